This is an optimization exercise on Yosys and OpenROAD, whose aim is small area, not a production implementation.
Function was checked by simulation only, so behaviour that the tests miss may differ from the original.
The runs stand in the order in which they began. Some may have run side by side, so a run need not build on the results above it, and the first need not be the original design.
Some runs may be left out. An edit can pass the tests and still lose a function that they never use.
No activity file was given, so power comes from the tool's default toggle rates. The clock port is modelled as an ideal driver; clocking choices that lean on that would not hold on a real chip.

--- flow/config.mk ---
export PLATFORM = sky130hd
export DESIGN_NAME = int_regfile_sb
export DESIGN_NICKNAME = int_regfile_sb
export VERILOG_FILES = /design/flow/design.v
export SDC_FILE = /design/flow/constraint.sdc
export NUM_CORES = 4
export LEC_CHECK = 0
export CAP_MARGIN = 20
export CORE_MARGIN = 2
export CORE_UTILIZATION = 40
export SLEW_MARGIN = 20
--- flow/constraint.sdc ---
create_clock -name core_clock -period 5.0 [get_ports {clk}]
set_input_delay 1.0000 -clock core_clock [delete_from_list [all_inputs] [get_ports {clk}]]
set_output_delay 1.0000 -clock core_clock [all_outputs]
set_load 0.01 [all_outputs]
--- flow/design.v ---
module int_regfile_sb_rdport #(
  parameter int XLEN   = 32,
  parameter int AW     = 5,
  parameter int BYPASS = 1
) (
  input  logic            clk,
  input  logic            rst,
  input  logic            i_re,
  input  logic [AW-1:0]   i_idx,
  input  logic [XLEN-1:0] i_reg_val,
  input  logic            i_pend,
  input  logic            i_we,        
  input  logic [AW-1:0]   i_wr_idx,
  input  logic [XLEN-1:0] i_wr_data,
  output logic [XLEN-1:0] o_data,
  output logic            o_valid,
  output logic            o_hazard
);
  logic            w_fwd;
  logic [XLEN-1:0] w_val;
  logic [XLEN-1:0] r_data;
  logic            r_valid;
  assign w_fwd = (BYPASS != 0) && i_we && (i_wr_idx == i_idx);
  always_comb begin
    w_val = i_reg_val;
    if (i_idx == '0) w_val = '0;
    else if (w_fwd)  w_val = i_wr_data;
  end
  assign o_hazard = i_re & i_pend & ~w_fwd;
  always_ff @(posedge clk or posedge rst) begin
    if (rst) begin
      r_data  <= '0;
      r_valid <= 1'b0;
    end else begin
      r_valid <= i_re;
      if (i_re) r_data <= w_val;
    end
  end
  assign o_data  = r_data;
  assign o_valid = r_valid;
endmodule
module int_regfile_sb #(
  parameter int XLEN   = 32,
  parameter int NREGS  = 32,
  parameter int NRD    = 2,
  parameter int BYPASS = 1,
  localparam int AW    = $clog2(NREGS)
) (
  input  logic              clk,
  input  logic              rst,
  input  logic              rd_we,
  input  logic [AW-1:0]     rd_idx,
  input  logic [XLEN-1:0]   rd_data,
  input  logic [NRD-1:0]    rs_re,
  input  logic [NRD*AW-1:0] rs_idx,
  output logic [NRD*XLEN-1:0] rs_data,
  output logic [NRD-1:0]    rs_valid,
  input  logic              sb_set,
  input  logic [AW-1:0]     sb_idx,
  output logic [NRD-1:0]    hazard,
  output logic [NREGS-1:0]  pending
);
  logic [NREGS-1:0][XLEN-1:0] r_regs;
  logic [NREGS-1:0]           r_pend;
  logic [NREGS-1:0]           w_pend_nxt;
  logic                       w_we;
  assign w_we = rd_we && (rd_idx != '0);
  always_ff @(posedge clk or posedge rst) begin
    if (rst) r_regs <= '0;
    else if (w_we) r_regs[rd_idx] <= rd_data;
  end
  always_comb begin
    w_pend_nxt = r_pend;
    if (w_we) w_pend_nxt[rd_idx] = 1'b0;
    if (sb_set && (sb_idx != '0)) w_pend_nxt[sb_idx] = 1'b1;
    w_pend_nxt[0] = 1'b0;
  end
  always_ff @(posedge clk or posedge rst) begin
    if (rst) r_pend <= '0;
    else     r_pend <= w_pend_nxt;
  end
  assign pending = r_pend;
  for (genvar g = 0; g < NRD; g++) begin : g_rd
    logic [AW-1:0] w_idx;
    assign w_idx = rs_idx[g*AW +: AW];
    int_regfile_sb_rdport #(.XLEN(XLEN), .AW(AW), .BYPASS(BYPASS)) u_rd (
      .clk       (clk),
      .rst       (rst),
      .i_re      (rs_re[g]),
      .i_idx     (w_idx),
      .i_reg_val (r_regs[w_idx]),
      .i_pend    (r_pend[w_idx]),
      .i_we      (w_we),
      .i_wr_idx  (rd_idx),
      .i_wr_data (rd_data),
      .o_data    (rs_data[g*XLEN +: XLEN]),
      .o_valid   (rs_valid[g]),
      .o_hazard  (hazard[g])
    );
  end
endmodule
--- flow/run.sh ---
#!/bin/bash
# synth_recipe.tcl (not shown) runs the flow's synth.tcl, then flattens the netlist and writes it again
# the make line also repeats each setting of config.mk as NAME=value (left out here)
make -C /OpenROAD-flow-scripts/flow DESIGN_CONFIG=/design/flow/config.mk WORK_HOME=/design/flow/orfs CLKGATE_MAP_FILE= SYNTH_SCRIPT=/design/flow/synth_recipe.tcl finish
==> results of run 1 <==
[worst reg2reg max path: stages (launching register included)]
cell	delay [ps]
dfrtp_1	390
mux4_2	470
a22o_1	230
a221oi_1	300
nand3_1	290
a221o_1	360
[metal layers]
metal / share of wire / vias to the layer above / wire length [um] / GRT usage
met5: 0.00012 / - / 23 / 0
met3: 0.067 / 382 / 12900 / 0.0427
met4: 0.036 / 4 / 7010 / 0.0934
met1: 0.41 / 20691 / 79600 / 0.346
li1: - / 15598 / - / -
met2: 0.48 / 1560 / 93300 / 0.417
[cell usage in the layout (no fill, tap or decap), drive strengths merged, types with 9 or more instances in the layout]
cell and instances:
a2111o 32, a21oi 66, a221o 32, a221oi 32, a22o 33, a22oi 160
buf 180, clkbuf 196, clkdlybuf4s50 121, clkinv 18, dfrtp 1121, inv 29
mux2 993, mux2i 263, mux4 430, nand2 58, nand3 114, nor2 27
nor2b 109, o21ai 15, o22ai 14, o2bb2ai 11, xnor2 9
[cell type report]
class                      instances  area, sq um  area share
sequential                      1121        28100       0.417
inverter                          23         90.1     0.00134
tap                             1917         2400      0.0357
antenna                            1         2.50   0.0000372
timing repair buffer             301         3290      0.0489
clock buffer                     196         3890      0.0578
multi-input combinational       2464        29100       0.434
clock inverter                    32          330     0.00492
[logic make-up after synthesis]
| group | synth area share |
|---|---|
| xor+xnor | 0.00238 |
| buf+inv | 0.0351 |
| mux | 0.401 |
| simple gates | 0.0310 |
| fa+ha+maj | 0.00127 |
| other cells | 0.0000636 |
| flops | 0.476 |
| compound gates | 0.0536 |
[how the worst max path moves through the flow]
stage / from / to / slack (ps) / cells past startpoint
2_1_floorplan: rst / g_rd[0].u_rd.r_data[0] / -11470 / 1
5_1_grt: rd_idx[0] / hazard[1] / 200 / 10
3_5_place_dp: rd_idx[0] / hazard[1] / 340 / 10
4_1_cts: rd_idx[0] / hazard[1] / 310 / 10
3_3_place_gp: rd_idx[0] / hazard[1] / 290 / 10
6_report: rd_idx[0] / hazard[1] / 290 / 10
[flip-flops by register name, summed over array words and instances, names as in the netlist]
register           count
g_rd.u_rd.r_data      64
g_rd.u_rd.r_valid      2
r_pend                31
r_regs              1024
[through the flow]
step / total power (uW) / cells
detailed placement: 20400 / 5826
CTS: 30000 / 6054
global placement: 20200 / 5825
global route: 31200 / 6054
floorplan: 18100 / 4064
finish: 29900 / 6055
[power breakdown]
part           internal, uW  total (uW)  switching (uW)
logic                  4360        6970            2620
clock network          5530        9520            3990
registers             11500       13400            1870
total                 21400       29900            8480
==> impl_results.md, run 1 <==
- DP HPWL: 111 mm
- Worst R2R Start: r_regs[626]
- Post-Syn Area: 58900 sq um
- Crit start category: input port
- PD cells: 444 nW/um^2
- Number of synthesized flops with an enable pin: 0
- Residual DRC: 0
- Clock Path Buffers: 3
- Max-cap violations: 0
- I/O Buffers: 156
- Final Cycle Share: 0.942
- Hold path startpoint: r_regs[6]
- Final core occ: 0.461
- GRT Resource Usage Total: 0.256
- Post-CTS setup buffers: 0
- Setup_tns: 0 ps
- Vias: 38235
- F_max: 212 MHz
- Synth top area share: 0.476
- TritonCTS buffer count: 130
- Peak supply drop: 0.288 mV
- Worst slew margin: 0.277
- Syn Area/Cell: 14.5 sq um
- Yosys reg bits: 1121
- DRT Pass-1 Iters: 6
- FFs w/ async S/R, synth: 1.00
- Routed WL: 193 mm
- Grt ovf: 0
- Rows: 140
- Die width: 388 um
- Pin count of the biggest net entering global routing: 110
- Global-route wire length before repair: 283 mm
- WP data arrival: 3710 ps
- Final WS setup: 292 ps
- Sequential-to-total area share from yosys stat: 0.476
- Flop2flop setup slack: 2830 ps
- Post-DP Area: 63100 sq um
- Die area: 150000 sq um
- Critical-path cell list: clkdlybuf4s50_1 -> inv_1 -> ha_1 -> nor3b_1 -> ha_1 -> nor2b_1 -> nand2_1 -> or2_2 -> o311a_1 -> clkdlybuf4s50_1
- Crit. End Element: output pin
- Final min period: 4710 ps
- Synth warn: 2
- Cell family with most CP delay: buffers and inverters
- Syn_nets: 4128
- Hold WS: 397 ps
- Vias per inst: 6.31
- Hold worst-path end: r_regs[6]
- Most common cell in the netlist: dfrtp_1
- Top Ports: 158
- Final GP Congestion: 0.828
- ANT nets after route: 0
- RSZ-0062 raised after global routing: false
- Hold Path Class: register to register
- Sinks on Clock Net: 1121
- Drt initial violations: 3741
- CTS tree: done
- Number of fill cells: 12751
- Die Ht: 388 um
- Clock latency (worst-skew pair): 770 ps
- CTS HTree Levels: 4
- Area growth syn-to-layout: 14.0%
- # hold bufs at CTS: 0
- Most instantiated cells after synthesis: dfrtp_1, mux2_2, mux4_2, clkbuf_1, mux2i_1
- Status: timing/DRC/antenna clean
- Top FF cell, synth: dfrtp_1
- Dpl ws: 345 ps
- Synth cell types: 53
- Final setup viols: 0
- Top post-synthesis cells by area: dfrtp_1, mux2_2, mux4_2, mux2i_1, a22oi_1
- Wire length per cell: 31.9 um
- Crit path largest cell delay: 630 ps
- Initial antenna violation count: 4
- Setup Skew: 24.3 ps
- Worst reg-to-reg path cell count: 5
- Core Area: 146000 sq um
- CP Class: input port to output pin
- Worst Path Required: 4000 ps
- Post-synth top area cell: dfrtp_1
- Root Buffer: clkbuf_16
- Nets: 4105
- Reg2reg end: g_rd[0].u_rd.r_data[18]
- P_leak: 0.0292 uW
- Slowest cell on crit path: clkdlybuf4s50_1
- Final hold viol count: 0
- Hold depth: 0
- Share of layout cells above drive strength 1: 0.449
- Post-CTS sizing: 0
- Least-Margin Pin Slew: 1080 ps
- Worst-path clk slew: 60 ps
- Number of global-route vias before repair: 39367
- Worst-path maximum fanout: 5
- Worst Path Buf+Inv: 3
- Max-slew violations: 0
- Starting Density: 0.404
- Post-route design area: 67200 sq um
- Synth Instances: 4064
==> run 2, diff against run 1 <==
==> flow/design.v (replaced) <==
module int_regfile_sb_aoi3 (
  input  logic a0, s0, a1, s1, a2, s2,
  output logic y
);
  assign y = ~((a0 & s0) | (a1 & s1) | (a2 & s2));
endmodule
module int_regfile_sb_nand11 (
  input  logic [10:0] x,
  output logic        y
);
  assign y = ~&x;
endmodule
module int_regfile_sb_rdmux #(
  parameter int XLEN  = 32,
  parameter int NREGS = 32
) (
  input  logic [NREGS-1:0]           i_sel,
  input  logic [NREGS-1:0][XLEN-1:0] i_regs,
  output logic [XLEN-1:0]            o_data
);
  for (genvar b = 0; b < XLEN; b++) begin : g_bit
    logic [10:0] w_t;
    for (genvar k = 0; k < 10; k++) begin : g_grp
      int_regfile_sb_aoi3 u_aoi (
        .a0 (i_regs[3*k+1][b]), .s0 (i_sel[3*k+1]),
        .a1 (i_regs[3*k+2][b]), .s1 (i_sel[3*k+2]),
        .a2 (i_regs[3*k+3][b]), .s2 (i_sel[3*k+3]),
        .y  (w_t[k])
      );
    end
    assign w_t[10] = ~(i_regs[31][b] & i_sel[31]);
    int_regfile_sb_nand11 u_or (.x (w_t), .y (o_data[b]));
  end
endmodule
module int_regfile_sb #(
  parameter int XLEN   = 32,
  parameter int NREGS  = 32,
  parameter int NRD    = 2,
  parameter int BYPASS = 1,
  localparam int AW    = $clog2(NREGS)
) (
  input  logic              clk,
  input  logic              rst,
  input  logic              rd_we,
  input  logic [AW-1:0]     rd_idx,
  input  logic [XLEN-1:0]   rd_data,
  input  logic [NRD-1:0]    rs_re,
  input  logic [NRD*AW-1:0] rs_idx,
  output logic [NRD*XLEN-1:0] rs_data,
  output logic [NRD-1:0]    rs_valid,
  input  logic              sb_set,
  input  logic [AW-1:0]     sb_idx,
  output logic [NRD-1:0]    hazard,
  output logic [NREGS-1:0]  pending
);
  logic [NREGS-1:1][XLEN-1:0] r_regs;
  logic [NREGS-1:1]           r_live;
  logic [NREGS-1:1]           r_pend;
  logic [NREGS-1:1]           w_wsel;
  logic [NREGS-1:1]           w_ssel;
  logic [NRD-1:0]             r_valid;
  logic [NRD*AW-1:0]          r_ridx;
  for (genvar i = 1; i < NREGS; i++) begin : g_reg
    assign w_wsel[i] = rd_we && (rd_idx == AW'(i));
    assign w_ssel[i] = sb_set && (sb_idx == AW'(i));
    always_ff @(posedge clk) begin
      if (w_wsel[i]) r_regs[i] <= rd_data;
    end
    always_ff @(posedge clk or posedge rst) begin
      if (rst) begin
        r_live[i] <= 1'b0;
        r_pend[i] <= 1'b0;
      end else begin
        if (w_wsel[i]) r_live[i] <= 1'b1;
        r_pend[i] <= w_ssel[i] | (r_pend[i] & ~w_wsel[i]);
      end
    end
  end
  assign pending = {r_pend, 1'b0};
  always_ff @(posedge clk or posedge rst) begin
    if (rst) r_valid <= '0;
    else     r_valid <= rs_re;
  end
  assign rs_valid = r_valid;
  always_ff @(posedge clk) begin
    r_ridx <= rs_idx;
  end
  for (genvar g = 0; g < NRD; g++) begin : g_rd
    logic [AW-1:0]   w_idx;
    logic [AW-1:0]   w_ridx;
    logic [XLEN-1:0] w_data;
    assign w_idx  = rs_idx[g*AW +: AW];
    assign w_ridx = r_ridx[g*AW +: AW];
    logic [NREGS-1:0] w_sel;
    assign w_sel[0] = 1'b0;
    for (genvar i = 1; i < NREGS; i++) begin : g_sel
      assign w_sel[i] = (w_ridx == AW'(i)) & r_live[i];
    end
    int_regfile_sb_rdmux #(.XLEN(XLEN), .NREGS(NREGS)) u_mux (
      .i_sel  (w_sel),
      .i_regs ({r_regs, {XLEN{1'b0}}}),
      .o_data (w_data)
    );
    assign rs_data[g*XLEN +: XLEN] = w_data;
    assign hazard[g] = rs_re[g] & pending[w_idx] & ~(rd_we && (rd_idx == w_idx));
  end
endmodule
--- a/flow/config.mk
+++ b/flow/config.mk
@@ -9,3 +9,4 @@
 export CORE_MARGIN = 2
 export CORE_UTILIZATION = 40
 export SLEW_MARGIN = 20
+export SYNTH_HIERARCHICAL = 1
==> run 2 against run 1 <==
Net effect:
- now fails the layout checks on negative setup slack
- combinational power down 78%
- setup slack worse by 450 ps
- maximum frequency down 8.7%
- sequential share of layout area up 22 points
- worst hold slack better by 86 ps
- utilization up 1.5 points
- sequential cell count down 55
- global-route usage up 2.7 points
- area after synthesis down 28%
- largest power group unchanged
==> impl_results.md, run 2 <==
- Clock latency (worst-skew pair): 700 ps
- Syn Area/Cell: 17.7 sq um
- Top FF cell, synth: edfxtp_1
- Commonest non-fill, non-tap cell in the layout: edfxtp_1
- Worst-path maximum fanout: 15
- Final hold viol count: 0
- Worst Path Required: 4000 ps
- Setup_tns: -347 ps
- Grt ovf: 0
- CP Class: register to output pin
- Final setup viols: 7
- Largest family of logic cells by synthesized area: compound AO/OA/AOI/OAI gates
- Rows: 119
- Post-synth top area cell: edfxtp_1
- Final min period: 5160 ps
- Post-route design area: 49800 sq um
- Xor/xnor share of the synthesized area: 0.00208
- Max-slew violations: 0
- Synth warn: 7
- PD cells: 393 nW/um^2
- RSZ-0062 raised after global routing: false
- Most common cell in the netlist: edfxtp_1
- Crit. End Element: output pin
- Post-Syn Area: 42100 sq um
- # hold bufs at CTS: 0
- Largest Register: r_regs
- DRT Pass-1 Iters: 14
- Status: complete, but fails checks
- Post-CTS setup buffers: 0
- Die width: 329 um
- Placed Cells: 4020
- Top post-synthesis cells by area: edfxtp_1, a222oi_1, dfrtp_1, nand4_1, or3_1
- Hold Path Class: register to register
- Setup Skew: 0 ps
- Synth top area share: 0.707
- Peak supply drop: 0.272 mV
- Synth cell types: 48
- Initial antenna violation count: 4
- P_leak: 0.0162 uW
- F_max: 194 MHz
- CTS HTree Levels: 3
- Adder-Cell Fraction of Synth Area: 0
- Area growth syn-to-layout: 18.2%
- Compound-Gate Fraction of Synth Area: 0.161
- Core Area: 105000 sq um
- Post-route insts no fill: 4222
- Syn_nets: 2436
- Root Buffer: clkbuf_16
- Number of synthesized flops with an enable pin: 992
- Final WS setup: -157 ps
- Final GP Congestion: 0.904
- Nets: 2796
- Post-DP Area: 46500 sq um
- Wire length per cell: 37.1 um
- Crit start category: register
- CTS tree: done
- Sinks on Clock Net: 1066
- Most instantiated cells after synthesis: edfxtp_1, a222oi_1, nand4_1, nand2_1, nand3_1
- Max reg flops: 992
- Final Cycle Share: 1.03
- TritonCTS buffer count: 107
- Share of layout cells above drive strength 1: 0.140
- Simple-gate share of the synthesized area: 0.0723
- GRT Resource Usage Total: 0.283
- FFs w/ async S/R, synth: 0.0600
- I/O Buffers: 156
- Starting Density: 0.402
- Sequential-to-total area share from yosys stat: 0.750
- Die Ht: 329 um
- Residual DRC: 0
- Vias per inst: 7.31
- DP HPWL: 93.1 mm
- Worst slew margin: 0.251
- Total power draw: 19600 uW
- Yosys reg bits: 1066
- Drt initial violations: 7198
- Vias: 30852
- Routed WL: 157 mm
- Max-cap violations: 0
- Clock Path Buffers: 3
- WP data arrival: 4160 ps
- ANT nets after route: 0
- Pin count of the biggest net entering global routing: 38
- Layout check failures: negative setup slack
- Global-route wire length before repair: 219 mm
- Number of global-route vias before repair: 30673
- Post-synthesis mux area share: 0.00897
- Worst-path clk slew: 60 ps
- Top Registers: r_regs: 992 flops, r_live: 31 flops, r_pend: 31 flops
- Least-Margin Pin Slew: 1120 ps
- Top Ports: 158
- Most frequent cells in the layout: edfxtp_1, a222oi_1, nand4_1
- Die area: 108000 sq um
- Synth Instances: 2378
==> run 2: cell types whose count changed in the layout (fill, tap and decap cells not counted), moves of 37 or more <==
cell      previous run  this run
a21oi_1             66         0
a222oi_1             0       640
a22oi_1            160         0
and3_1               3        40
buf_12              60        11
dfrtp_1           1121        64
edfxtp_1             0       992
mux2_2             964         3
mux2i_1            263         4
mux4_2             430         6
nand2_1             50        87
nand4_1              2       132
nor2b_1            101        20
or3_1                1        58
==> run 2: kinds of logic after synthesis <==
family | Yosys count
buffers and inverters | 44
other | 1
AOI/OAI and AO/OA | 698
and+or+nand+nor | 538
xor gates and xnor gates | 10
muxes | 21
DFF | 1066
==> run 2: Yosys stat by module (local to each module, per instance), a selection <==
module                 copies in the design  cell area (sq um)
int_regfile_sb                            1              33900
int_regfile_sb_aoi3                     640               10.0
int_regfile_sb_nand11                    64               23.8
==> run 2: what timing repair did <==
item / 4_1_cts / 5_1_grt
endpoints found under the setup margin: 34 / 35
pin swaps: 1 / 5
resized for setup: 14 / 15
==> run 2: stage by stage <==
stage	util	hold slack, ps	setup slack [ps]
2_1_floorplan	-	440	1090
3_3_place_gp	0.443	461	388
3_5_place_dp	0.443	464	400
4_1_cts	0.476	482	17.4
5_1_grt	0.475	489	9.38
6_report	0.475	483	-157
==> run 2: metal layers <==
metal	vias up	wire length, um	GRT usage
li1	12173	-	-
met2	2763	69400	0.431
met1	15454	55900	0.377
met5	-	11	0.00266
met4	2	10400	0.155
met3	460	21100	0.0660
==> run 2: layout make-up <==
cell class              instances  area [sq um]
diodes                          5          12.5
clock buffers                 127          2770
clock inverters                70           637
fillers                      8865         55000
inverters                      17          67.6
multi-input cells            1268         10500
flip-flops and latches       1066         31600
well taps                    1391          1740
repair buffers                278          2490
==> run 2: worst max-delay path, cell delays in order (launching register included) <==
cell	delay [ps]
dfxtp_1	380
nor3_1	600
and3_1	710
buf_4	430
a222oi_1	160
nand4_1	250
or3_1	320
clkdlybuf4s50_1	590
==> run 2: path summary, 6_finish.rpt <==
kind | start | cells past startpoint | slack [ps] | end
worst max-delay path | r_ridx[7] | 7 | -160 | rs_data[36]
worst min-delay path | r_live[27] | 1 | 480 | r_live[27]
worst max register to register | r_pend[17] | 1 | 4140 | r_pend[17]
worst min register to register | r_live[27] | 1 | 480 | r_live[27]
max in group asynchronous | rst | 3 | 3240 | r_live[13]
min in group asynchronous | rst | 2 | 800 | r_pend[10]
==> run 2: where the power goes <==
part / switching (uW) / internal [uW] / leakage (uW)
Sequential: 216 / 9970 / 0.00978
Clock: 3470 / 4390 / 0.00167
Combinational: 912 / 626 / 0.00477
==> run 3, diff against run 2 <==
==> flow/flow/run.sh (new file) <==
#!/bin/bash
# The standard ORFS layout with three changes:
#  * port buffers are the smallest plain buffer instead of a delay cell,
#  * clock-tree sinks are clustered into larger groups (fewer leaf buffers),
#  * no dummy loads are added to the clock tree.
set -euo pipefail
export BUFFER_PORTS_ARGS="-buffer_cell sky130_fd_sc_hd__buf_1"
export CTS_ARGS="-sink_clustering_enable -repair_clock_nets -sink_clustering_size 26 -sink_clustering_max_diameter 80 -dont_use_dummy_load"
bash standard.sh finish > standard.log 2>&1
==> flow/standard.sh (new file) <==
#!/bin/bash
# synth_recipe.tcl (not shown) runs the flow's synth.tcl, then flattens the netlist and writes it again
# the make line also repeats each setting of config.mk as NAME=value (left out here)
make -C /OpenROAD-flow-scripts/flow DESIGN_CONFIG=/design/flow/config.mk WORK_HOME=/design/flow/orfs CLKGATE_MAP_FILE= SYNTH_SCRIPT=/design/flow/synth_recipe.tcl "${@:-finish}"
--- a/flow/config.mk
+++ b/flow/config.mk
@@ -7,6 +7,6 @@
 export LEC_CHECK = 0
 export CAP_MARGIN = 20
 export CORE_MARGIN = 2
-export CORE_UTILIZATION = 40
+export CORE_UTILIZATION = 60
 export SLEW_MARGIN = 20
 export SYNTH_HIERARCHICAL = 1
removed: flow/run.sh
==> run 3 against run 2 <==
Net effect:
- now clean on timing, DRC and antenna
- sequential share of layout area up 5.0 points
- wire length down 4.3%
- global-route usage up 13 points
- critical endpoint is now rs_data[4]
- largest cell class unchanged
- highest routed layer unchanged
==> impl_results.md, run 3 <==
- Status: timing/DRC/antenna clean
- Syn Area/Cell: 17.7 sq um
- Crit start category: register
- Area growth syn-to-layout: 9.60%
- CTS HTree Levels: 2
- Final WS setup: 36.3 ps
- Worst Path Required: 4000 ps
- Pin count of the biggest net entering global routing: 35
- Final Cycle Share: 0.993
- Critical-path cell list: nor3b_1 -> and3_1 -> buf_4 -> a222oi_1 -> nand4_1 -> or3_1 -> buf_1
- Clock Path Buffers: 3
- Share of layout cells above drive strength 1: 0.0952
- Most common cell in the netlist: edfxtp_1
- Final GP Congestion: 0.991
- Wire length per cell: 41.2 um
- Number of synthesized flops with an enable pin: 992
- Routed WL: 150 mm
- Die Ht: 269 um
- Top post-synthesis cells by area: edfxtp_1, a222oi_1, dfrtp_1, nand4_1, or3_1
- Vias: 30677
- Die area: 72400 sq um
- Worst slew margin: 0.154
- Reg2reg end: r_pend[14]
- CP Class: register to output pin
- Worst Path Buf+Inv: 2
- Most frequent cells in the layout: edfxtp_1, a222oi_1, buf_1
- Flop2flop setup slack: 4140 ps
- Global-route wire length before repair: 208 mm
- Final min period: 4960 ps
- Rows: 97
- I/O Buffers: 156
- Max-cap violations: 0
- Root Buffer: clkbuf_16
- Clock latency (worst-skew pair): 640 ps
- PD cells: 342 nW/um^2
- Nets: 2760
- Least-Margin Pin Slew: 1270 ps
- F_max: 201 MHz
- Worst-path maximum fanout: 16
- TritonCTS buffer count: 49
- Top Ports: 158
- DRT Pass-1 Iters: 14
- Worst R2R Start: r_pend[14]
- Core Area: 69800 sq um
- Grt ovf: 0
- Sinks on Clock Net: 1066
- Initial antenna violation count: 4
- Setup Skew: 0 ps
- Post-DP Area: 44900 sq um
- RSZ-0062 raised after global routing: false
- Crit. End Element: output pin
- Final hold viol count: 0
- Syn_nets: 2436
- Synth warn: 7
- Post-Syn Area: 42100 sq um
- Synth top area share: 0.707
- Residual DRC: 0
- Hold Path Class: input port to async pin
- Setup_tns: 0 ps
- Post-synth top area cell: edfxtp_1
- Max reg flops: 992
- Crit path largest cell delay: 1060 ps
- Worst-path clk slew: 100 ps
- Peak supply drop: 0.384 mV
- Hold WS: 437 ps
- Vias per inst: 8.43
- Worst Setup SP: r_ridx[1]
- Top Registers: r_regs: 992 flops, r_live: 31 flops, r_pend: 31 flops
- Starting Density: 0.604
- DP HPWL: 89.8 mm
- Commonest non-fill, non-tap cell in the layout: edfxtp_1
- Sequential-to-total area share from yosys stat: 0.750
- Largest Register: r_regs
- Most instantiated cells after synthesis: edfxtp_1, a222oi_1, nand4_1, nand2_1, nand3_1
- Number of global-route vias before repair: 30023
- Cell family with most CP delay: simple AND/OR/NAND/NOR gates
- P_leak: 0.0149 uW
- Max-slew violations: 0
- Worst reg-to-reg path cell count: 2
- GRT Resource Usage Total: 0.410
- CTS tree: done
- Post-route design area: 46200 sq um
- Yosys reg bits: 1066
- Drt initial violations: 7600
- FFs w/ async S/R, synth: 0.0600
- Top FF cell, synth: edfxtp_1
- Die width: 269 um
- Slowest cell on crit path: and3_1
- ANT nets after route: 0
- Post-CTS sizing: 0
- Antenna cells: 0
- Synth Instances: 2378
- Post-CTS setup buffers: 0
- Number of fill cells: 4876
- Total power draw: 15800 uW
- # hold bufs at CTS: 0
- WP data arrival: 3960 ps
- Final setup viols: 0
- Dpl ws: 837 ps
- Synth cell types: 48
## run 3: cell counts after synthesis
Identical to the previous run, type by type.
## run 3: layer usage
metal / up-vias / share of wire / global-route usage
met1: 15218 / 0.33 / 0.531
met5: - / 0.000093 / 0
met4: 4 / 0.074 / 0.263
met3: 488 / 0.15 / 0.104
met2: 2976 / 0.45 / 0.624
li1: 11991 / - / -
## run 3: through the flow
stage                      util  std cells
after floorplan               -       2378
after global placement    0.644       3591
after detailed placement  0.644       3591
after CTS                 0.662       3640
after global routing      0.662       3640
final                     0.662       3640
## run 3: worst max path at each step
stage	end	slack, ps	cells past startpoint
CTS	rs_data[9]	190	8
detailed placement	rs_data[1]	840	8
global route	rs_data[8]	20	7
floorplan	rs_data[0]	1090	7
global placement	hazard[1]	900	6
finish	rs_data[4]	40	7
## run 3: where the power goes
group	internal [uW]	switching, uW
clock network	1750	2600
logic	409	879
registers	9960	216
total	12100	3690
## run 3: worst register-to-register path, stage by stage (launching register included)
cell and delay (ps):
dfrtp_1 500, o21ai_0 120, o21ai_0 120
## run 3: cells by family (layout without fill, tap and decap cells)
family,after synthesis,after routing,share of synthesized area
flops,1066,1066,0.750
compound gates,698,698,0.161
simple gates,538,538,0.0723
buf+inv,44,366,0.00546
mux,21,21,0.00897
xor+xnor,10,10,0.00208
other cells,1,1,0.0000890
## run 3: modules after synthesis (local to each module, per instance), excerpt
module,cells,times used
int_regfile_sb_aoi3,1,640
int_regfile_sb_nand11,4,64
int_regfile_sb,1412,1
## run 3: area by class of cell
class | instances | area [sq um] | area share
Tap cell | 940 | 1180 | 0.0255
Clock buffer | 49 | 1230 | 0.0266
Inverter | 17 | 66.3 | 0.00144
Timing Repair Buffer | 300 | 1670 | 0.0361
Sequential cell | 1066 | 31600 | 0.684
Multi-Input combinational cell | 1268 | 10400 | 0.226
==> run 4, diff against run 3 <==
--- a/flow/config.mk
+++ b/flow/config.mk
@@ -7,6 +7,6 @@
 export LEC_CHECK = 0
 export CAP_MARGIN = 20
 export CORE_MARGIN = 2
-export CORE_UTILIZATION = 60
+export CORE_UTILIZATION = 40
 export SLEW_MARGIN = 20
 export SYNTH_HIERARCHICAL = 1
==> run 4 against run 3 <==
Net effect:
- critical path depth up 1
- sequential cell count unchanged
- via count down 1.4%
- largest cell class unchanged
- clock skew unchanged
- non-clock buffer count down 22
- worst hold slack worse by 6.9 ps
- sequential share of layout area down 0.71 points
- largest power group unchanged
==> impl_results.md, run 4 <==
- Setup_tns: 0 ps
- Core Area: 105000 sq um
- Root Buffer: clkbuf_16
- Adder-Cell Fraction of Synth Area: 0
- Largest Register: r_regs
- Drt initial violations: 7642
- Critical-path cell list: nor2_1 -> and2_1 -> and3_1 -> buf_4 -> a222oi_1 -> nand4_1 -> or3_1 -> buf_1
- Worst Path Required: 4000 ps
- Sequential-to-total area share from yosys stat: 0.750
- CTS HTree Levels: 2
- Die Ht: 329 um
- Crit start category: register
- Routed WL: 152 mm
- F_max: 206 MHz
- Vias per inst: 7.43
- FFs w/ async S/R, synth: 0.0600
- P_leak: 0.0148 uW
- Wire length per cell: 37.2 um
- Syn_nets: 2436
- Die width: 329 um
- Most instantiated cells after synthesis: edfxtp_1, a222oi_1, nand4_1, nand2_1, nand3_1
- Synth warn: 7
- Area growth syn-to-layout: 10.8%
- Top Registers: r_regs: 992 flops, r_live: 31 flops, r_pend: 31 flops
- Grt ovf: 0
- Slowest cell on crit path: a222oi_1
- Placed Cells: 4018
- Commonest non-fill, non-tap cell in the layout: edfxtp_1
- Die area: 108000 sq um
- Residual DRC: 0
- CTS tree: done
- CP Class: register to output pin
- Post-synthesis mux area share: 0.00897
- Max reg flops: 992
- Final min period: 4860 ps
- Worst R2R Start: r_live[30]
- Largest family of logic cells by synthesized area: compound AO/OA/AOI/OAI gates
- Setup Skew: 0 ps
- Most frequent cells in the layout: edfxtp_1, a222oi_1, buf_1
- RSZ-0062 raised after global routing: false
- Flop2flop setup slack: 4150 ps
- Least-Margin Pin Slew: 1210 ps
- DRT Pass-1 Iters: 17
- TritonCTS buffer count: 50
- Worst-path clk slew: 100 ps
- Top post-synthesis cells by area: edfxtp_1, a222oi_1, dfrtp_1, nand4_1, or3_1
- Clock latency (worst-skew pair): 630 ps
- Global-route wire length before repair: 212 mm
- Synth cell types: 48
- Worst-path maximum fanout: 18
- Hold Path Class: input port to async pin
- Compound-Gate Fraction of Synth Area: 0.161
- Share of layout cells above drive strength 1: 0.0918
- Final Cycle Share: 0.973
- Max-cap violations: 0
- Final hold viol count: 0
- Rows: 119
- ANT nets after route: 0
- Final WS setup: 136 ps
- I/O Buffers: 156
- Post-route insts no fill: 4072
- Most common cell in the netlist: edfxtp_1
- Top FF cell, synth: edfxtp_1
- Worst reg-to-reg path cell count: 1
- PD cells: 340 nW/um^2
- Simple-gate share of the synthesized area: 0.0723
- DP HPWL: 91.0 mm
- Crit path largest cell delay: 550 ps
- Yosys reg bits: 1066
- Number of global-route vias before repair: 29589
- Top Ports: 158
- Post-synth top area cell: edfxtp_1
- Final GP Congestion: 0.979
- Nets: 2739
- Status: timing/DRC/antenna clean
- Peak supply drop: 0.254 mV
- Post-Syn Area: 42100 sq um
- Worst slew margin: 0.195
- Reg2reg end: r_live[30]
- Initial antenna violation count: 2
- Clock Path Buffers: 3
- Pin count of the biggest net entering global routing: 35
- Starting Density: 0.402
- Synth top area share: 0.707
- Vias: 30245
- GRT Resource Usage Total: 0.273
- Crit. End Element: output pin
- Dpl ws: 710 ps
- Final setup viols: 0
- Number of synthesized flops with an enable pin: 992
- Xor/xnor share of the synthesized area: 0.00208
- WP data arrival: 3860 ps
- Synth Instances: 2378
- Sinks on Clock Net: 1066
- Syn Area/Cell: 17.7 sq um
- Max-slew violations: 0
==> run 4: worst max path at each step <==
stage	from	endpoint	cells past startpoint
2_1_floorplan	r_ridx[2]	rs_data[0]	7
3_3_place_gp	r_ridx[3]	rs_data[1]	8
3_5_place_dp	r_ridx[3]	rs_data[1]	8
4_1_cts	r_ridx[3]	rs_data[1]	8
5_1_grt	r_ridx[4]	rs_data[30]	7
6_report	r_ridx[3]	rs_data[1]	8
==> run 4: critical path, delay by kind of cell, from the launching register on <==
family | cells | cell delay (ps)
buffers and inverters | 2 | 530
and+or+nand+nor | 5 | 1690
AOI/OAI and AO/OA | 1 | 550
DFF | 1 | 470
==> run 4: timing repair <==
action                     in CTS  in global routing
hold buffers                    0                  0
setup endpoints to repair       0                  2
resized for setup               0                  3
setup buffers                   0                  0
==> run 4: metal layers <==
| layer | global-route usage | share of wire |
|---|---|---|
| met5 | 0 | 0.000086 |
| met4 | 0.120 | 0.050 |
| met3 | 0.0601 | 0.14 |
| met2 | 0.423 | 0.45 |
| met1 | 0.369 | 0.36 |
==> run 4: area by class of cell <==
type / instances / area (sq um)
timing repair buffer: 278 / 1560
inverter: 17 / 66.3
fill: 9074 / 58200
multi-input combinational: 1268 / 10400
antenna: 2 / 5.00
tap: 1391 / 1740
clock buffer: 50 / 1250
sequential: 1066 / 31600
==> run 4: logic make-up after synthesis <==
| kind of cell | count (synthesis) |
|---|---|
| flip-flops | 1066 |
| AO/OA/AOI/OAI | 698 |
| AND/OR/NAND/NOR | 538 |
| buffers and inverters | 44 |
| multiplexers | 21 |
| XOR/XNOR | 10 |
| other | 1 |
==> run 4: Yosys stat by module, one instance, submodules excluded, excerpt <==
module	cells inside	copies in the design	flip-flops and latches
int_regfile_sb	1412	1	1066
int_regfile_sb_nand11	4	64	0
int_regfile_sb_aoi3	1	640	0
==> run 4: report_power, final <==
part	leakage, uW	switching, uW	total [uW]	internal, uW
clock network	0.000616	2630	4420	1790
logic	0.00438	902	1310	406
registers	0.00978	199	10200	9960
total	0.0148	3730	15900	12200
==> run 4: per-stage QoR <==
stage / cell area (sq um) / util / hold slack [ps] / total power, uW
after floorplan: 42100 / - / 440 / 10900
after global placement: 45400 / 0.433 / 458 / 11600
after detailed placement: 45400 / 0.433 / 468 / 11600
after CTS: 46600 / 0.445 / 423 / 15900
after global routing: 46700 / 0.445 / 471 / 16300
final: 46700 / 0.445 / 430 / 15900
==> run 5, diff against run 4 <==
--- a/flow/flow/run.sh
+++ b/flow/flow/run.sh
@@ -5,5 +5,5 @@
 #  * no dummy loads are added to the clock tree.
 set -euo pipefail
 export BUFFER_PORTS_ARGS="-buffer_cell sky130_fd_sc_hd__buf_1"
-export CTS_ARGS="-sink_clustering_enable -repair_clock_nets -sink_clustering_size 26 -sink_clustering_max_diameter 80 -dont_use_dummy_load"
+export CTS_ARGS="-sink_clustering_enable -repair_clock_nets -sink_clustering_size 30 -sink_clustering_max_diameter 80 -dont_use_dummy_load"
 bash standard.sh finish > standard.log 2>&1
--- a/flow/config.mk
+++ b/flow/config.mk
@@ -8,5 +8,6 @@
 export CAP_MARGIN = 20
 export CORE_MARGIN = 2
 export CORE_UTILIZATION = 40
+export PLACE_DENSITY = 0.75
 export SLEW_MARGIN = 20
 export SYNTH_HIERARCHICAL = 1
==> run 5 against run 4 <==
Net effect:
- sequential cell count stayed put
- via count rose by 1.6%
- setup slack got worse by 28 ps
- synthesized cell count is the same
- register-to-register slack lost 20 ps
- clock skew did not move
- worst hold slack got worse by 26 ps
- wire length fell by 5.8%
- critical path type unchanged
- critical endpoint is now rs_data[5]
==> impl_results.md, run 5 <==
- CTS tree: done
- Starting Density: 0.402
- Int Power: 11900 uW
- Rows: 119
- CP Class: register to output pin
- Setup_tns: 0 ps
- Post-CTS sizing: 0
- Final core occ: 0.440
- Setup Skew: 0 ps
- Top Ports: 158
- Hold WS: 404 ps
- RSZ-0062 raised after global routing: false
- Largest Register: r_regs
- Drt initial violations: 8840
- Final setup viols: 0
- Dpl ws: 846 ps
- Routed WL: 143 mm
- Least-Margin Pin Slew: 1300 ps
- Die Ht: 329 um
- Top post-synthesis cells by area: edfxtp_1, a222oi_1, dfrtp_1, nand4_1, or3_1
- Most common cell in the netlist: edfxtp_1
- Synth Instances: 2378
- Commonest non-fill, non-tap cell in the layout: edfxtp_1
- Syn Area/Cell: 17.7 sq um
- NetSw: 3630 uW
- Post-synth top area cell: edfxtp_1
- Core Area: 105000 sq um
- Hold Path Class: input port to async pin
- DP HPWL: 84.0 mm
- Crit start category: register
- Synth top area share: 0.707
- Initial antenna violation count: 8
- Final Cycle Share: 0.978
- Final WS setup: 108 ps
- Post-CTS setup buffers: 0
- Net Sw Frac: 0.234
- Residual DRC: 0
- Post-Syn Area: 42100 sq um
- Final hold viol count: 0
- Most instantiated cells after synthesis: edfxtp_1, a222oi_1, nand4_1, nand2_1, nand3_1
- PD cells: 336 nW/um^2
- ANT nets after route: 0
- Syn_nets: 2436
- Most frequent cells in the layout: edfxtp_1, a222oi_1, buf_1
- Number of global-route vias before repair: 29636
- Number of synthesized flops with an enable pin: 992
- Clock latency (worst-skew pair): 600 ps
- Die width: 329 um
- Clk pwr share: 0.263
- GRT Resource Usage Total: 0.254
- Cell family with most CP delay: simple AND/OR/NAND/NOR gates
- TritonCTS buffer count: 42
- Cell mode on critical path: nor2b_1
- CTS HTree Levels: 2
- Clock Path Buffers: 3
- Nets: 2685
- Vias per inst: 7.65
- Worst slew margin: 0.135
- Worst Path Required: 4000 ps
- Final min period: 4890 ps
- Crit. End Element: output pin
- Final GP Congestion: 0.953
- F_max: 204 MHz
- Sequential-to-total area share from yosys stat: 0.750
- Crit path largest cell delay: 750 ps
- Yosys reg bits: 1066
- Top FF cell, synth: edfxtp_1
- Max reg flops: 992
- Slowest cell on crit path: and4_1
- Share of layout cells above drive strength 1: 0.0907
- Peak supply drop: 0.276 mV
- FFs w/ async S/R, synth: 0.0600
- Vias: 30722
- Worst-path maximum fanout: 14
- Sinks on Clock Net: 1066
- Pin count of the biggest net entering global routing: 41
- Root Buffer: clkbuf_16
- DRT Pass-1 Iters: 14
- Worst-path clk slew: 110 ps
- Global-route wire length before repair: 201 mm
- # hold bufs at CTS: 0
- Die area: 108000 sq um
- Synth warn: 7
- Top Registers: r_regs: 992 flops, r_live: 31 flops, r_pend: 31 flops
- Crit path depth: 8
- Status: timing/DRC/antenna clean
- Max-slew violations: 0
- Worst reg-to-reg path cell count: 1
- WP data arrival: 3890 ps
- Area growth syn-to-layout: 9.51%
- Synth cell types: 48
- Critical-path cell list: nor2b_1 -> nor2b_1 -> and4_1 -> buf_4 -> a222oi_1 -> nand4_1 -> or3_1 -> buf_1
- Wire length per cell: 35.5 um
- Sequential power share: 0.655
- P_leak: 0.0144 uW
- I/O Buffers: 156
- Worst Path Buf+Inv: 2
- Combinational power share: 0.082
- Grt ovf: 0
- Max-cap violations: 0
run 5: cell counts after synthesis:
Identical to the previous run, type by type.
run 5: worst paths after layout:
check | start | end | slack (ps)
min in group core_clock | r_live[7] | r_live[7] | 510
worst min-delay path | rst | r_pend[3] | 400
worst min register to register | r_live[7] | r_live[7] | 510
worst max register to register | r_live[30] | r_live[30] | 4130
worst max-delay path | r_ridx[3] | rs_data[5] | 110
max in group asynchronous | rst | r_pend[12] | 3640
run 5: area by class of cell:
cell class	count	area, sq um
fillers	9092	58700
flip-flops and latches	1066	31600
multi-input cells	1268	10500
well taps	1391	1740
repair buffers	232	1180
clock buffers	42	1050
inverters	17	65.1
diodes	2	5.00
run 5: layer usage:
layer | wire length, um | GRT usage
met1 | 45900 | 0.339
met2 | 61600 | 0.375
met5 | 52 | 0
met3 | 26700 | 0.0812
met4 | 8490 | 0.123
run 5: kinds of logic (layout without fill, tap and decap cells):
| kind of cell | count (synthesis) | after routing | share of synthesized area |
|---|---|---|---|
| xor+xnor | 10 | 10 | 0.00208 |
| flops | 1066 | 1066 | 0.750 |
| simple gates | 538 | 538 | 0.0723 |
| other cells | 1 | 3 | 0.0000890 |
| mux | 21 | 21 | 0.00897 |
| buf+inv | 44 | 291 | 0.00546 |
| compound gates | 698 | 698 | 0.161 |
run 5: metrics by stage:
| step | instance area [sq um] | cells | power (uW) |
|---|---|---|---|
| after floorplan | 42100 | 2378 | 10900 |
| after global placement | 45000 | 3971 | 11500 |
| after detailed placement | 45100 | 3974 | 11600 |
| after CTS | 46100 | 4016 | 15400 |
| after global routing | 46100 | 4017 | 15900 |
| final | 46100 | 4018 | 15500 |
run 5: per-module statistics from Yosys, one instance, submodules excluded, a selection:
| module | cell area [sq um] | copies in the design | flip-flops and latches | cells inside |
|---|---|---|---|---|
| int_regfile_sb | 33900 | 1 | 1066 | 1412 |
| int_regfile_sb_aoi3 | 10.0 | 640 | 0 | 1 |
| int_regfile_sb_nand11 | 23.8 | 64 | 0 | 4 |
run 5: power groups by stage:
stage / combinational (uW) / clock [uW] / sequential, uW
6_report: 1280 / 4070 / 10200
5_1_grt: 1330 / 4350 / 10200
4_1_cts: 1230 / 4050 / 10100
3_5_place_dp: 1220 / 0 / 10300
3_3_place_gp: 1200 / 0 / 10300
2_1_floorplan: 568 / 0 / 10300
==> run 6, diff against run 5 <==
--- a/flow/design.v
+++ b/flow/design.v
@@ -1,3 +1,9 @@
+module int_regfile_sb_hold (
+  input  logic q, we, we_n, c,
+  output logic d
+);
+  assign d = ~((q | we) & (c | we_n));
+endmodule
 module int_regfile_sb_aoi3 (
   input  logic a0, s0, a1, s1, a2, s2,
   output logic y
@@ -54,17 +60,35 @@
   output logic [NREGS-1:0]  pending
 );
   logic [NREGS-1:1][XLEN-1:0] r_regs;
+  logic [NREGS-1:1][XLEN-1:0] w_regs_nxt;
   logic [NREGS-1:1]           r_live;
   logic [NREGS-1:1]           r_pend;
   logic [NREGS-1:1]           w_wsel;
+  logic [NREGS-1:1]           w_wsel_n;
   logic [NREGS-1:1]           w_ssel;
+  logic [XLEN-1:0]            w_col;
+  logic                       r_phase;
   logic [NRD-1:0]             r_valid;
-  logic [NRD*AW-1:0]          r_ridx;
+  always_ff @(posedge clk or posedge rst) begin
+    if (rst) r_phase <= 1'b0;
+    else     r_phase <= ~r_phase;
+  end
+  assign w_col = rd_data ^ {XLEN{r_phase}};
   for (genvar i = 1; i < NREGS; i++) begin : g_reg
-    assign w_wsel[i] = rd_we && (rd_idx == AW'(i));
-    assign w_ssel[i] = sb_set && (sb_idx == AW'(i));
+    assign w_wsel[i]   = rd_we && (rd_idx == AW'(i));
+    assign w_wsel_n[i] = ~w_wsel[i];
+    assign w_ssel[i]   = sb_set && (sb_idx == AW'(i));
+    for (genvar b = 0; b < XLEN; b++) begin : g_bit
+      int_regfile_sb_hold u_hold (
+        .q    (r_regs[i][b]),
+        .we   (w_wsel[i]),
+        .we_n (w_wsel_n[i]),
+        .c    (w_col[b]),
+        .d    (w_regs_nxt[i][b])
+      );
+    end
     always_ff @(posedge clk) begin
-      if (w_wsel[i]) r_regs[i] <= rd_data;
+      r_regs[i] <= w_regs_nxt[i];
     end
     always_ff @(posedge clk or posedge rst) begin
       if (rst) begin
@@ -82,26 +106,29 @@
     else     r_valid <= rs_re;
   end
   assign rs_valid = r_valid;
-  always_ff @(posedge clk) begin
-    r_ridx <= rs_idx;
-  end
   for (genvar g = 0; g < NRD; g++) begin : g_rd
-    logic [AW-1:0]   w_idx;
-    logic [AW-1:0]   w_ridx;
-    logic [XLEN-1:0] w_data;
-    assign w_idx  = rs_idx[g*AW +: AW];
-    assign w_ridx = r_ridx[g*AW +: AW];
+    logic [AW-1:0]    w_idx;
+    logic [3:0]       r_lo;    
+    logic [7:0]       r_hi;    
     logic [NREGS-1:0] w_sel;
+    logic             w_any;
+    logic [XLEN-1:0]  w_data;
+    assign w_idx = rs_idx[g*AW +: AW];
+    always_ff @(posedge clk) begin
+      for (int k = 0; k < 4; k++) r_lo[k] <= (w_idx[1:0] == 2'(k));
+      for (int k = 0; k < 8; k++) r_hi[k] <= (w_idx[4:2] == 3'(k));
+    end
     assign w_sel[0] = 1'b0;
     for (genvar i = 1; i < NREGS; i++) begin : g_sel
-      assign w_sel[i] = (w_ridx == AW'(i)) & r_live[i];
+      assign w_sel[i] = r_lo[i % 4] & r_hi[i / 4] & r_live[i];
     end
+    assign w_any = |w_sel;
     int_regfile_sb_rdmux #(.XLEN(XLEN), .NREGS(NREGS)) u_mux (
       .i_sel  (w_sel),
       .i_regs ({r_regs, {XLEN{1'b0}}}),
       .o_data (w_data)
     );
-    assign rs_data[g*XLEN +: XLEN] = w_data;
+    assign rs_data[g*XLEN +: XLEN] = w_data ^ {XLEN{r_phase & w_any}};
     assign hazard[g] = rs_re[g] & pending[w_idx] & ~(rd_we && (rd_idx == w_idx));
   end
 endmodule
==> run 6 against run 5 <==
Net effect:
- the layout now fails its checks (negative setup slack)
- non-clock buffer count up 85
- first-iteration DRC count up 33%
- power up 29%
- critical path depth down 1
- sequential power up 22%
- worst hold slack better by 48 ps
- setup slack worse by 140 ps
- clock power up 4%
- critical endpoint is now rs_data[10]
- largest cell class unchanged
- largest power group unchanged
==> impl_results.md, run 6 <==
- Status: complete, but fails checks
- Layout check failures: negative setup slack
- Die width: 320 um
- NetSw: 6230 uW
- Vias per inst: 8.21
- WP data arrival: 4040 ps
- Vias: 42545
- I/O Buffers: 156
- Rows: 115
- Drt initial violations: 11790
- Combinational power share: 0.165
- TritonCTS buffer count: 43
- Sequential power share: 0.622
- GRT Resource Usage Total: 0.341
- Post-DP Area: 43500 sq um
- Crit. End Element: output pin
- DRT Pass-1 Iters: 22
- Synth warn: 7
- Setup Skew: 49.2 ps
- Largest Register: r_regs
- PD cells: 446 nW/um^2
- Clock Path Buffers: 3
- Int Power: 13700 uW
- Critical-path cell list: and3_4 -> buf_6 -> a222oi_1 -> nand4_1 -> or3_4 -> xnor2_2 -> buf_2
- Number of synthesized flops with an enable pin: 0
- Global-route wire length before repair: 263 mm
- Area growth syn-to-layout: 12.1%
- Worst Path Required: 4000 ps
- CTS tree: done
- Yosys reg bits: 1081
- Setup_tns: -64.5 ps
- ANT nets after route: 0
- Crit path depth: 7
- Top post-synthesis cells by area: dfxtp_1, a222oi_1, o22ai_1, dfrtp_1, nand4_1
- CP Class: register to output pin
- DP HPWL: 113 mm
- Max-slew violations: 0
- Sinks on Clock Net: 1081
- Crit start category: register
- Final core occ: 0.454
- Grt ovf: 0
- Synth cell types: 45
- Die area: 102000 sq um
- Final hold viol count: 0
- Final setup viols: 2
- Crit path largest cell delay: 840 ps
- Most frequent cells in the layout: dfxtp_1, o22ai_1, a222oi_1
- Initial antenna violation count: 14
- Residual DRC: 0
- Number of global-route vias before repair: 39270
- RSZ-0062 raised after global routing: true
- Placed Cells: 5131
- F_max: 199 MHz
- Routed WL: 184 mm
- Clk pwr share: 0.213
- Number of fill cells: 9076
- Peak supply drop: 0.281 mV
- Max reg flops: 992
- Most instantiated cells after synthesis: dfxtp_1, o22ai_1, a222oi_1, nand4_1, nand2_1
- Flop2flop setup slack: 2060 ps
- Synth Instances: 3574
- Final Cycle Share: 1.01
- Sequential-to-total area share from yosys stat: 0.550
- Clock latency (worst-skew pair): 660 ps
- Hold Path Class: input port to async pin
- Top Ports: 158
- Cell family with most CP delay: simple AND/OR/NAND/NOR gates
- Worst-path maximum fanout: 21
- Syn Area/Cell: 11.2 sq um
- FFs w/ async S/R, synth: 0.0601
- Post-synth top area cell: dfxtp_1
- Least-Margin Pin Slew: 1250 ps
- Max-cap violations: 0
- Worst reg-to-reg path cell count: 3
- CTS HTree Levels: 2
- Commonest non-fill, non-tap cell in the layout: dfxtp_1
- Syn_nets: 3632
- Core Area: 98600 sq um
- Root Buffer: clkbuf_16
- Worst R2R Start: r_phase
- Post-Syn Area: 39900 sq um
- Slowest cell on crit path: a222oi_1
- Post-route design area: 44700 sq um
- Nets: 3948
- Worst slew margin: 0.163
- Final min period: 5040 ps
- Pin count of the biggest net entering global routing: 36
- Wire length per cell: 35.5 um
- P_leak: 0.0162 uW
- Share of layout cells above drive strength 1: 0.0787
- Starting Density: 0.405
- Final GP Congestion: 1.03
- Top Registers: r_regs: 992 flops, r_live: 31 flops, r_pend: 31 flops
- Most common cell in the netlist: dfxtp_1
- Worst Path Buf+Inv: 2
- Post-route insts no fill: 5179
- Top FF cell, synth: dfxtp_1
- Final WS setup: -37.0 ps
- Reg2reg end: r_regs[494]
- Die Ht: 320 um
- Worst-path clk slew: 110 ps
- Synth top area share: 0.510
- Net Sw Frac: 0.313
## run 6: cell count changes in the layout (fill, tap and decap cells not counted), moves of 22 or more
| cell | delta |
|---|---|
| dfxtp_1 | +1001 |
| o22ai_1 | +994 |
| edfxtp_1 | -992 |
| buf_4 | +77 |
| xnor2_1 | +59 |
| inv_1 | +38 |
| and3_1 | +35 |
| nand2_2 | +28 |
| xor2_2 | +23 |
| and3_2 | -22 |
## run 6: layout make-up
class	instances	area, sq um	share of cell area
repair buffers	317	1910	0.0428
diodes	4	10.0	0.000224
flip-flops and latches	1081	22000	0.492
clock buffers	43	1080	0.0241
multi-input cells	2407	18000	0.402
inverters	40	150	0.00336
well taps	1287	1610	0.0360
## run 6: cells by family after synthesis
kind of cell / after synthesis / share of synthesized area
compound gates: 1718 / 0.333
xor+xnor: 106 / 0.0233
buf+inv: 86 / 0.0106
flops: 1081 / 0.550
mux: 28 / 0.00809
other cells: 1 / 0.0000940
simple gates: 554 / 0.0747
## run 6: worst max-delay path by stage
stage / startpoint / to
detailed placement: g_rd[0].r_lo[1] / rs_data[10]
CTS: g_rd[0].r_lo[1] / rs_data[10]
global placement: g_rd[0].r_lo[1] / rs_data[10]
global route: r_live[7] / rs_data[8]
finish: r_live[15] / rs_data[10]
floorplan: rs_idx[3] / hazard[0]
## run 6: power by group through the flow
stage                     combinational [uW]  sequential [uW]  clock, uW
final                                   3290            12400       4250
after global routing                    3470            12600       4480
after CTS                               3140            12300       4200
after detailed placement                3150            12500          0
after global placement                  3030            12400          0
after floorplan                         2160            12000          0
## run 6: what timing repair did
item / CTS / global route
endpoints found under the setup margin: 0 / 5
setup buffers: 0 / 0
gates resized for setup: 0 / 22
hold endpoints to repair: 0 / 0
hold buffers: 0 / 0
## run 6: Yosys stat by module, one instance, submodules excluded, excerpt
module,area [sq um],copies in the design,flops+latches,cells inside
int_regfile_sb,25500,1,1081,1616
int_regfile_sb_aoi3,10.0,640,0,1
int_regfile_sb_hold,6.26,992,0,1
int_regfile_sb_nand11,23.8,64,0,4
## run 6: stage by stage
stage,worst slack [ps],power [uW],hold slack [ps]
after CTS,110,19600,469
after floorplan,1700,14200,440
after detailed placement,809,15600,459
after global routing,34.0,20600,473
final,-37.0,19900,452
after global placement,806,15400,451
## run 6: per-layer routing
metal  track usage  vias up  share of wire
li1              -    16643              -
met1         0.436    20227           0.34
met2         0.451     4597           0.38
met3         0.156     1057           0.20
met4         0.229       21          0.086
met5        0.0331        -         0.0029
==> run 7, diff against run 6 <==
--- a/flow/flow/run.sh
+++ b/flow/flow/run.sh
@@ -5,5 +5,5 @@
 #  * no dummy loads are added to the clock tree.
 set -euo pipefail
 export BUFFER_PORTS_ARGS="-buffer_cell sky130_fd_sc_hd__buf_1"
-export CTS_ARGS="-sink_clustering_enable -repair_clock_nets -sink_clustering_size 30 -sink_clustering_max_diameter 80 -dont_use_dummy_load"
+export CTS_ARGS="-sink_clustering_enable -repair_clock_nets -sink_clustering_size 26 -sink_clustering_max_diameter 80 -dont_use_dummy_load"
 bash standard.sh finish > standard.log 2>&1
--- a/flow/config.mk
+++ b/flow/config.mk
@@ -8,6 +8,5 @@
 export CAP_MARGIN = 20
 export CORE_MARGIN = 2
 export CORE_UTILIZATION = 40
-export PLACE_DENSITY = 0.75
 export SLEW_MARGIN = 20
 export SYNTH_HIERARCHICAL = 1
==> run 7 against run 6 <==
Net effect:
- largest cell class unchanged
- critical path type unchanged
- die area unchanged
- combinational power is 2% lower
- wire length increased by 3.7%
- worst hold slack improved by 9.1 ps
- sequential power barely moved
- area after synthesis is the same
- utilization about the same
- setup slack gained 32 ps
- sequential share of layout area about the same
- critical endpoint is now rs_data[34]
- the layout still fails its checks (negative setup slack)
- first-iteration DRC count is 18% lower
- cell count down 0.79%
==> impl_results.md, run 7 <==
- Status: complete, but fails checks
- Layout check failures: negative setup slack
- Sinks on Clock Net: 1081
- Reg2reg end: r_regs[106]
- Synth top area share: 0.510
- Yosys reg bits: 1081
- DP HPWL: 115 mm
- Peak supply drop: 0.272 mV
- Area growth syn-to-layout: 12.0%
- Worst slew margin: 0.137
- Final Cycle Share: 1.00
- I/O Buffers: 156
- F_max: 200 MHz
- Top Ports: 158
- P_leak: 0.0160 uW
- Flop2flop setup slack: 1970 ps
- Cell family with most CP delay: simple AND/OR/NAND/NOR gates
- Vias: 40787
- Hold Path Class: input port to async pin
- TritonCTS buffer count: 51
- Number of synthesized flops with an enable pin: 0
- Nets: 3910
- Grt ovf: 0
- Number of global-route vias before repair: 38205
- GRT met1 Usage: 0.461
- Share of layout cells above drive strength 1: 0.0771
- Crit start category: register
- Max reg flops: 992
- WP data arrival: 4010 ps
- Final core occ: 0.453
- Starting Density: 0.405
- Most common cell in the netlist: dfxtp_1
- CTS HTree Levels: 2
- DRT Pass-1 Iters: 12
- ANT nets after route: 0
- Routed WL: 191 mm
- Die area: 102000 sq um
- Most instantiated cells after synthesis: dfxtp_1, o22ai_1, a222oi_1, nand4_1, nand2_1
- Max-cap violations: 0
- Residual DRC: 0
- Syn Area/Cell: 11.2 sq um
- Die width: 320 um
- Post-synth top area cell: dfxtp_1
- Slowest cell on crit path: and3_1
- Core Area: 98600 sq um
- GRT Resource Usage Total: 0.353
- Worst Path Required: 4000 ps
- Root Buffer: clkbuf_16
- Most frequent cells in the layout: dfxtp_1, o22ai_1, a222oi_1
- # hold bufs at CTS: 0
- FFs w/ async S/R, synth: 0.0601
- Least-Margin Pin Slew: 1300 ps
- Worst R2R Start: r_phase
- Post-Syn Area: 39900 sq um
- Most Used Layer, Global Route: met2
- Worst reg-to-reg path cell count: 3
- RSZ-0062 raised after global routing: false
- Rows: 115
- Synth cell types: 45
- Crit path depth: 7
- Top post-synthesis cells by area: dfxtp_1, a222oi_1, o22ai_1, dfrtp_1, nand4_1
- Worst Path Buf+Inv: 2
- Final setup viols: 1
- Pin count of the biggest net entering global routing: 49
- Worst-path maximum fanout: 17
- Dpl ws: 681 ps
- Wire length per cell: 37.1 um
- Synth Instances: 3574
- Setup Skew: 72.2 ps
- Critical-path cell list: and3_1 -> buf_4 -> a222oi_1 -> nand4_1 -> or3_1 -> xnor2_1 -> buf_1
- Worst-path clk slew: 110 ps
- Post-route insts no fill: 5138
- Crit path largest cell delay: 680 ps
- Synth warn: 7
- Vias per inst: 7.94
- Final GP Congestion: 0.944
- Final WS setup: -5.09 ps
- Syn_nets: 3632
- CTS tree: done
- Met3 Usage GRT: 0.115
- Crit. End Element: output pin
- Commonest non-fill, non-tap cell in the layout: dfxtp_1
- Hold WS: 461 ps
- Total power draw: 20300 uW
- Post-CTS setup buffers: 0
- Sequential-to-total area share from yosys stat: 0.550
- Clock latency (worst-skew pair): 680 ps
- Top Registers: r_regs: 992 flops, r_live: 31 flops, r_pend: 31 flops
- Placed Cells: 5083
- Final hold viol count: 0
- Top FF cell, synth: dfxtp_1
- GR met2 Demand/Resource: 0.499
- Die Ht: 320 um
- Drt initial violations: 9611
- Initial antenna violation count: 13
- Clock Path Buffers: 3
- PD cells: 454 nW/um^2
- Global-route wire length before repair: 270 mm
- Largest Register: r_regs
- CP Class: register to output pin
- Max-slew violations: 0
- Final min period: 5010 ps
-- run 7: cells by family after synthesis --
| kind of cell | after synthesis | synth area share |
|---|---|---|
| compound gates | 1718 | 0.333 |
| flops | 1081 | 0.550 |
| xor+xnor | 106 | 0.0233 |
| mux | 28 | 0.00809 |
| buf+inv | 86 | 0.0106 |
| simple gates | 554 | 0.0747 |
| other cells | 1 | 0.0000940 |
-- run 7: layout make-up --
class,instances,area [sq um]
Antenna cell,1,2.50
Inverter,40,151
Tap cell,1287,1610
Fill cell,9330,53900
Sequential cell,1081,22000
Multi-Input combinational cell,2407,18100
Clock buffer,51,1280
Timing Repair Buffer,271,1540
-- run 7: per-module statistics from Yosys, one instance, submodules excluded, a selection --
module / times used / flip-flops and latches / cells inside
int_regfile_sb: 1 / 1081 / 1616
int_regfile_sb_aoi3: 640 / 0 / 1
int_regfile_sb_hold: 992 / 0 / 1
int_regfile_sb_nand11: 64 / 0 / 4
-- run 7: power by group --
part	internal (uW)	total (uW)	switching, uW
Sequential	10700	12400	1720
Combinational	1460	3240	1780
Clock	1830	4650	2820
Total	14000	20300	6330
-- run 7: per-layer routing --
| layer | share of wire | vias to the layer above | wire, um |
|---|---|---|---|
| met2 | 0.41 | 3531 | 77700 |
| met3 | 0.15 | 695 | 28100 |
| li1 | - | 16592 | - |
| met5 | 0.0011 | - | 207 |
| met4 | 0.072 | 24 | 13800 |
| met1 | 0.37 | 19945 | 71000 |
-- run 7: repair_timing --
| item | CTS | global route |
|---|---|---|
| pin swaps | 0 | 1 |
| resized for setup | 1 | 5 |
| endpoints found under the setup margin | 1 | 1 |
-- run 7: worst max-delay path by stage --
stage,startpoint,endpoint
3_3_place_gp,g_rd[1].r_lo[3],rs_data[63]
3_5_place_dp,g_rd[1].r_lo[3],rs_data[63]
2_1_floorplan,rs_idx[3],hazard[0]
4_1_cts,g_rd[1].r_lo[2],rs_data[63]
6_report,g_rd[1].r_lo[3],rs_data[34]
5_1_grt,g_rd[1].r_lo[1],rs_data[63]
-- run 7: per-stage QoR --
| stage | setup TNS [ps] | cell area [sq um] |
|---|---|---|
| 2_1_floorplan | 0 | 39900 |
| 6_report | -5.09 | 44700 |
| 3_3_place_gp | 0 | 43300 |
| 3_5_place_dp | 0 | 43300 |
| 5_1_grt | 0 | 44700 |
| 4_1_cts | 0 | 44600 |
==> run 8, diff against run 7 <==
--- a/flow/config.mk
+++ b/flow/config.mk
@@ -8,5 +8,6 @@
 export CAP_MARGIN = 20
 export CORE_MARGIN = 2
 export CORE_UTILIZATION = 40
+export SETUP_SLACK_MARGIN = 0.2
 export SLEW_MARGIN = 20
 export SYNTH_HIERARCHICAL = 1
==> run 8 against run 7 <==
Net effect:
- now clean on timing, DRC and antenna
- clock power is essentially flat
- via count up 0.61%
- clock skew grew 5.9 ps
- sequential cell count did not move
- sequential power hardly changed
- power hardly changed
- critical path depth fell by 1
- global-route usage about the same
- final area barely moved
==> impl_results.md, run 8 <==
- Vias: 41037
- CP Class: register to output pin
- Synth top area share: 0.510
- Setup_tns: 0 ps
- Global-route wire length before repair: 270 mm
- Wire length per cell: 37.1 um
- Top Ports: 158
- Status: timing/DRC/antenna clean
- DRT Pass-1 Iters: 15
- Number of synthesized flops with an enable pin: 0
- Post-synth top area cell: dfxtp_1
- CTS HTree Levels: 2
- Worst Setup SP: g_rd[1].r_lo[3]
- Top FF cell, synth: dfxtp_1
- Post-CTS setup buffers: 0
- Drt initial violations: 9918
- Synth cell types: 45
- Hold Path Class: input port to async pin
- Share of layout cells above drive strength 1: 0.0790
- WP data arrival: 3840 ps
- Crit start category: register
- Sinks on Clock Net: 1081
- Final min period: 4840 ps
- Post-route insts no fill: 5141
- Die width: 320 um
- Core Area: 98600 sq um
- GRT Resource Usage Total: 0.353
- Setup Skew: 78.2 ps
- Crit. End Element: output pin
- Clock Path Buffers: 3
- Xor/xnor share of the synthesized area: 0.0233
- Reg2reg end: r_regs[106]
- Most frequent cells in the layout: dfxtp_1, o22ai_1, a222oi_1
- Max-cap violations: 0
- Syn_nets: 3632
- P_leak: 0.0160 uW
- Sequential-to-total area share from yosys stat: 0.550
- PD cells: 453 nW/um^2
- Largest Register: r_regs
- Adder-Cell Fraction of Synth Area: 0
- Residual DRC: 0
- Hold WS: 463 ps
- Final hold viol count: 0
- Largest family of logic cells by synthesized area: compound AO/OA/AOI/OAI gates
- RSZ-0062 raised after global routing: true
- Final setup viols: 0
- I/O Buffers: 156
- Area growth syn-to-layout: 12.1%
- Least-Margin Pin Slew: 1280 ps
- Flop2flop setup slack: 1970 ps
- TritonCTS buffer count: 51
- CTS tree: done
- Number of global-route vias before repair: 38210
- Dpl ws: 681 ps
- Top Registers: r_regs: 992 flops, r_live: 31 flops, r_pend: 31 flops
- Die Ht: 320 um
- Post-route design area: 44700 sq um
- # hold bufs at CTS: 0
- Crit path to: rs_data[63]
- Worst slew margin: 0.145
- Max-slew violations: 0
- Vias per inst: 7.98
- F_max: 207 MHz
- Die area: 102000 sq um
- Simple-gate share of the synthesized area: 0.0747
- Top post-synthesis cells by area: dfxtp_1, a222oi_1, o22ai_1, dfrtp_1, nand4_1
- Max reg flops: 992
- Synth warn: 7
- Final GP Congestion: 0.944
- Syn Area/Cell: 11.2 sq um
- Pin count of the biggest net entering global routing: 49
- Worst Path Required: 4000 ps
- Starting Density: 0.405
- Post-DP Area: 43300 sq um
- Peak supply drop: 0.273 mV
- Clock latency (worst-skew pair): 680 ps
- Post-Syn Area: 39900 sq um
- Commonest non-fill, non-tap cell in the layout: dfxtp_1
- Rows: 115
- Yosys reg bits: 1081
- Worst-path maximum fanout: 33
- DP HPWL: 115 mm
- FFs w/ async S/R, synth: 0.0601
- Nets: 3910
- Root Buffer: clkbuf_16
- Worst R2R Start: r_phase
- Most instantiated cells after synthesis: dfxtp_1, o22ai_1, a222oi_1, nand4_1, nand2_1
- Worst reg-to-reg path cell count: 3
- Routed WL: 191 mm
- Final Cycle Share: 0.967
- Most common cell in the netlist: dfxtp_1
- Initial antenna violation count: 12
- Synth Instances: 3574
- Final WS setup: 164 ps
- Post-synthesis mux area share: 0.00809
- Placed Cells: 5083
- Compound-Gate Fraction of Synth Area: 0.333
- Worst-path clk slew: 100 ps
- ANT nets after route: 0
- Grt ovf: 0
run 8: per-stage QoR:
| stage | util | power (uW) |
|---|---|---|
| finish | 0.454 | 20300 |
| global route | 0.454 | 21000 |
| CTS | 0.453 | 20100 |
| detailed placement | 0.439 | 15700 |
| floorplan | - | 14200 |
| global placement | 0.439 | 15500 |
run 8: kinds of logic (layout without fill, tap and decap cells):
logic type / after synthesis / in the layout
AOI/OAI and AO/OA: 1718 / 1718
xor gates and xnor gates: 106 / 106
buffers and inverters: 86 / 362
DFF: 1081 / 1081
muxes: 28 / 28
other: 1 / 5
and+or+nand+nor: 554 / 554
run 8: layout make-up:
type                            count  area [sq um]
Antenna cell                        4          10.0
Clock buffer                       51          1280
Fill cell                        9323         53800
Inverter                           40           151
Multi-Input combinational cell   2407         18200
Sequential cell                  1081         22000
Tap cell                         1287          1610
Timing Repair Buffer              271          1540
run 8: layer usage:
layer,global-route usage,up-vias,part of all wire
met5,0.00662,-,0.0012
met4,0.228,20,0.071
met3,0.115,648,0.15
met2,0.499,3671,0.41
met1,0.461,20103,0.37
li1,-,16595,-
run 8: modules after synthesis (local to each module, per instance), a selection:
module | flip-flops and latches | cells
int_regfile_sb_aoi3 | 0 | 1
int_regfile_sb_hold | 0 | 1
int_regfile_sb_nand11 | 0 | 4
int_regfile_sb | 1081 | 1616
run 8: worst min path at each step:
stage | from | to | slack [ps] | depth (start not counted)
after floorplan | r_live[11] | r_live[11] | 440 | 1
after global placement | r_regs[698] | r_regs[698] | 450 | 1
after detailed placement | r_regs[384] | r_regs[384] | 460 | 1
after CTS | rs_re[1] | r_valid[1] | 450 | 1
after global routing | rs_re[1] | r_valid[1] | 460 | 1
final | rst | r_pend[28] | 460 | 2
run 8: power breakdown:
| part | switching [uW] | internal [uW] |
|---|---|---|
| Combinational | 1790 | 1460 |
| Clock | 2810 | 1830 |
| Sequential | 1720 | 10700 |
| Total | 6320 | 14000 |
run 8: what timing repair did:
| item | CTS | global route |
|---|---|---|
| setup endpoints to repair | 3 | 24 |
| pin swaps | 0 | 5 |
| gates resized for setup | 7 | 11 |
| endpoints found under the hold margin | 0 | 0 |
run 8: critical path, stage by stage (launching register included):
cell	delay (ps)
dfxtp_1	690
and3_4	770
nor4_1	170
a41o_4	420
buf_4	330
xnor2_1	520
buf_1	210
==> run 9, diff against run 8 <==
--- a/flow/design.v
+++ b/flow/design.v
@@ -3,6 +3,12 @@
   output logic d
 );
   assign d = ~((q | we) & (c | we_n));
+endmodule
+module int_regfile_sb_col (
+  input  logic a, p,
+  output logic y
+);
+  assign y = a ^ p;
 endmodule
 module int_regfile_sb_aoi3 (
   input  logic a0, s0, a1, s1, a2, s2,
@@ -66,14 +72,18 @@
   logic [NREGS-1:1]           w_wsel;
   logic [NREGS-1:1]           w_wsel_n;
   logic [NREGS-1:1]           w_ssel;
-  logic [XLEN-1:0]            w_col;
+  logic [1:0][XLEN-1:0]       w_col;
   logic                       r_phase;
   logic [NRD-1:0]             r_valid;
   always_ff @(posedge clk or posedge rst) begin
     if (rst) r_phase <= 1'b0;
     else     r_phase <= ~r_phase;
   end
-  assign w_col = rd_data ^ {XLEN{r_phase}};
+  for (genvar h = 0; h < 2; h++) begin : g_col
+    for (genvar b = 0; b < XLEN; b++) begin : g_bit
+      int_regfile_sb_col u_col (.a (rd_data[b]), .p (r_phase), .y (w_col[h][b]));
+    end
+  end
   for (genvar i = 1; i < NREGS; i++) begin : g_reg
     assign w_wsel[i]   = rd_we && (rd_idx == AW'(i));
     assign w_wsel_n[i] = ~w_wsel[i];
@@ -83,7 +93,7 @@
         .q    (r_regs[i][b]),
         .we   (w_wsel[i]),
         .we_n (w_wsel_n[i]),
-        .c    (w_col[b]),
+        .c    (w_col[i / 16][b]),
         .d    (w_regs_nxt[i][b])
       );
     end
--- a/flow/flow/run.sh
+++ b/flow/flow/run.sh
@@ -5,5 +5,5 @@
 #  * no dummy loads are added to the clock tree.
 set -euo pipefail
 export BUFFER_PORTS_ARGS="-buffer_cell sky130_fd_sc_hd__buf_1"
-export CTS_ARGS="-sink_clustering_enable -repair_clock_nets -sink_clustering_size 26 -sink_clustering_max_diameter 80 -dont_use_dummy_load"
+export CTS_ARGS="-sink_clustering_enable -repair_clock_nets -sink_clustering_size 30 -sink_clustering_max_diameter 80 -dont_use_dummy_load"
 bash standard.sh finish > standard.log 2>&1
==> run 9 against run 8 <==
Net effect:
- critical path type unchanged
- power down 0.12%
- largest power group unchanged
- still clean on timing, DRC and antenna
- register-to-register slack better by 120 ps
- global-route usage down 0.15 points
- cell count up 1.8%
- die area up 0.61%
- sequential share of layout area down 0.17 points
- worst hold slack better by 11 ps
- setup slack worse by 67 ps
- synthesized cell count up 0.67%
- clock power down 3%
- area after synthesis up 0.61%
==> impl_results.md, run 9 <==
- Top Ports: 158
- Crit. End Element: output pin
- Crit path largest cell delay: 670 ps
- Die Ht: 321 um
- Post-route design area: 44900 sq um
- Hold path startpoint: r_regs[512]
- TritonCTS buffer count: 48
- Core Area: 99900 sq um
- Area growth syn-to-layout: 11.8%
- Cell family with most CP delay: simple AND/OR/NAND/NOR gates
- Routed WL: 191 mm
- Max-slew violations: 0
- Critical-path cell list: and3_2 -> a222oi_1 -> nand4_1 -> or3_1 -> xnor2_1 -> buf_1
- F_max: 204 MHz
- Drt initial violations: 9294
- Number of global-route vias before repair: 38098
- Syn Area/Cell: 11.2 sq um
- Max reg flops: 992
- Post-synth top area cell: dfxtp_1
- Synth warn: 7
- WP data arrival: 3900 ps
- ANT nets after route: 0
- CTS tree: done
- Final GP Congestion: 1.04
- Starting Density: 0.402
- Top post-synthesis cells by area: dfxtp_1, a222oi_1, o22ai_1, dfrtp_1, nand4_1
- Root Buffer: clkbuf_16
- Wire length per cell: 36.5 um
- Post-DP Area: 43600 sq um
- Hold Path Class: register to register
- Rows: 116
- Worst-path maximum fanout: 32
- Number of synthesized flops with an enable pin: 0
- Synth top area share: 0.507
- Worst slew margin: 0.215
- Vias per inst: 7.88
- Yosys reg bits: 1081
- Clock latency (worst-skew pair): 680 ps
- Residual DRC: 0
- Worst Setup SP: g_rd[0].r_lo[2]
- PD cells: 451 nW/um^2
- Top FF cell, synth: dfxtp_1
- Syn_nets: 3656
- Worst Path Buf+Inv: 1
- Pin count of the biggest net entering global routing: 44
- RSZ-0062 raised after global routing: false
- Synth cell types: 43
- Vias: 41228
- Number of fill cells: 9433
- GRT Resource Usage Total: 0.352
- Grt ovf: 0
- Initial antenna violation count: 2
- Top Registers: r_regs: 992 flops, r_live: 31 flops, r_pend: 31 flops
- Sinks on Clock Net: 1081
- Worst Path Required: 4000 ps
- Largest Register: r_regs
- Most common cell in the netlist: dfxtp_1
- Commonest non-fill, non-tap cell in the layout: dfxtp_1
- DP HPWL: 116 mm
- I/O Buffers: 156
- Slowest cell on crit path: and3_2
- Share of layout cells above drive strength 1: 0.0794
- Worst-path clk slew: 70 ps
- Hold WS: 474 ps
- Die area: 103000 sq um
- Sequential-to-total area share from yosys stat: 0.547
- Synth Instances: 3598
- CP Class: register to output pin
- Multi-input logic area: 18000 sq um
- Clock Path Buffers: 3
- Sequential cell area: 22000 sq um
- FFs w/ async S/R, synth: 0.0601
- Die width: 321 um
- Final hold viol count: 0
- CTS HTree Levels: 2
- P_leak: 0.0162 uW
- Final min period: 4900 ps
- Nets: 3990
- Status: timing/DRC/antenna clean
- Final setup viols: 0
- Most frequent cells in the layout: dfxtp_1, o22ai_1, a222oi_1
- Max-cap violations: 0
- Post-Syn Area: 40100 sq um
- Least-Margin Pin Slew: 1180 ps
- Most instantiated cells after synthesis: dfxtp_1, o22ai_1, a222oi_1, nand4_1, nand2_1
- Final Cycle Share: 0.981
- Global-route wire length before repair: 269 mm
- Crit start category: register
- Setup_tns: 0 ps
- Setup Skew: 57.0 ps
- Peak supply drop: 0.335 mV
- Worst R2R Start: r_phase
- DRT Pass-1 Iters: 17
## run 9: cell types whose count changed in the layout (fill, tap and decap cells not counted), moves of 3 or more
cell,before,now
buf_16,4,0
a21oi_1,2,5
clkbuf_16,51,48
and3_2,48,43
and3_1,8,13
xor2_2,12,0
buf_4,110,155
buf_12,1,11
xor2_1,4,64
xor2_4,20,0
## run 9: per-layer routing
metal  global-route usage  up-vias  share of wire
met5                    0        -       0.000068
met4                0.213        2          0.070
met3                0.104      673           0.15
met2                0.500     3774           0.41
met1                0.470    19954           0.37
li1                     -    16825              -
## run 9: final cells by class
cell class,instances,share of cell area
Sequential cell,1081,0.489
Multi-Input combinational cell,2440,0.400
Timing Repair Buffer,322,0.0439
Tap cell,1298,0.0362
Clock buffer,48,0.0268
Inverter,39,0.00326
Antenna cell,4,0.000223
## run 9: worst paths after layout
kind                          endpoint  slack [ps]  cells after the start
setup reg to reg           r_regs[850]        2090                      4
hold / removal             r_regs[512]         470                      1
max in group asynchronous   r_pend[23]        3510                      3
hold reg to reg            r_regs[512]         470                      1
setup / recovery            rs_data[1]         100                      6
min in group asynchronous   r_pend[22]         560                      2
## run 9: where the power goes
part | switching [uW] | internal [uW] | total (uW)
registers | 1690 | 10700 | 12400
clock network | 2760 | 1730 | 4490
logic | 1900 | 1500 | 3400
## run 9: cells by family after synthesis
logic type,count (synthesis),synth area share
AOI/OAI and AO/OA,1719,0.331
xor gates and xnor gates,138,0.0301
buffers and inverters,77,0.00966
DFF,1081,0.547
muxes,29,0.00829
other,1,0.0000934
and+or+nand+nor,553,0.0740
## run 9: modules after synthesis (local to each module, per instance), a selection
module                 copies in the design  area, sq um  flops+latches  cells inside
int_regfile_sb_col                       64         8.76              0             1
int_regfile_sb                            1        25100           1081          1576
int_regfile_sb_aoi3                     640         10.0              0             1
int_regfile_sb_hold                     992         6.26              0             1
int_regfile_sb_nand11                    64         23.8              0             4
## run 9: timing repair
| action | CTS | global route |
|---|---|---|
| cloned | 0 | 0 |
| hold buffers | 0 | 0 |
| pin swaps | 0 | 1 |
| endpoints found under the setup margin | 6 | 42 |
| setup buffers | 0 | 4 |
| gates resized for setup | 1 | 8 |
## run 9: metrics by stage
stage | utilization | setup slack [ps] | cells | total power [uW]
floorplan | - | 899 | 3598 | 14200
global placement | 0.437 | 953 | 5176 | 15600
detailed placement | 0.437 | 873 | 5176 | 15700
CTS | 0.449 | 206 | 5224 | 20000
global route | 0.449 | 201 | 5228 | 21000
finish | 0.450 | 96.7 | 5232 | 20300
==> run 10, diff against run 9 <==
--- a/flow/flow/run.sh
+++ b/flow/flow/run.sh
@@ -5,5 +5,5 @@
 #  * no dummy loads are added to the clock tree.
 set -euo pipefail
 export BUFFER_PORTS_ARGS="-buffer_cell sky130_fd_sc_hd__buf_1"
-export CTS_ARGS="-sink_clustering_enable -repair_clock_nets -sink_clustering_size 30 -sink_clustering_max_diameter 80 -dont_use_dummy_load"
+export CTS_ARGS="-sink_clustering_enable -repair_clock_nets -sink_clustering_size 26 -sink_clustering_max_diameter 80 -dont_use_dummy_load"
 bash standard.sh finish > standard.log 2>&1
==> run 10 against run 9 <==
Net effect:
- utilization is 0.11 points higher
- combinational power about the same
- sequential share of layout area down 0.12 points
- count of clock-buffer cells in the layout increased by 4
- first-iteration DRC count increased by 0.34%
- worst hold slack improved by 1.5 ps
- largest power group unchanged
- highest routed layer unchanged
==> impl_results.md, run 10 <==
- Status: timing/DRC/antenna clean
- Number of synthesized flops with an enable pin: 0
- Grt ovf: 0
- Initial antenna violation count: 1
- CP Class: register to output pin
- Largest Register: r_regs
- P_leak: 0.0162 uW
- FFs w/ async S/R, synth: 0.0601
- Synth top area share: 0.507
- Peak supply drop: 0.386 mV
- Hold Path Class: register to register
- Die Ht: 321 um
- Final setup viols: 0
- Worst slew margin: 0.199
- Flop2flop setup slack: 2060 ps
- Hold path startpoint: r_regs[498]
- CTS HTree Levels: 2
- GRT Resource Usage Total: 0.353
- Worst R2R Start: r_phase
- Final min period: 4900 ps
- Number of global-route vias before repair: 38207
- Yosys reg bits: 1081
- Die width: 321 um
- Pin count of the biggest net entering global routing: 44
- ANT nets after route: 0
- Max-cap violations: 0
- Clock Path Buffers: 3
- Sinks on Clock Net: 1081
- Root Buffer: clkbuf_16
- Synth warn: 7
- Die area: 103000 sq um
- Syn Area/Cell: 11.2 sq um
- Crit start category: register
- Starting Density: 0.402
- DP HPWL: 116 mm
- Multi-input logic area: 18000 sq um
- F_max: 204 MHz
- Final Cycle Share: 0.980
- I/O Buffers: 156
- Wire length per cell: 36.6 um
- Routed WL: 191 mm
- Synth cell types: 43
- CTS tree: done
- DRT Pass-1 Iters: 17
- Post-Syn Area: 40100 sq um
- Reg2reg end: r_regs[498]
- Vias per inst: 7.87
- Hold worst-path end: r_regs[498]
- TritonCTS buffer count: 52
- Sequential-to-total area share from yosys stat: 0.547
- Worst Setup SP: g_rd[0].r_lo[2]
- Commonest non-fill, non-tap cell in the layout: dfxtp_1
- Drt initial violations: 9326
- Area growth syn-to-layout: 12.1%
- Top FF cell, synth: dfxtp_1
- WP data arrival: 3900 ps
- Number of fill cells: 9430
- Sequential cell area: 22000 sq um
- Max-slew violations: 0
- Setup Skew: 48.1 ps
- Clock latency (worst-skew pair): 680 ps
- Most frequent cells in the layout: dfxtp_1, o22ai_1, a222oi_1
- Syn_nets: 3656
- RSZ-0062 raised after global routing: true
- Vias: 41188
- Setup_tns: 0 ps
- Worst-path clk slew: 80 ps
- # hold bufs at CTS: 0
- Rows: 116
- Top post-synthesis cells by area: dfxtp_1, a222oi_1, o22ai_1, dfrtp_1, nand4_1
- Synth Instances: 3598
- Top Ports: 158
- Worst Path Required: 4000 ps
- Crit. End Element: output pin
- Worst-path maximum fanout: 32
- Post-synth top area cell: dfxtp_1
- Most common cell in the netlist: dfxtp_1
- Core Area: 99900 sq um
- Dpl ws: 873 ps
- Share of layout cells above drive strength 1: 0.0806
- Global-route wire length before repair: 270 mm
- Most instantiated cells after synthesis: dfxtp_1, o22ai_1, a222oi_1, nand4_1, nand2_1
- Final hold viol count: 0
- Final GP Congestion: 1.04
- Least-Margin Pin Slew: 1200 ps
- Max reg flops: 992
- Nets: 3994
- Hold depth: 1
- Worst reg-to-reg path cell count: 4
- Residual DRC: 0
- PD cells: 454 nW/um^2
- Top Registers: r_regs: 992 flops, r_live: 31 flops, r_pend: 31 flops
- Hold WS: 476 ps
- Final WS setup: 101 ps
[run 10: metal layers]
layer  wire length (um)  vias up  part of all wire  track usage
li1                   -    16798                 -            -
met1              71200    20001              0.37        0.467
met2              77700     3727              0.41        0.501
met3              28800      660              0.15        0.108
met4              13600        2             0.071        0.219
met5                 13        -          0.000068            0
[run 10: report_power, final]
group          internal [uW]  switching (uW)
registers              10700            1700
clock network           1860            2800
logic                   1500            1900
total                  14000            6390
[run 10: per-module statistics from Yosys, one instance, submodules excluded, a selection]
module / area (sq um) / times used / cells inside
int_regfile_sb: 25100 / 1 / 1576
int_regfile_sb_aoi3: 10.0 / 640 / 1
int_regfile_sb_col: 8.76 / 64 / 1
int_regfile_sb_hold: 6.26 / 992 / 1
int_regfile_sb_nand11: 23.8 / 64 / 4
[run 10: metrics by stage]
step	area [sq um]	util	power [uW]	std cells
after floorplan	40100	-	14200	3598
after global placement	43600	0.437	15600	5176
after detailed placement	43600	0.437	15700	5176
after CTS	44900	0.450	20200	5228
after global routing	45000	0.451	21200	5232
final	45000	0.451	20400	5234
[run 10: worst max path at each step]
| stage | endpoint | slack, ps | cells after the start |
|---|---|---|---|
| after floorplan | rs_data[33] | 900 | 5 |
| after global placement | rs_data[21] | 950 | 7 |
| after detailed placement | rs_data[60] | 870 | 7 |
| after CTS | rs_data[20] | 210 | 7 |
| after global routing | rs_data[1] | 170 | 6 |
| final | rs_data[1] | 100 | 6 |
[run 10: critical path, cell delays in order (launching register included)]
cell and delay [ps]:
dfxtp_1 520, and3_2 660, a222oi_1 440, nand4_1 320, or3_1 530, xnor2_1 560
buf_1 210
[run 10: repair_timing]
item	in CTS	in global routing
setup buffers	0	4
resized for setup	1	11
setup endpoints to repair	1	42
pin swaps	0	1
cloned	0	0
[run 10: kinds of logic (layout without fill, tap and decap cells)]
kind of cell	Yosys count	in the layout	synth area share
AND/OR/NAND/NOR	553	553	0.0740
flip-flops	1081	1081	0.547
AO/OA/AOI/OAI	1719	1719	0.331
buffers and inverters	77	413	0.00966
XOR/XNOR	138	138	0.0301
multiplexers	29	29	0.00829
other	1	3	0.0000934
[run 10: area by class of cell]
class / count / share of cell area
Sequential cell: 1081 / 0.488
Multi-Input combinational cell: 2440 / 0.400
Timing Repair Buffer: 322 / 0.0438
Tap cell: 1298 / 0.0361
Clock buffer: 52 / 0.0289
Inverter: 39 / 0.00325
Antenna cell: 2 / 0.000111
==> run 11, diff against run 10 <==
--- a/flow/design.v
+++ b/flow/design.v
@@ -3,12 +3,6 @@
   output logic d
 );
   assign d = ~((q | we) & (c | we_n));
-endmodule
-module int_regfile_sb_col (
-  input  logic a, p,
-  output logic y
-);
-  assign y = a ^ p;
 endmodule
 module int_regfile_sb_aoi3 (
   input  logic a0, s0, a1, s1, a2, s2,
@@ -72,18 +66,14 @@
   logic [NREGS-1:1]           w_wsel;
   logic [NREGS-1:1]           w_wsel_n;
   logic [NREGS-1:1]           w_ssel;
-  logic [1:0][XLEN-1:0]       w_col;
+  logic [XLEN-1:0]            w_col;
   logic                       r_phase;
   logic [NRD-1:0]             r_valid;
   always_ff @(posedge clk or posedge rst) begin
     if (rst) r_phase <= 1'b0;
     else     r_phase <= ~r_phase;
   end
-  for (genvar h = 0; h < 2; h++) begin : g_col
-    for (genvar b = 0; b < XLEN; b++) begin : g_bit
-      int_regfile_sb_col u_col (.a (rd_data[b]), .p (r_phase), .y (w_col[h][b]));
-    end
-  end
+  assign w_col = rd_data ^ {XLEN{r_phase}};
   for (genvar i = 1; i < NREGS; i++) begin : g_reg
     assign w_wsel[i]   = rd_we && (rd_idx == AW'(i));
     assign w_wsel_n[i] = ~w_wsel[i];
@@ -93,7 +83,7 @@
         .q    (r_regs[i][b]),
         .we   (w_wsel[i]),
         .we_n (w_wsel_n[i]),
-        .c    (w_col[i / 16][b]),
+        .c    (w_col[b]),
         .d    (w_regs_nxt[i][b])
       );
     end
--- a/flow/flow/run.sh
+++ b/flow/flow/run.sh
@@ -5,5 +5,5 @@
 #  * no dummy loads are added to the clock tree.
 set -euo pipefail
 export BUFFER_PORTS_ARGS="-buffer_cell sky130_fd_sc_hd__buf_1"
-export CTS_ARGS="-sink_clustering_enable -repair_clock_nets -sink_clustering_size 26 -sink_clustering_max_diameter 80 -dont_use_dummy_load"
+export CTS_ARGS="-sink_clustering_enable -repair_clock_nets -sink_clustering_size 30 -sink_clustering_max_diameter 80 -dont_use_dummy_load"
 bash standard.sh finish > standard.log 2>&1
==> run 11 against run 10 <==
Net effect:
- sequential power about the same
- area after synthesis shrank 0.61%
- combinational power decreased by 5%
- critical path type unchanged
- cell count shrank 1.9%
- critical path depth up 1
- sequential share of layout area grew 0.41 points
- setup slack better by 81 ps
==> impl_results.md, run 11 <==
- Die Ht: 320 um
- Commonest non-fill, non-tap cell in the layout: dfxtp_1
- CP Class: register to output pin
- Top post-synthesis cells by area: dfxtp_1, a222oi_1, o22ai_1, dfrtp_1, nand4_1
- Final hold viol count: 0
- Final GP Congestion: 0.944
- Max-cap violations: 0
- Final min period: 4820 ps
- PD cells: 450 nW/um^2
- Final WS setup: 183 ps
- Worst R2R Start: r_phase
- Status: timing/DRC/antenna clean
- Top Ports: 158
- Synth warn: 7
- Hold path startpoint: r_regs[708]
- Max-slew violations: 0
- P_leak: 0.0159 uW
- Hold Path Class: register to register
- Worst slew margin: 0.138
- Sequential-to-total area share from yosys stat: 0.550
- Worst-path maximum fanout: 18
- Post-Syn Area: 39900 sq um
- Synth top area share: 0.510
- Most frequent cells in the layout: dfxtp_1, o22ai_1, a222oi_1
- DP HPWL: 115 mm
- Most common cell in the netlist: dfxtp_1
- Clock latency (worst-skew pair): 680 ps
- Vias: 40802
- Hold worst-path end: r_regs[708]
- Top FF cell, synth: dfxtp_1
- Worst Path Required: 4000 ps
- Setup_tns: 0 ps
- Final setup viols: 0
- CTS tree: done
- Starting Density: 0.405
- Vias per inst: 7.94
- Drt initial violations: 9604
- Syn_nets: 3632
- Global-route wire length before repair: 269 mm
- TritonCTS buffer count: 47
- Routed WL: 190 mm
- Hold depth: 1
- Top Registers: r_regs: 992 flops, r_live: 31 flops, r_pend: 31 flops
- DRT Pass-1 Iters: 12
- Dpl ws: 681 ps
- Synth Instances: 3574
- Setup Skew: 56.9 ps
- Total power draw: 20100 uW
- Nets: 3906
- Residual DRC: 0
- Area growth syn-to-layout: 11.8%
- Clock Path Buffers: 3
- Share of layout cells above drive strength 1: 0.0777
- Most instantiated cells after synthesis: dfxtp_1, o22ai_1, a222oi_1, nand4_1, nand2_1
- F_max: 208 MHz
- # hold bufs at CTS: 0
- Crit. End Element: output pin
- Number of synthesized flops with an enable pin: 0
- Pin count of the biggest net entering global routing: 49
- Max reg flops: 992
- Root Buffer: clkbuf_16
- Least-Margin Pin Slew: 1290 ps
- Flop2flop setup slack: 2020 ps
- Core Area: 98600 sq um
- Number of global-route vias before repair: 38263
- ANT nets after route: 0
- Synth cell types: 45
- FFs w/ async S/R, synth: 0.0601
- Initial antenna violation count: 5
- Wire length per cell: 37.0 um
- Worst reg-to-reg path cell count: 3
- Worst-path clk slew: 120 ps
- Final Cycle Share: 0.963
- Rows: 115
- Sinks on Clock Net: 1081
- RSZ-0062 raised after global routing: true
- I/O Buffers: 156
- Die area: 102000 sq um
- Crit start category: register
- Reg2reg end: r_regs[679]
- Peak supply drop: 0.273 mV
- CTS HTree Levels: 2
- GRT Resource Usage Total: 0.352
- Yosys reg bits: 1081
- Largest Register: r_regs
- Die width: 320 um
- Syn Area/Cell: 11.2 sq um
- WP data arrival: 3820 ps
- Hold WS: 470 ps
- Post-synth top area cell: dfxtp_1
- Grt ovf: 0
-- run 11: changes by cell type after synthesis, moves of 2 or more --
cell and delta:
xor2_1 -28, clkbuf_1 +10, nor2_1 -2, and3_1 +2, xnor2_1 -4, buf_1 -2, a21oi_1 -3
-- run 11: worst max path at each step --
stage	start	end	slack, ps	cells after the start
after floorplan	rs_idx[3]	hazard[0]	1700	7
after global routing	g_rd[1].r_lo[1]	rs_data[63]	220	7
after detailed placement	g_rd[1].r_lo[3]	rs_data[63]	680	6
final	g_rd[1].r_lo[1]	rs_data[45]	180	7
after global placement	g_rd[1].r_lo[3]	rs_data[63]	720	6
after CTS	g_rd[1].r_lo[1]	rs_data[63]	210	7
-- run 11: critical path, cell delays in order, from the launching register on --
cell and delay [ps]:
dfxtp_1 470, and3_1 600, buf_4 420, a222oi_1 330
nand4_1 440, or3_1 540, xnor2_1 180, buf_1 170
-- run 11: routing by layer --
layer | track usage | share of wire
met1 | 0.460 | 0.37
met4 | 0.231 | 0.076
met2 | 0.497 | 0.40
met3 | 0.111 | 0.15
met5 | 0.00520 | 0.00052
-- run 11: metrics by stage --
stage / utilization / std cells / cell area (sq um)
floorplan: - / 3574 / 39900
global placement: 0.439 / 5082 / 43300
detailed placement: 0.439 / 5083 / 43300
CTS: 0.452 / 5130 / 44500
global route: 0.453 / 5133 / 44600
finish: 0.453 / 5137 / 44600
-- run 11: modules after synthesis, one instance, submodules excluded, a selection --
module                 flops+latches  times used  cells inside
int_regfile_sb                  1081           1          1616
int_regfile_sb_nand11              0          64             4
int_regfile_sb_aoi3                0         640             1
int_regfile_sb_hold                0         992             1
-- run 11: what timing repair did --
item | CTS | global route
pin swaps | 0 | 3
setup buffers | 0 | 0
gates cloned | 0 | 0
setup endpoints to repair | 4 | 23
gates resized for setup | 8 | 9
-- run 11: logic make-up after synthesis --
family                    count (synthesis)  share of synthesized area
AOI/OAI and AO/OA                      1718                      0.333
DFF                                    1081                      0.550
and+or+nand+nor                         554                     0.0747
xor gates and xnor gates                106                     0.0233
buffers and inverters                    86                     0.0106
muxes                                    28                    0.00809
other                                     1                  0.0000940
-- run 11: cell type report --
cell class,instances,area [sq um]
Inverter,40,151
Fill cell,9354,53900
Clock buffer,47,1180
Sequential cell,1081,22000
Antenna cell,4,10.0
Timing Repair Buffer,271,1540
Tap cell,1287,1610
Multi-Input combinational cell,2407,18200
-- run 11: report_power, final --
group / internal [uW] / total [uW] / switching [uW] / leakage, uW
registers: 10700 / 12400 / 1720 / 0.00948
clock network: 1690 / 4430 / 2740 / 0.000579
logic: 1460 / 3240 / 1780 / 0.00589
total: 13800 / 20100 / 6240 / 0.0159

==> static timing again, ports no longer ideal <==
How much do the figures lean on ideal ports? The routed layouts below were timed once more, with nothing changed but the port constraints.
Step 1 sets driving cells, clkbuf_16 on the clock port and buf_2 on the other inputs (assumed; they add their load-dependent delay and slew).
Step 2 moves the port delays by t, midway between the first and last clock arrival at a register: inputs arrive t later, outputs are due t later. That takes back most of the time a late clock gives input paths.
Slacks: no drivers / after step 1 / after step 2; pairs: no drivers / after step 1.
run	t, ns	slack for setup (ns)	hold slack, ns	cell pins on the clock port's net
run 1	0.837	0.292 / 0.263 / 0.263	0.397 / 0.365 / 0.397	1
run 2	0.769	-0.157 / -0.230 / 0.360	0.483 / 0.483 / 0.483	1
run 3	0.710	0.036 / -0.034 / 0.676	0.437 / 0.387 / 0.491	1
run 4	0.698	0.136 / 0.065 / 0.763	0.430 / 0.379 / 0.493	1
run 5	0.672	0.108 / 0.044 / 0.716	0.404 / 0.361 / 0.505	1
run 6	0.710	-0.037 / -0.116 / 0.594	0.452 / 0.392 / 0.477	1
run 7	0.723	-0.005 / -0.081 / 0.641	0.461 / 0.405 / 0.474	1
run 8	0.722	0.164 / 0.087 / 0.809	0.463 / 0.407 / 0.472	1
run 9	0.714	0.097 / 0.023 / 0.736	0.474 / 0.473 / 0.474	1
run 10	0.708	0.101 / 0.030 / 0.738	0.476 / 0.462 / 0.476	1
run 11	0.701	0.183 / 0.106 / 0.807	0.470 / 0.438 / 0.470	1
The setup slack of run 1, which loses most, moves by -0.029 ns with the drivers and by -0.029 ns with both steps.
